From an optimization exercise on the open Yosys and OpenROAD flow, aimed at small area; shortcuts taken in it are not production practice.
Only simulation tests tie the RTL to the original design; equivalence was not proved.
The runs stand in the order in which they began. Some may have run side by side, so a run need not build on the results above it, and the first need not be the original design.
Some runs may be left out. An edit can pass the tests and still lose a function that they never use.
No activity file was given, so power comes from the tool's default toggle rates.

==> flow/design.v <==
package ascon_pkg;
    typedef logic [64-1:0] lane_t;
    typedef logic [2*64-1:0] block_t;
    typedef logic [5-1:0] slice_t;
    typedef logic [3:0] round_idx_t;
    typedef enum logic [2:0]
    {
        IDLE,
        INIT,
        ASSOC,
        TEXT,
        FINAL
    } phase_t;
endpackage
`timescale 1ns/1ps
module ascon_sbox_column
(
    input  ascon_pkg::slice_t col_in,
    output ascon_pkg::slice_t col_out
);
    ascon_pkg::slice_t mix;
    ascon_pkg::slice_t chi;
    assign mix[0] = col_in[0] ^ col_in[4];
    assign mix[1] = col_in[1];
    assign mix[2] = col_in[1] ^ col_in[2];
    assign mix[3] = col_in[3];
    assign mix[4] = col_in[3] ^ col_in[4];
    always_comb
    begin
        for (int i = 0; i < 5; i++)
        begin
            chi[i] = mix[i] ^ (~mix[(i + 1) % 5] & mix[(i + 2) % 5]);
        end
    end
    assign col_out[0] = chi[0] ^ chi[4];
    assign col_out[1] = chi[1] ^ chi[0];
    assign col_out[2] = ~chi[2];
    assign col_out[3] = chi[3] ^ chi[2];
    assign col_out[4] = chi[4];
endmodule
`timescale 1ns/1ps
module ascon_linear_layer
(
    input  ascon_pkg::lane_t s0,
    input  ascon_pkg::lane_t s1,
    input  ascon_pkg::lane_t s2,
    input  ascon_pkg::lane_t s3,
    input  ascon_pkg::lane_t s4,
    output ascon_pkg::lane_t x0,
    output ascon_pkg::lane_t x1,
    output ascon_pkg::lane_t x2,
    output ascon_pkg::lane_t x3,
    output ascon_pkg::lane_t x4
);
    function automatic ascon_pkg::lane_t rotr
    (
        input ascon_pkg::lane_t v,
        input int               n
    );
        rotr = (v >> n) | (v << ($bits(v) - n));
    endfunction
    function automatic ascon_pkg::lane_t diffuse
    (
        input ascon_pkg::lane_t v,
        input int               a,
        input int               b
    );
        diffuse = v ^ rotr(v, a) ^ rotr(v, b);
    endfunction
    assign x0 = diffuse(s0, 19, 28);
    assign x1 = diffuse(s1, 61, 39);
    assign x2 = diffuse(s2, 1, 6);
    assign x3 = diffuse(s3, 10, 17);
    assign x4 = diffuse(s4, 7, 41);
endmodule
`timescale 1ns/1ps
module ascon_sequencer
(
    input  logic                clk,
    input  logic                reset,
    input  logic                start,
    input  ascon_pkg::block_t   key,
    input  ascon_pkg::block_t   nonce,
    input  ascon_pkg::block_t   ad,
    input  ascon_pkg::block_t   pt,
    input  ascon_pkg::lane_t    lin_x0,
    input  ascon_pkg::lane_t    lin_x1,
    input  ascon_pkg::lane_t    lin_x2,
    input  ascon_pkg::lane_t    lin_x3,
    input  ascon_pkg::lane_t    lin_x4,
    output ascon_pkg::lane_t    sbox_x0,
    output ascon_pkg::lane_t    sbox_x1,
    output ascon_pkg::lane_t    sbox_x2,
    output ascon_pkg::lane_t    sbox_x3,
    output ascon_pkg::lane_t    sbox_x4,
    output ascon_pkg::block_t   c,
    output ascon_pkg::block_t   t,
    output logic                busy,
    output logic                done
);
    localparam ascon_pkg::round_idx_t LAST_ROUND =
        ascon_pkg::round_idx_t'(12 - 1);
    localparam ascon_pkg::round_idx_t PB_FIRST =
        ascon_pkg::round_idx_t'(12 - 8);
    ascon_pkg::phase_t     phase;
    ascon_pkg::round_idx_t round;
    ascon_pkg::lane_t  st  [0:5-1];
    ascon_pkg::lane_t  rnd [0:5-1];
    ascon_pkg::lane_t  nxt [0:5-1];
    ascon_pkg::block_t key_q;
    ascon_pkg::block_t ad_q;
    ascon_pkg::block_t pt_q;
    ascon_pkg::block_t ct_q;
    ascon_pkg::lane_t  khi;
    ascon_pkg::lane_t  klo;
    ascon_pkg::lane_t  ahi;
    ascon_pkg::lane_t  alo;
    ascon_pkg::lane_t  phi;
    ascon_pkg::lane_t  plo;
    logic [7:0]        rc;
    logic              accept;
    logic              last_round;
    assign accept     = start && (phase == ascon_pkg::IDLE);
    assign last_round = (round == LAST_ROUND);
    assign busy       = (phase != ascon_pkg::IDLE);
    assign {khi, klo} = key_q;
    assign {ahi, alo} = ad_q;
    assign {phi, plo} = pt_q;
    assign rc = {4'hf - round, round};
    assign sbox_x0 = st[0];
    assign sbox_x1 = st[1];
    assign sbox_x2 = st[2] ^ {{(64-8){1'b0}}, rc};
    assign sbox_x3 = st[3];
    assign sbox_x4 = st[4];
    assign rnd[0] = lin_x0;
    assign rnd[1] = lin_x1;
    assign rnd[2] = lin_x2;
    assign rnd[3] = lin_x3;
    assign rnd[4] = lin_x4;
    always_comb
    begin
        for (int l = 0; l < 5; l++)
        begin
            nxt[l] = rnd[l];
        end
        if (last_round)
        begin
            case (phase)
                ascon_pkg::INIT:
                begin
                    nxt[3] = rnd[3] ^ khi;
                    nxt[4] = rnd[4] ^ klo;
                    nxt[0] = rnd[0] ^ ahi;
                    nxt[1] = rnd[1] ^ alo;
                end
                ascon_pkg::ASSOC:
                begin
                    nxt[4] = rnd[4] ^ 64'(1);
                    nxt[0] = rnd[0] ^ phi;
                    nxt[1] = rnd[1] ^ plo;
                end
                ascon_pkg::TEXT:
                begin
                    nxt[2] = rnd[2] ^ khi;
                    nxt[3] = rnd[3] ^ klo;
                end
                default:
                begin
                    for (int l = 0; l < 5; l++)
                    begin
                        nxt[l] = rnd[l];
                    end
                end
            endcase
        end
    end
    always_ff @(posedge clk)
    begin
        if (accept)
        begin
            key_q       <= key;
            ad_q        <= ad;
            pt_q        <= pt;
            st[0]       <= 64'h80800c0800000000;
            {st[1], st[2]} <= key;
            {st[3], st[4]} <= nonce;
        end
        else if (busy)
        begin
            for (int l = 0; l < 5; l++)
            begin
                st[l] <= nxt[l];
            end
            if ((phase == ascon_pkg::ASSOC) && last_round)
            begin
                ct_q <= {nxt[0], nxt[1]};
            end
        end
    end
    always_ff @(posedge clk)
    begin
        if (reset)
        begin
            phase <= ascon_pkg::IDLE;
            round <= '0;
            done  <= 1'b0;
            c     <= '0;
            t     <= '0;
        end
        else
        begin
            done <= 1'b0;
            if (busy && !last_round)
            begin
                round <= round + 1'b1;
            end
            case (phase)
                ascon_pkg::IDLE:
                begin
                    if (start)
                    begin
                        phase <= ascon_pkg::INIT;
                        round <= '0;
                    end
                end
                ascon_pkg::INIT:
                begin
                    if (last_round)
                    begin
                        phase <= ascon_pkg::ASSOC;
                        round <= PB_FIRST;
                    end
                end
                ascon_pkg::ASSOC:
                begin
                    if (last_round)
                    begin
                        phase <= ascon_pkg::TEXT;
                        round <= PB_FIRST;
                    end
                end
                ascon_pkg::TEXT:
                begin
                    if (last_round)
                    begin
                        phase <= ascon_pkg::FINAL;
                        round <= '0;
                    end
                end
                ascon_pkg::FINAL:
                begin
                    if (last_round)
                    begin
                        phase <= ascon_pkg::IDLE;
                        round <= '0;
                        done  <= 1'b1;
                        c     <= ct_q;
                        t     <= {rnd[3], rnd[4]} ^ key_q;
                    end
                end
                default:
                begin
                    phase <= ascon_pkg::IDLE;
                end
            endcase
        end
    end
endmodule
`timescale 1ns/1ps
module ascon_encrypt_1block
(
    input  logic              clk,
    input  logic              reset,
    input  logic              start,
    input  ascon_pkg::block_t key,
    input  ascon_pkg::block_t nonce,
    input  ascon_pkg::block_t ad,
    input  ascon_pkg::block_t pt,
    output ascon_pkg::block_t c,
    output ascon_pkg::block_t t,
    output logic              busy,
    output logic              done
);
    wire ascon_pkg::lane_t sbox_x0, sbox_x1, sbox_x2, sbox_x3, sbox_x4;
    wire ascon_pkg::lane_t sub_x0, sub_x1, sub_x2, sub_x3, sub_x4;
    wire ascon_pkg::lane_t lin_x0, lin_x1, lin_x2, lin_x3, lin_x4;
    ascon_sequencer u_sequencer
    (
        .clk     (clk),
        .reset   (reset),
        .start   (start),
        .key     (key),
        .nonce   (nonce),
        .ad      (ad),
        .pt      (pt),
        .lin_x0  (lin_x0),
        .lin_x1  (lin_x1),
        .lin_x2  (lin_x2),
        .lin_x3  (lin_x3),
        .lin_x4  (lin_x4),
        .sbox_x0 (sbox_x0),
        .sbox_x1 (sbox_x1),
        .sbox_x2 (sbox_x2),
        .sbox_x3 (sbox_x3),
        .sbox_x4 (sbox_x4),
        .c       (c),
        .t       (t),
        .busy    (busy),
        .done    (done)
    );
    for (genvar b = 0; b < 64; b++)
    begin : g_col
        wire ascon_pkg::slice_t col_in;
        wire ascon_pkg::slice_t col_out;
        assign col_in = {sbox_x4[b], sbox_x3[b], sbox_x2[b], sbox_x1[b], sbox_x0[b]};
        ascon_sbox_column u_sbox
        (
            .col_in  (col_in),
            .col_out (col_out)
        );
        assign sub_x0[b] = col_out[0];
        assign sub_x1[b] = col_out[1];
        assign sub_x2[b] = col_out[2];
        assign sub_x3[b] = col_out[3];
        assign sub_x4[b] = col_out[4];
    end
    ascon_linear_layer u_linear
    (
        .s0 (sub_x0),
        .s1 (sub_x1),
        .s2 (sub_x2),
        .s3 (sub_x3),
        .s4 (sub_x4),
        .x0 (lin_x0),
        .x1 (lin_x1),
        .x2 (lin_x2),
        .x3 (lin_x3),
        .x4 (lin_x4)
    );
endmodule
==> flow/run.sh <==
#!/bin/bash
# synth_recipe.tcl (not shown) runs the flow's synth.tcl, then flattens the netlist and writes it again
# the make line also repeats each setting of config.mk as NAME=value (left out here)
make -C /OpenROAD-flow-scripts/flow DESIGN_CONFIG=/design/flow/config.mk WORK_HOME=/design/flow/orfs CLKGATE_MAP_FILE= SYNTH_SCRIPT=/design/flow/synth_recipe.tcl finish
==> flow/config.mk <==
export PLATFORM = sky130hd
export DESIGN_NAME = ascon_encrypt_1block
export DESIGN_NICKNAME = ascon_encrypt_1block
export VERILOG_FILES = /design/flow/design.v
export SDC_FILE = /design/flow/constraint.sdc
export NUM_CORES = 4
export LEC_CHECK = 0
export CAP_MARGIN = 20
export CORE_MARGIN = 2
export CORE_UTILIZATION = 40
export SLEW_MARGIN = 20
==> flow/constraint.sdc <==
create_clock -name core_clock -period 8.0 [get_ports {clk}]
set_input_delay 1.6000 -clock core_clock [delete_from_list [all_inputs] [get_ports {clk}]]
set_output_delay 1.6000 -clock core_clock [all_outputs]
set_load 0.01 [all_outputs]
==> flow_metrics.tcl, run 1 <==
set metrics [dict create \
    wire_per_inst_um 31.6 \
    rsz0062_at_grt "no" \
    synth.distinct_cells 55 \
    stdcell_count 8229 \
    syn2layout_area_growth_pct 23.9 \
    clock_path_buffers 3 \
    nFillCells 13600 \
    worstMarginPinSlew_ns 1.29 \
    grt_antenna_before_repair 25 \
    required_ns 6.40 \
    htreeDepth 3 \
    maxSlewViolCount 0 \
    skew_ns 0.0552 \
    core_area_um2 149000 \
    cts_tree "done" \
    grt_max_degree 157 \
    finalHoldViolCount 0 \
    io-pin-count 773 \
    drive_gt1_frac 0.0938 \
    path_cells "nor3_2 > buf_4 > inv_2 > buf_4 > clkdlybuf4s50_1" \
    grt.total_usage 0.331 \
    numPlacedInstances 7988 \
    cp_slowest_cell "dfxtp_1" \
    numCtsBuffers 118 \
    worstSetupPathType "reg2out" \
    drv_cap 0 \
    die_area_um2 153000 \
    crit_top_cell "buf_4" \
    die_w_um 391 \
    crit_path_end_kind "primary output" \
    synth_top_area_frac 0.384 \
    synthTopCellsByArea "edfxtp_1 (38%), xnor2_1 (14%), dfxtp_1 (11%)" \
    syn_avg_cell_area_um2 11.2 \
    period_needed_ns 4.78 \
    status "timing/DRC/antenna clean" \
    async_reset_ff_frac 0 \
    cp_slowest_stage_delay_ns 0.67 \
    cts.clk_slew.worst_paths_ns 0.06 \
    synth_cells 5357 \
    cts_root_buf "clkbuf_16" \
    multiInputGateArea_um2 28700 \
    final_area_um2 74400 \
    drt-vias-per-instance 5.49 \
    synth_seq_cells 1096 \
    worstSetupStartpointType "flip-flop" \
    layout.nets 6737 \
    core.rowCount 142 \
    synth_top_cell_by_area "edfxtp_1" \
    die_h_um 391 \
    drt_first_pass_iters 5 \
    cts_sinks 1096 \
    initial_core_util 0.402 \
    port_buffers 772 \
    clk_latency_ns 0.79 \
    place_congestion 1.01 \
    max_freq_ghz 0.209 \
    postRouteAntennaNets 0 \
    vias 45200 \
    hold_path_class "reg2reg" \
    drc 0 \
    rrSetupSlack_ns 4.13 \
    grt_pass1_vias 42400 \
    fin_crit_sh 0.598 \
    cts_resized 0 \
    wirelength_um 260000 \
    postCtsHoldBufs 0 \
    place_area_um2 70300 \
    cp_max_fo 27 \
    grt_first_pass_wirelength_um 346000 \
    cp.arrival_ns 3.18 \
    drt_iter0_drc 5401 \
    tns_ns 0 \
    slew_headroom 0.131 \
    post-dp-hpwl_um 206000 \
    critical_path.top_delay_family "buffers and inverters" \
    crit_buf_inv 4 \
    synth_ff_type "edfxtp_1" \
    register_area_um2 29600 \
    post_cts_buffers 0 \
    setup_violations 0 \
    syn_area_um2 60000 \
    ys_warn_count 6 \
    syn-num-nets 6001 \
    yosysSeqAreaShare 0.493 \
    synth-edff-count 768 \
    overflow 0 \
]
[per-layer routing]
layer  vias to the layer above  routed length (um)  GRT usage  part of all wire
met3                       416               30100     0.0980              0.12
met1                     22400              101000      0.430              0.39
met2                      2489              111000      0.491              0.43
li1                      19900                   -          -                 -
met4                        12               16900      0.188             0.065
met5                         -                  72          0           0.00028
[placed cells by master (no fill, tap or decap), drive strengths merged, types with 22 or more instances in the layout]
master,count
xnor2,1039
nand2,1036
clkdlybuf4s50,770
edfxtp,768
dfxtp,328
a21oi,307
o21ai,299
xor2,251
inv,204
clkbuf,171
ha,129
xnor3,126
buf,106
o221ai,64
mux2,64
maj3,64
nor2,53
nor3b,51
a21o,50
a311o,46
nor4,39
and4,39
clkinv,34
a211oi,25
nor3,22
[cell usage after synthesis, types with 25 or more instances]
master / instances
nand2_1: 1036
xnor2_1: 961
edfxtp_1: 768
dfxtp_1: 328
a21oi_1: 265
o21ai_0: 248
xor2_1: 239
inv_1: 189
clkbuf_1: 160
ha_1: 129
xnor3_1: 125
xnor2_2: 78
buf_2: 66
mux2_2: 64
o221ai_1: 64
nor2_1: 52
nor3b_1: 51
o21ai_1: 51
a21o_1: 50
a311o_1: 46
a21oi_2: 42
maj3_2: 41
and4_1: 39
nor4_1: 39
a211oi_1: 25
buf_1: 25
[worst register-to-register path: stages (launching register included)]
cell,delay [ns]
dfxtp_1,0.55
ha_1,0.28
and3b_1,0.50
o211ai_4,0.16
buf_12,0.29
a21oi_1,0.57
xnor2_1,0.23
xnor2_1,0.86
mux2_2,0.31
[metrics by stage]
stage               worst slack [ns]  utilization  hold WS (ns)
floorplan                      0.305            -         0.471
global placement                3.49        0.471         0.443
detailed placement              3.44        0.471         0.447
CTS                             3.16        0.498         0.456
global route                    3.05        0.498         0.466
finish                          3.22        0.498         0.455
[final cells by class]
class | instances | area share
clock inverters | 54 | 0.00762
clock buffers | 170 | 0.0464
flip-flops and latches | 1096 | 0.398
well taps | 2016 | 0.0339
multi-input cells | 3801 | 0.386
inverters | 199 | 0.0103
diodes | 16 | 0.000538
repair buffers | 877 | 0.117
[cell families (layout without fill, tap and decap cells)]
kind of cell / after synthesis / in the layout / share of synthesized area
other: 0 / 16 / 0
multiplexers: 68 / 68 / 0.0127
AND/OR/NAND/NOR: 1291 / 1291 / 0.0917
adder cells (fa/ha/maj): 193 / 193 / 0.0384
buffers and inverters: 460 / 1300 / 0.0312
XOR/XNOR: 1418 / 1418 / 0.247
flip-flops: 1096 / 1096 / 0.493
AO/OA/AOI/OAI: 831 / 831 / 0.0851
[registers in the layout, summed over array words and instances (netlist names)]
| signal | count |
|---|---|
| u_sequencer.st | 320 |
| u_sequencer.ad_q | 128 |
| u_sequencer.c | 128 |
| u_sequencer.ct_q | 128 |
| u_sequencer.key_q | 128 |
| u_sequencer.pt_q | 128 |
| u_sequencer.t | 128 |
| u_sequencer.round | 4 |
| u_sequencer.phase | 3 |
| u_sequencer.done | 1 |
[final timing paths]
path	cells past startpoint	startpoint	end
worst max-delay path	5	u_sequencer.phase[2]	busy
worst min-delay path	2	u_sequencer.c[53]	u_sequencer.c[53]
worst max register to register	8	u_sequencer.round[0]	u_sequencer.st[1][24]
worst min register to register	2	u_sequencer.c[53]	u_sequencer.c[53]
Power of run 1 is left out: the tool's default activity adds up to more than one toggle a clock period on the data nets, which glitch-free logic cannot reach.
==> inputs of run 2 (changes only) <==
--- a/flow/design.v
+++ b/flow/design.v
@@ -281,60 +281,228 @@
     output logic              busy,
     output logic              done
 );
-    wire ascon_pkg::lane_t sbox_x0, sbox_x1, sbox_x2, sbox_x3, sbox_x4;
-    wire ascon_pkg::lane_t sub_x0, sub_x1, sub_x2, sub_x3, sub_x4;
-    wire ascon_pkg::lane_t lin_x0, lin_x1, lin_x2, lin_x3, lin_x4;
-    ascon_sequencer u_sequencer
+    localparam logic [63:0] IV = 64'h80800c0800000000;
+    logic [2:0] q;       
+    logic [5:0] r;       
+    logic       busy_q;
+    logic       done_q;
+    logic       accept;
+    assign accept = start && !busy_q;
+    assign busy   = busy_q;
+    assign done   = done_q;
+    always_ff @(posedge clk)
+    begin
+        if (reset)
+        begin
+            busy_q <= 1'b0;
+            done_q <= 1'b0;
+        end
+        else
+        begin
+            done_q <= 1'b0;
+            if (accept)
+            begin
+                busy_q <= 1'b1;
+            end
+            else if (busy_q && (q == 3'd7) && (r == 6'd40))
+            begin
+                busy_q <= 1'b0;
+                done_q <= 1'b1;
+            end
+        end
+    end
+    always_ff @(posedge clk)
+    begin
+        if (accept)
+        begin
+            q <= '0;
+            r <= '0;
+        end
+        else
+        begin
+            q <= q + 1'b1;
+            if (q == 3'd7)
+            begin
+                r <= r + 1'b1;
+            end
+        end
+    end
+    wire pass0 = (r == 6'd0);
+    wire inj_a = (r == 6'd12);
+    wire inj_p = (r == 6'd20);
+    wire inj_k = (r == 6'd28);
+    wire fin   = (r == 6'd40);
+    logic [63:0] R [0:4];                  
+    logic [63:0] KH, KL, AH, AL, PH, PL;   
+    logic [7:0]  wr [0:4];                 
+    logic [7:0]  x  [0:4];                 
+    always_ff @(posedge clk)
+    begin
+        for (int l = 0; l < 3; l++)
+        begin
+            R[l] <= {wr[l], R[l][63:8]};
+        end
+        if (accept)
+        begin
+            R[3] <= nonce[127:64];
+            R[4] <= nonce[63:0];
+            KH   <= key[127:64];
+            KL   <= key[63:0];
+            AH   <= ad[127:64];
+            AL   <= ad[63:0];
+            PH   <= pt[127:64];
+            PL   <= pt[63:0];
+        end
+        else
+        begin
+            R[3] <= {wr[3], R[3][63:8]};
+            R[4] <= {wr[4], R[4][63:8]};
+            KH   <= {KH[7:0], KH[63:8]};
+            KL   <= {KL[7:0], KL[63:8]};
+            AH   <= {AH[7:0], AH[63:8]};
+            AL   <= {AL[7:0], AL[63:8]};
+            PH   <= {(inj_p ? x[0] : PH[7:0]), PH[63:8]};
+            PL   <= {(inj_p ? x[1] : PL[7:0]), PL[63:8]};
+        end
+    end
+    logic [27:0] S0;
+    logic [5:0]  S2;
+    logic [16:0] S3;
+    logic [6:0]  S4;
+    function automatic int slot_src(input int x, input int w);
+        slot_src = (x + 8) % w;
+    endfunction
+        for (genvar x_ = 0; x_ < 28; x_++) begin : g_S0 
+            logic ld_; logic d_; 
+            always_comb begin 
+                ld_ = 1'b0; d_ = S0[slot_src(x_, 28)]; 
+                for (int u_ = 0; u_ < 8; u_++) begin 
+                    if ((((u_ - 8) % 28 + 28) % 28) == x_ && u_ < 28 && (8 * q + u_) < 28) begin 
+                        ld_ = 1'b1; d_ = R[0][u_]; 
+                    end 
+                end 
+            end 
+            always_ff @(posedge clk) S0[x_] <= d_; 
+        end
+        for (genvar x_ = 0; x_ < 6; x_++) begin : g_S2 
+            logic ld_; logic d_; 
+            always_comb begin 
+                ld_ = 1'b0; d_ = S2[slot_src(x_, 6)]; 
+                for (int u_ = 0; u_ < 8; u_++) begin 
+                    if ((((u_ - 8) % 6 + 6) % 6) == x_ && u_ < 6 && (8 * q + u_) < 6) begin 
+                        ld_ = 1'b1; d_ = R[2][u_]; 
+                    end 
+                end 
+            end 
+            always_ff @(posedge clk) S2[x_] <= d_; 
+        end
+        for (genvar x_ = 0; x_ < 17; x_++) begin : g_S3 
+            logic ld_; logic d_; 
+            always_comb begin 
+                ld_ = 1'b0; d_ = S3[slot_src(x_, 17)]; 
+                for (int u_ = 0; u_ < 8; u_++) begin 
+                    if ((((u_ - 8) % 17 + 17) % 17) == x_ && u_ < 17 && (8 * q + u_) < 17) begin 
+                        ld_ = 1'b1; d_ = R[3][u_]; 
+                    end 
+                end 
+            end 
+            always_ff @(posedge clk) S3[x_] <= d_; 
+        end
+        for (genvar x_ = 0; x_ < 7; x_++) begin : g_S4 
+            logic ld_; logic d_; 
+            always_comb begin 
+                ld_ = 1'b0; d_ = S4[slot_src(x_, 7)]; 
+                for (int u_ = 0; u_ < 8; u_++) begin 
+                    if ((((u_ - 8) % 7 + 7) % 7) == x_ && u_ < 7 && (8 * q + u_) < 7) begin 
+                        ld_ = 1'b1; d_ = R[4][u_]; 
+                    end 
+                end 
+            end 
+            always_ff @(posedge clk) S4[x_] <= d_; 
+        end
+    logic [63:39] F1;
+    logic [63:41] F4;
+    always_ff @(posedge clk)
+    begin
+        F1 <= {R[1][7:0], F1[63:47]};
+        F4 <= {R[4][7:0], F4[63:49]};
+    end
+    function automatic logic tap
     (
-        .clk     (clk),
-        .reset   (reset),
-        .start   (start),
-        .key     (key),
-        .nonce   (nonce),
-        .ad      (ad),
-        .pt      (pt),
-        .lin_x0  (lin_x0),
-        .lin_x1  (lin_x1),
-        .lin_x2  (lin_x2),
-        .lin_x3  (lin_x3),
-        .lin_x4  (lin_x4),
-        .sbox_x0 (sbox_x0),
-        .sbox_x1 (sbox_x1),
-        .sbox_x2 (sbox_x2),
-        .sbox_x3 (sbox_x3),
-        .sbox_x4 (sbox_x4),
-        .c       (c),
-        .t       (t),
-        .busy    (busy),
-        .done    (done)
+        input logic [63:0] ring,
+        input logic        saved,
+        input int          p,
+        input logic [2:0]  qq
     );
-    for (genvar b = 0; b < 64; b++)
+        if (p >= 64)
+            tap = ring[p - 64];
+        else if (8 * qq + p >= 64)
+            tap = saved;
+        else
+            tap = ring[p];
+    endfunction
+    logic [7:0] l [0:4];
+    for (genvar u = 0; u < 8; u++)
+    begin : g_lin
+        assign l[0][u] = R[0][u]
+                       ^ tap(R[0], S0[(u + 19 + 28 * 3 - 64) % 28], u + 19, q)
+                       ^ tap(R[0], S0[(u + 28 + 28 * 3 - 64) % 28], u + 28, q);
+        assign l[1][u] = R[1][u]
+                       ^ tap(R[1], (u + 61 < 64) ? F1[(u + 61 < 64) ? u + 61 : 63] : 1'b0, u + 61, q)
+                       ^ tap(R[1], F1[u + 39], u + 39, q);
+        assign l[2][u] = R[2][u]
+                       ^ tap(R[2], S2[(u + 1 + 6 * 11 - 64) % 6], u + 1, q)
+                       ^ tap(R[2], S2[(u + 6 + 6 * 11 - 64) % 6], u + 6, q);
+        assign l[3][u] = R[3][u]
+                       ^ tap(R[3], S3[(u + 10 + 17 * 4 - 64) % 17], u + 10, q)
+                       ^ tap(R[3], S3[(u + 17 + 17 * 4 - 64) % 17], u + 17, q);
+        assign l[4][u] = R[4][u]
+                       ^ tap(R[4], S4[(u + 7 + 7 * 10 - 64) % 7], u + 7, q)
+                       ^ tap(R[4], F4[u + 41], u + 41, q);
+    end
+    logic [3:0] j;
+    always_comb
+    begin
+        if (r < 6'd12)      j = r[3:0];
+        else if (r < 6'd20) j = 4'(r - 6'd8);
+        else if (r < 6'd28) j = 4'(r - 6'd16);
+        else                j = 4'(r - 6'd28);
+    end
+    wire [7:0] rc = (q == 3'd0) ? {~j, j} : 8'd0;
+    for (genvar u = 0; u < 8; u++)
     begin : g_col
-        wire ascon_pkg::slice_t col_in;
-        wire ascon_pkg::slice_t col_out;
-        assign col_in = {sbox_x4[b], sbox_x3[b], sbox_x2[b], sbox_x1[b], sbox_x0[b]};
+        always_comb
+        begin
+            if (pass0)
+            begin
+                x[0][u] = IV[{q, 3'(u)}];
+                x[1][u] = KH[u];
+                x[2][u] = KL[u];
+                x[3][u] = R[3][u];
+                x[4][u] = R[4][u];
+            end
+            else
+            begin
+                x[0][u] = l[0][u] ^ (inj_a & AH[u]) ^ (inj_p & PH[u]);
+                x[1][u] = l[1][u] ^ (inj_a & AL[u]) ^ (inj_p & PL[u]);
+                x[2][u] = l[2][u] ^ (inj_k & KH[u]);
+                x[3][u] = l[3][u] ^ ((inj_a | fin) & KH[u]) ^ (inj_k & KL[u]);
+                x[4][u] = l[4][u] ^ ((inj_a | fin) & KL[u])
+                        ^ (inj_p & (q == 3'd0) & (u == 0));
+            end
+        end
+        ascon_pkg::slice_t col_in, col_out;
+        assign col_in = {x[4][u], x[3][u], x[2][u] ^ rc[u], x[1][u], x[0][u]};
         ascon_sbox_column u_sbox
         (
             .col_in  (col_in),
             .col_out (col_out)
         );
-        assign sub_x0[b] = col_out[0];
-        assign sub_x1[b] = col_out[1];
-        assign sub_x2[b] = col_out[2];
-        assign sub_x3[b] = col_out[3];
-        assign sub_x4[b] = col_out[4];
+        for (genvar b = 0; b < 5; b++)
+        begin : g_wr
+            assign wr[b][u] = fin ? x[b][u] : col_out[b];
+        end
     end
-    ascon_linear_layer u_linear
-    (
-        .s0 (sub_x0),
-        .s1 (sub_x1),
-        .s2 (sub_x2),
-        .s3 (sub_x3),
-        .s4 (sub_x4),
-        .x0 (lin_x0),
-        .x1 (lin_x1),
-        .x2 (lin_x2),
-        .x3 (lin_x3),
-        .x4 (lin_x4)
-    );
+    assign c = {PH, PL};
+    assign t = {R[3], R[4]};
 endmodule
==> flow_metrics.tcl, run 2 <==
set metrics [dict create \
    status "timing/DRC/antenna clean" \
    maxSlewViolCount 0 \
    setup_violations 0 \
    cp.arrival_ns 4.89 \
    worstSetupPathType "reg2reg" \
    synth.most_common_cell "nand2_1" \
    synth_ff_type "dfxtp_1" \
    fin_crit_sh 0.544 \
    rrSetupSlack_ns 3.65 \
    vias 22700 \
    yosysSeqAreaShare 0.581 \
    overflow 0 \
    cts_resized 0 \
    grt_first_pass_wirelength_um 143000 \
    postCtsHoldBufs 0 \
    synth-edff-count 0 \
    numCtsBuffers 86 \
    hold_path_class "reg2reg" \
    postRouteAntennaNets 0 \
    place_congestion 0.891 \
    synthTopCellsByArea "dfxtp_1 (58%), nand2_1 (20%), xnor2_1 (3.0%)" \
    required_ns 8.54 \
    r2r_start "q[1]" \
    synthSimpleGateAreaFrac 0.232 \
    finalHoldViolCount 0 \
    rsz0062_at_grt "no" \
    synthXorXnorAreaFrac 0.0617 \
    grt_pass1_vias 21600 \
    powerDensity_nw_per_um2 338 \
    crit_path_end_kind "flip-flop" \
    leakagePower_nw 18.2 \
    cts.clk_slew.worst_paths_ns 0.07 \
    async_reset_ff_frac 0 \
    cts_tree "done" \
    cts_sinks 821 \
    wirelength_um 99400 \
    synth-compound-area-share 0.0421 \
    drive_gt1_frac 0.0554 \
    clk_latency_ns 0.62 \
    die_w_um 270 \
    syn-num-nets 3715 \
    drt_iter0_drc 1643 \
    synth_comb_area_leader "simple AND/OR/NAND/NOR gates" \
    period_needed_ns 4.35 \
    power_mw 13.4 \
    wire_per_inst_um 20.3 \
    core.rowCount 97 \
    synth_top_area_frac 0.581 \
    synth_cells 3175 \
    crit_end "R[4][56]" \
    die_h_um 270 \
    tns_ns 0 \
    final_common_cell "nand2_1" \
    post_cts_buffers 0 \
    layout.nets 4432 \
    layout_common_cells "nand2_1 (1540), dfxtp_1 (821), clkdlybuf4s50_1 (772)" \
    post-dp-hpwl_um 74300 \
    syn_avg_cell_area_um2 8.91 \
    htreeDepth 3 \
    synth_top_cell_by_area "dfxtp_1" \
    largest_reg_flops 320 \
    grt.total_usage 0.263 \
    worstSetupStartpointType "flip-flop" \
    ys_top_cells_by_count "nand2_1 (1540), dfxtp_1 (821), clkbuf_1 (129)" \
    syn2layout_area_growth_pct 40.3 \
    drt-vias-per-instance 4.63 \
    skew_ns 0.0191 \
    synth.distinct_cells 77 \
    syn_area_um2 28300 \
    top_register "R" \
    max_freq_ghz 0.230 \
    reg2reg_depth 11 \
    cp_max_fo 19 \
    grt_max_degree 212 \
    r2r-end "R[4][56]" \
    drt_first_pass_iters 5 \
    grt_antenna_before_repair 16 \
    cts_root_buf "clkbuf_16" \
    synthAdderAreaFrac 0.0129 \
    synth_seq_cells 821 \
    initial_core_util 0.404 \
    clock_path_buffers 3 \
    cp-startpoint "q[1]" \
    drc 0 \
    slew_headroom 0.181 \
    synthMuxAreaShare 0.0435 \
    ys_warn_count 6 \
    drv_cap 0 \
    die_area_um2 72900 \
    core_area_um2 70000 \
    worstMarginPinSlew_ns 1.23 \
    vdd_ir_drop_max_mv 0.208 \
    port_buffers 772 \
    io-pin-count 773 \
]
==> run 2: changes by cell type after synthesis, sizes merged, moves of 59 or more <==
cell and delta:
o221ai -63, ha -104, xnor3 -109, dfxtp +493, xor2 -213, mux2i +75, buf -74, xnor2 -938
a21oi -256, edfxtp -768, maj3 -59, nand2 +507, o21ai -264, inv -173
==> run 2: report_power, final <==
part	switching [mW]	internal, mW
logic	1.55	1.69
clock network	1.65	2.55
registers	0.679	5.29
total	3.88	9.53
==> run 2: per-stage QoR <==
step	std cells	util	setup WS, ns	area, um^2	hold WS (ns)
final	4902	0.567	3.65	39700	0.318
after global routing	4899	0.567	3.44	39700	0.327
after CTS	4894	0.567	3.79	39700	0.320
after detailed placement	4744	0.524	3.77	36700	0.312
after global placement	4744	0.524	3.79	36700	0.310
after floorplan	3175	-	4.45	28300	0.310
==> run 2: area by class of cell <==
class | count | area, um^2
clock inverter | 31 | 490
tap | 940 | 1180
antenna | 8 | 20.0
inverter | 26 | 97.6
sequential | 821 | 16400
multi-input combinational | 2171 | 11100
timing repair buffer | 786 | 7900
fill | 6444 | 30300
clock buffer | 119 | 2480
==> run 2: logic make-up after synthesis <==
family | count (synthesis)
muxes | 113
AOI/OAI and AO/OA | 179
adders and majority gates | 30
DFF | 821
buffers and inverters | 183
xor gates and xnor gates | 158
and+or+nand+nor | 1691
==> run 2: critical path, stage by stage, from the launching register on <==
cell and delay, ns:
dfxtp_1 0.68, nand3_2 0.76, mux2i_1 0.41, xnor2_1 0.19
xnor2_1 0.15, nor2_1 0.07, xnor2_1 0.53, ha_1 0.40
and2_1 0.18, mux4_2 0.47, a221o_1 0.27, a21oi_1 0.13
==> run 2: worst min-delay path by stage <==
stage          startpoint  endpoint  depth (start not counted)
3_5_place_dp       F1[51]    F1[43]                          0
4_1_cts            F1[51]    F1[43]                          0
6_report           F1[51]    F1[43]                          0
2_1_floorplan      F1[47]    F1[39]                          0
3_3_place_gp       F4[58]    F4[50]                          0
5_1_grt          R[2][28]  R[2][20]                          0
==> run 2: metal layers <==
metal | GRT usage | routed length (um)
met5 | 0 | 79
met2 | 0.449 | 48000
met3 | 0.0526 | 6150
met4 | 0.0681 | 1900
met1 | 0.340 | 43200
==> inputs of run 3 (changes only) <==
--- a/flow/design.v
+++ b/flow/design.v
@@ -285,35 +285,37 @@
     logic [2:0] q;       
     logic [5:0] r;       
     logic       busy_q;
+    logic       idle_q;  
     logic       done_q;
-    logic       accept;
-    assign accept = start && !busy_q;
-    assign busy   = busy_q;
-    assign done   = done_q;
+    assign busy = busy_q;
+    assign done = done_q;
     always_ff @(posedge clk)
     begin
         if (reset)
         begin
             busy_q <= 1'b0;
+            idle_q <= 1'b1;
             done_q <= 1'b0;
         end
         else
         begin
             done_q <= 1'b0;
-            if (accept)
+            if (idle_q)
             begin
-                busy_q <= 1'b1;
+                busy_q <= start;
+                idle_q <= !start;
             end
-            else if (busy_q && (q == 3'd7) && (r == 6'd40))
+            else if ((q == 3'd7) && (r == 6'd40))
             begin
                 busy_q <= 1'b0;
+                idle_q <= 1'b1;
                 done_q <= 1'b1;
             end
         end
     end
     always_ff @(posedge clk)
     begin
-        if (accept)
+        if (idle_q)
         begin
             q <= '0;
             r <= '0;
@@ -332,38 +334,40 @@
     wire inj_p = (r == 6'd20);
     wire inj_k = (r == 6'd28);
     wire fin   = (r == 6'd40);
+    function automatic logic [63:0] ld
+    (
+        input logic [63:0] in,
+        input logic [63:0] sh,
+        input logic        bsy,
+        input logic        idl
+    );
+        ld = ({64{bsy}} | in) & ({64{idl}} | sh);
+    endfunction
+    localparam logic [63:0] POL = 64'hff00ff00ff00ff00;
     logic [63:0] R [0:4];                  
-    logic [63:0] KH, KL, AH, AL, PH, PL;   
+    logic [63:0] KHs, KLs, AHs, ALs;
+    logic [63:0] KH, KL, AH, AL;           
+    logic [63:0] PH, PL;                   
     logic [7:0]  wr [0:4];                 
     logic [7:0]  x  [0:4];                 
+    assign KH = KHs ^ POL;
+    assign KL = KLs ^ POL;
+    assign AH = AHs ^ POL;
+    assign AL = ALs ^ POL;
     always_ff @(posedge clk)
     begin
         for (int l = 0; l < 3; l++)
         begin
             R[l] <= {wr[l], R[l][63:8]};
         end
-        if (accept)
-        begin
-            R[3] <= nonce[127:64];
-            R[4] <= nonce[63:0];
-            KH   <= key[127:64];
-            KL   <= key[63:0];
-            AH   <= ad[127:64];
-            AL   <= ad[63:0];
-            PH   <= pt[127:64];
-            PL   <= pt[63:0];
-        end
-        else
-        begin
-            R[3] <= {wr[3], R[3][63:8]};
-            R[4] <= {wr[4], R[4][63:8]};
-            KH   <= {KH[7:0], KH[63:8]};
-            KL   <= {KL[7:0], KL[63:8]};
-            AH   <= {AH[7:0], AH[63:8]};
-            AL   <= {AL[7:0], AL[63:8]};
-            PH   <= {(inj_p ? x[0] : PH[7:0]), PH[63:8]};
-            PL   <= {(inj_p ? x[1] : PL[7:0]), PL[63:8]};
-        end
+        R[3] <= ld(nonce[127:64], {wr[3], R[3][63:8]}, busy_q, idle_q);
+        R[4] <= ld(nonce[63:0],   {wr[4], R[4][63:8]}, busy_q, idle_q);
+        KHs  <= ld(key[127:64], {KH[7:0], KH[63:8]}, busy_q, idle_q) ^ POL;
+        KLs  <= ld(key[63:0],   {KL[7:0], KL[63:8]}, busy_q, idle_q) ^ POL;
+        AHs  <= ld(ad[127:64],  {AH[7:0], AH[63:8]}, busy_q, idle_q) ^ POL;
+        ALs  <= ld(ad[63:0],    {AL[7:0], AL[63:8]}, busy_q, idle_q) ^ POL;
+        PH   <= ld(pt[127:64], {(inj_p ? x[0] : PH[7:0]), PH[63:8]}, busy_q, idle_q);
+        PL   <= ld(pt[63:0],   {(inj_p ? x[1] : PL[7:0]), PL[63:8]}, busy_q, idle_q);
     end
     logic [27:0] S0;
     logic [5:0]  S2;
@@ -377,7 +381,7 @@
             always_comb begin 
                 ld_ = 1'b0; d_ = S0[slot_src(x_, 28)]; 
                 for (int u_ = 0; u_ < 8; u_++) begin 
-                    if ((((u_ - 8) % 28 + 28) % 28) == x_ && u_ < 28 && (8 * q + u_) < 28) begin 
+                    if ((((u_ - 8) % 28 + 28) % 28) == x_ && u_ < 28 && {1'b0, q} < 4'((28 - u_ + 7) / 8)) begin 
                         ld_ = 1'b1; d_ = R[0][u_]; 
                     end 
                 end 
@@ -389,7 +393,7 @@
             always_comb begin 
                 ld_ = 1'b0; d_ = S2[slot_src(x_, 6)]; 
                 for (int u_ = 0; u_ < 8; u_++) begin 
-                    if ((((u_ - 8) % 6 + 6) % 6) == x_ && u_ < 6 && (8 * q + u_) < 6) begin 
+                    if ((((u_ - 8) % 6 + 6) % 6) == x_ && u_ < 6 && {1'b0, q} < 4'((6 - u_ + 7) / 8)) begin 
                         ld_ = 1'b1; d_ = R[2][u_]; 
                     end 
                 end 
@@ -401,7 +405,7 @@
             always_comb begin 
                 ld_ = 1'b0; d_ = S3[slot_src(x_, 17)]; 
                 for (int u_ = 0; u_ < 8; u_++) begin 
-                    if ((((u_ - 8) % 17 + 17) % 17) == x_ && u_ < 17 && (8 * q + u_) < 17) begin 
+                    if ((((u_ - 8) % 17 + 17) % 17) == x_ && u_ < 17 && {1'b0, q} < 4'((17 - u_ + 7) / 8)) begin 
                         ld_ = 1'b1; d_ = R[3][u_]; 
                     end 
                 end 
@@ -413,7 +417,7 @@
             always_comb begin 
                 ld_ = 1'b0; d_ = S4[slot_src(x_, 7)]; 
                 for (int u_ = 0; u_ < 8; u_++) begin 
-                    if ((((u_ - 8) % 7 + 7) % 7) == x_ && u_ < 7 && (8 * q + u_) < 7) begin 
+                    if ((((u_ - 8) % 7 + 7) % 7) == x_ && u_ < 7 && {1'b0, q} < 4'((7 - u_ + 7) / 8)) begin 
                         ld_ = 1'b1; d_ = R[4][u_]; 
                     end 
                 end 
@@ -436,7 +440,7 @@
     );
         if (p >= 64)
             tap = ring[p - 64];
-        else if (8 * qq + p >= 64)
+        else if ({1'b0, qq} >= 4'((64 - p + 7) / 8))
             tap = saved;
         else
             tap = ring[p];
@@ -500,7 +504,10 @@
         );
         for (genvar b = 0; b < 5; b++)
         begin : g_wr
-            assign wr[b][u] = fin ? x[b][u] : col_out[b];
+            if (b >= 3)
+                assign wr[b][u] = fin ? x[b][u] : col_out[b];
+            else
+                assign wr[b][u] = col_out[b];
         end
     end
     assign c = {PH, PL};
==> flow/flow/run.sh (new file) <==
#!/bin/bash
# Standard ORFS layout (standard.sh, unchanged synthesis), with
# minimum-size port buffers and a lighter clock tree.
set -euo pipefail
export BUFFER_PORTS_ARGS="-buffer_cell sky130_fd_sc_hd__buf_1"
export CTS_ARGS="-sink_clustering_enable -repair_clock_nets -buf_list sky130_fd_sc_hd__clkbuf_4 -dont_use_dummy_load"
bash standard.sh > standard_flow.log 2>&1
==> flow/standard.sh (new file) <==
#!/bin/bash
# synth_recipe.tcl (not shown) runs the flow's synth.tcl, then flattens the netlist and writes it again
# the make line also repeats each setting of config.mk as NAME=value (left out here)
make -C /OpenROAD-flow-scripts/flow DESIGN_CONFIG=/design/flow/config.mk WORK_HOME=/design/flow/orfs CLKGATE_MAP_FILE= SYNTH_SCRIPT=/design/flow/synth_recipe.tcl "${@:-finish}"
removed: flow/run.sh
==> flow_metrics.tcl, run 3 <==
set metrics [dict create \
    status "timing/DRC/antenna clean" \
    register_area_um2 16500 \
    stdcell_count 4021 \
    max_freq_ghz 0.190 \
    post-dp-hpwl_um 82900 \
    grt_max_degree 194 \
    hold_path_class "reg2reg" \
    postCtsHoldBufs 0 \
    cts.clk_slew.worst_paths_ns 0.06 \
    die_h_um 262 \
    vias 22000 \
    grt_busiest_layer "met2" \
    htreeDepth 4 \
    grt.total_usage 0.308 \
    final_area_um2 31700 \
    tns_ns 0 \
    synth.most_common_cell "dfxtp_1" \
    power.share.clock 0.263 \
    largest_reg_flops 320 \
    synth_top_area_frac 0.620 \
    cts_tree "done" \
    ys_top_cells_by_count "dfxtp_1 (822), o22a_1 (234), nor2_1 (195)" \
    maxSlewViolCount 0 \
    grt_use_met3 0.0935 \
    nFillCells 6218 \
    final_common_cell "dfxtp_1" \
    yosysSeqAreaShare 0.620 \
    skew_ns 0.127 \
    drt_first_pass_iters 6 \
    slew_headroom 0.261 \
    required_ns 8.85 \
    drv_cap 0 \
    core_area_um2 65700 \
    setup_violations 0 \
    syn_area_um2 26600 \
    clk_latency_ns 1.02 \
    grt_pass1_vias 21700 \
    numPlacedInstances 3790 \
    numCtsBuffers 203 \
    grt_antenna_before_repair 43 \
    worstSetupPathType "reg2reg" \
    rsz0062_at_grt "no" \
    leakagePower_nw 12.6 \
    crit_path_end_kind "flip-flop" \
    synthTopCellsByArea "dfxtp_1 (62%), o22a_1 (7.7%), o22ai_1 (3.1%)" \
    wirelength_um 109000 \
    clock_path_buffers 3 \
    synth_cells 2292 \
    async_reset_ff_frac 0 \
    period_needed_ns 5.27 \
    powerDensity_nw_per_um2 314 \
    synth_top_cell_by_area "dfxtp_1" \
    synth-edff-count 0 \
    postRouteAntennaNets 0 \
    cp.arrival_ns 6.11 \
    worstMarginPinSlew_ns 1.11 \
    vdd_ir_drop_max_mv 0.137 \
    overflow 0 \
    die_w_um 262 \
    drive_gt1_frac 0.0940 \
    core.rowCount 94 \
    finalHoldViolCount 0 \
    layout.nets 3673 \
    top_register "R" \
    die_area_um2 68500 \
    initial_core_util 0.404 \
    port_buffers 772 \
    ys_warn_count 6 \
    grtUsageMet1 0.396 \
    drt-vias-per-instance 5.47 \
    wire_per_inst_um 27.2 \
    drt_iter0_drc 2082 \
    synth_ff_type "dfxtp_1" \
    worstSetupStartpointType "flip-flop" \
    post_cts_buffers 0 \
    p_sw_mw 3.00 \
    place_congestion 0.944 \
    grtUsageMet2 0.477 \
    syn-num-nets 2834 \
    cts_root_buf "clkbuf_4" \
    synth_seq_cells 822 \
    grt_first_pass_wirelength_um 150000 \
    synth.distinct_cells 80 \
    syn_avg_cell_area_um2 11.6 \
    drc 0 \
    swShare 0.302 \
    multiInputGateArea_um2 9390 \
    cp_max_fo 22 \
    fin_crit_sh 0.659 \
    cts_resized 0 \
    p_int_mw 6.94 \
    cts_sinks 822 \
    comb_power_share 0.175 \
    place_area_um2 30100 \
    io-pin-count 773 \
    syn2layout_area_growth_pct 19.2 \
    seqPwrFrac 0.562 \
    layout_common_cells "dfxtp_1 (820), buf_1 (772), o22a_1 (234)" \
]
run 3: cell count changes after synthesis, moves of 12 or more:
cell and change:
nor2_1 +123, xnor2_1 -12, a21oi_1 +111, nand2_1 -1477
o22ai_1 +128, xor2_1 +22, o22a_1 +232
run 3: worst max-delay path, stage by stage (launching register included):
cell      delay [ns]
dfxtp_1         0.64
ha_1            0.39
ha_1            0.33
a31oi_4         0.63
buf_4           0.32
mux2i_1         0.26
xnor3_1         0.35
nor2_1          0.23
xor2_1          0.24
ha_1            0.20
xor2_1          0.38
or3_1           0.20
o22ai_1         0.07
o21bai_1        0.19
o31ai_1         0.32
o211ai_1        0.17
a211oi_1        0.27
run 3: cell families after synthesis:
| logic type | Yosys count | synth area share |
|---|---|---|
| compound gates | 634 | 0.170 |
| xor+xnor | 162 | 0.0640 |
| fa+ha+maj | 31 | 0.0142 |
| buf+inv | 177 | 0.0277 |
| mux | 117 | 0.0468 |
| simple gates | 349 | 0.0578 |
| flops | 822 | 0.620 |
run 3: layer usage:
metal | wire, um | vias to the layer above | share of wire
met2 | 50900 | 1201 | 0.47
met3 | 9890 | 250 | 0.090
met1 | 44600 | 10700 | 0.41
met5 | 55 | - | 0.00050
met4 | 3930 | 10 | 0.036
li1 | - | 9858 | -
run 3: layout make-up:
type,instances,area share
sequential,822,0.520
multi-input combinational,1293,0.297
timing repair buffer,788,0.0960
clock buffer,203,0.0481
tap,864,0.0341
inverter,23,0.00281
antenna,28,0.00221
run 3: final timing paths:
path / endpoint / slack [ns] / cells after the start / start
hold reg to reg: R[2][47] / 0.30 / 0 / R[2][55]
setup / recovery: R[3][60] / 2.73 / 16 / q[1]
setup reg to reg: R[3][60] / 2.73 / 16 / q[1]
hold / removal: R[2][47] / 0.30 / 0 / R[2][55]
run 3: power groups by stage:
stage | clock network [mW] | logic [mW] | registers, mW
after floorplan | 0 | 1.09 | 5.42
after global placement | 0 | 1.68 | 5.65
after detailed placement | 0 | 1.70 | 5.66
after CTS | 2.67 | 1.71 | 5.59
after global routing | 2.87 | 1.86 | 5.66
final | 2.62 | 1.74 | 5.59
run 3: through the flow:
step | hold WS, ns | setup slack [ns] | total power [mW] | utilization
floorplan | 0.310 | 3.97 | 6.51 | -
global placement | 0.310 | 2.99 | 7.33 | 0.457
detailed placement | 0.312 | 2.88 | 7.35 | 0.457
CTS | 0.304 | 2.88 | 9.96 | 0.480
finish | 0.303 | 2.73 | 9.94 | 0.482
global route | 0.301 | 2.41 | 10.4 | 0.481
==> inputs of run 4 (changes only) <==
==> flow/flow/run.sh (replaced) <==
#!/bin/bash
# Standard ORFS layout (standard.sh, unchanged synthesis), with
# minimum-size port buffers and a lighter clock tree.
set -euo pipefail
export BUFFER_PORTS_ARGS="-buffer_cell sky130_fd_sc_hd__buf_1"
export CTS_ARGS="-sink_clustering_enable -repair_clock_nets -dont_use_dummy_load -buf_list sky130_fd_sc_hd__clkbuf_4 -sink_clustering_size 8 -sink_clustering_max_diameter 50"
bash standard.sh > standard_flow.log 2>&1
--- a/flow/config.mk
+++ b/flow/config.mk
@@ -7,5 +7,6 @@
 export LEC_CHECK = 0
 export CAP_MARGIN = 20
 export CORE_MARGIN = 2
-export CORE_UTILIZATION = 40
+export CORE_UTILIZATION = 65
+export PLACE_DENSITY = 0.72
 export SLEW_MARGIN = 20
==> flow_metrics.tcl, run 4 <==
set metrics [dict create \
    synth.most_common_cell "dfxtp_1" \
    synth_seq_cells 822 \
    synthSimpleGateAreaFrac 0.0578 \
    ys_top_cells_by_count "dfxtp_1 (822), o22a_1 (234), nor2_1 (195)" \
    ys_warn_count 6 \
    synth-compound-area-share 0.170 \
    syn_avg_cell_area_um2 11.6 \
    synthTopCellsByArea "dfxtp_1 (62%), o22a_1 (7.7%), o22ai_1 (3.1%)" \
    initial_core_util 0.655 \
    yosysSeqAreaShare 0.620 \
    die_h_um 206 \
    synth_ff_type "dfxtp_1" \
    async_reset_ff_frac 0 \
    synth_comb_area_leader "compound AO/OA/AOI/OAI gates" \
    synthMuxAreaShare 0.0468 \
    synthXorXnorAreaFrac 0.0640 \
    synth_top_area_frac 0.620 \
    core.rowCount 74 \
    stop_stage "I/O pin placement" \
    syn_area_um2 26600 \
    synth_top_cell_by_area "dfxtp_1" \
    error "[ERROR PPL-0024] Number of IO pins (773) exceeds maximum number of available positions (740). Increase the die perimeter from 824.58um to 1051.28um." \
    synthAdderAreaFrac 0.0142 \
    die_w_um 206 \
    synth_cells 2292 \
    syn-num-nets 2834 \
    synth-edff-count 0 \
    synth.distinct_cells 80 \
    status "did not finish" \
]
==> run 4: cell counts after synthesis <==
Identical to the previous run, type by type.
==> run 4: cells by family after synthesis <==
family	after synthesis
adders and majority gates	31
buffers and inverters	177
xor gates and xnor gates	162
DFF	822
AOI/OAI and AO/OA	634
muxes	117
and+or+nand+nor	349
==> inputs of run 5 (changes only) <==
--- a/flow/config.mk
+++ b/flow/config.mk
@@ -7,6 +7,5 @@
 export LEC_CHECK = 0
 export CAP_MARGIN = 20
 export CORE_MARGIN = 2
-export CORE_UTILIZATION = 65
-export PLACE_DENSITY = 0.72
+export CORE_UTILIZATION = 40
 export SLEW_MARGIN = 20
==> flow_metrics.tcl, run 5 <==
set metrics [dict create \
    status "timing/DRC/antenna clean" \
    cp_max_fo 22 \
    wire_per_inst_um 27.5 \
    postCtsHoldBufs 0 \
    drt_iter0_drc 2109 \
    p_sw_mw 2.85 \
    synth.distinct_cells 80 \
    hold_path_class "reg2reg" \
    drive_gt1_frac 0.0693 \
    grt_max_degree 194 \
    synth_comb_area_leader "compound AO/OA/AOI/OAI gates" \
    holdPathEnd "F1[47]" \
    cp_slowest_cell "dfxtp_1" \
    wirelength_um 108000 \
    grt_first_pass_wirelength_um 148000 \
    swShare 0.306 \
    cts_resized 0 \
    die_area_um2 68500 \
    critical_path.top_delay_family "compound AO/OA/AOI/OAI gates" \
    skew_ns 0.0942 \
    synth-edff-count 0 \
    fin_crit_sh 0.654 \
    async_reset_ff_frac 0 \
    rrSetupSlack_ns 2.77 \
    grt.total_usage 0.304 \
    finalHoldViolCount 0 \
    p_int_mw 6.47 \
    worstSetupStartpointType "flip-flop" \
    comb_power_share 0.186 \
    drv_cap 0 \
    cp-startpoint "q[1]" \
    syn-num-nets 2834 \
    syn_avg_cell_area_um2 11.6 \
    drt-vias-per-instance 5.47 \
    synthSimpleGateAreaFrac 0.0578 \
    vdd_ir_drop_max_mv 0.133 \
    crit_top_cell "ha_1" \
    synth_top_cell_by_area "dfxtp_1" \
    synthAdderAreaFrac 0.0142 \
    worstSetupPathType "reg2reg" \
    reg2reg_depth 16 \
    syn_area_um2 26600 \
    crit_path_end_kind "flip-flop" \
    tns_ns 0 \
    seqPwrFrac 0.598 \
    io-pin-count 773 \
    r2r-end "R[3][60]" \
    synth_cells 2292 \
    core_area_um2 65700 \
    ys_warn_count 6 \
    final_util 0.472 \
    synthMuxAreaShare 0.0468 \
    clock_path_buffers 3 \
    grt_pass1_vias 21000 \
    cts_tree "done" \
    max_freq_ghz 0.191 \
    slew_headroom 0.303 \
    cp_slowest_stage_delay_ns 0.65 \
    drt_first_pass_iters 7 \
    post_cts_buffers 0 \
    crit_buf_inv 1 \
    die_w_um 262 \
    synth-compound-area-share 0.170 \
    layout.nets 3590 \
    power_mw 9.32 \
    post-dp-hpwl_um 82900 \
    min_path_cells 0 \
    synth.most_common_cell "dfxtp_1" \
    overflow 0 \
    largest_reg_flops 320 \
    hold_start "F1[55]" \
    synth_seq_cells 822 \
    worstMarginPinSlew_ns 1.05 \
    synthXorXnorAreaFrac 0.0640 \
    yosysSeqAreaShare 0.620 \
    cp.arrival_ns 6.01 \
    drc 0 \
    syn2layout_area_growth_pct 16.9 \
    numCtsBuffers 119 \
    cts_sinks 822 \
    cts_root_buf "clkbuf_4" \
    die_h_um 262 \
    port_buffers 772 \
    initial_core_util 0.404 \
    vias 21500 \
    powerDensity_nw_per_um2 300 \
    power.share.clock 0.216 \
    final_common_cell "dfxtp_1" \
    top_register "R" \
    required_ns 8.78 \
    ys_top_cells_by_count "dfxtp_1 (822), o22a_1 (234), nor2_1 (195)" \
    setup_violations 0 \
    maxSlewViolCount 0 \
    htreeDepth 3 \
    cts.clk_slew.worst_paths_ns 0.09 \
    clk_latency_ns 0.90 \
    path_cells "ha_1 > ha_1 > a31oi_4 > buf_4 > mux2i_1 > xnor3_1 > nor2_1 > xor2_1 > ha_1 > xor2_1 > or3_1 > o22ai_1 > o21bai_1 > o31ai_1 > o211ai_1 > a211oi_1" \
    r2r_start "q[1]" \
    rsz0062_at_grt "no" \
    synth_top_area_frac 0.620 \
    grt_antenna_before_repair 39 \
    postRouteAntennaNets 0 \
    place_congestion 0.944 \
    period_needed_ns 5.23 \
    core.rowCount 94 \
    synthTopCellsByArea "dfxtp_1 (62%), o22a_1 (7.7%), o22ai_1 (3.1%)" \
    leakagePower_nw 12.2 \
    layout_common_cells "dfxtp_1 (820), buf_1 (772), o22a_1 (234)" \
    synth_ff_type "dfxtp_1" \
]
## run 5: cell counts after synthesis
Identical to the previous run, type by type.
## run 5: power by group through the flow
stage	combinational [mW]	sequential [mW]	clock [mW]
final	1.73	5.58	2.01
after global routing	1.86	5.65	2.23
after CTS	1.71	5.58	2.07
after detailed placement	1.70	5.66	0
after global placement	1.68	5.65	0
after floorplan	1.09	5.42	0
## run 5: cell type report
cell class / count / area [um^2]
multi-input cells: 1293 / 9390
fillers: 6240 / 34700
well taps: 864 / 1080
repair buffers: 789 / 3060
diodes: 25 / 62.6
clock buffers: 119 / 893
flip-flops and latches: 822 / 16500
inverters: 23 / 88.8
## run 5: through the flow
step | setup slack, ns | hold slack, ns | std cells | instance area (um^2)
after floorplan | 3.97 | 0.310 | 2292 | 26600
after global placement | 2.99 | 0.310 | 3790 | 30100
after detailed placement | 2.88 | 0.312 | 3790 | 30100
after CTS | 2.87 | 0.266 | 3909 | 30900
after global routing | 2.41 | 0.291 | 3928 | 31000
final | 2.77 | 0.275 | 3935 | 31000
## run 5: kinds of logic after synthesis
kind of cell / after synthesis
AO/OA/AOI/OAI: 634
XOR/XNOR: 162
adder cells (fa/ha/maj): 31
buffers and inverters: 177
flip-flops: 822
multiplexers: 117
AND/OR/NAND/NOR: 349
## run 5: worst max-delay path by stage
stage | to | slack [ns] | cells past startpoint
after detailed placement | R[3][60] | 2.88 | 16
after global routing | R[3][60] | 2.41 | 16
after global placement | R[3][60] | 2.99 | 16
after CTS | R[3][60] | 2.87 | 16
after floorplan | R[3][60] | 3.97 | 17
final | R[3][60] | 2.77 | 16
## run 5: layer usage
layer,wire (um),part of all wire,vias to the layer above,GRT usage
li1,-,-,9668,-
met1,44300,0.41,10500,0.400
met2,49900,0.46,1113,0.473
met3,9830,0.091,255,0.0833
met4,4160,0.038,10,0.124
met5,59,0.00054,-,0
==> inputs of run 6 (changes only) <==
--- a/flow/design.v
+++ b/flow/design.v
@@ -282,7 +282,16 @@
     output logic              done
 );
     localparam logic [63:0] IV = 64'h80800c0800000000;
-    logic [2:0] q;       
+    localparam int CW  = 8;
+    localparam int NQ  = (64 + CW - 1) / CW;
+    function automatic int bits_for(input int n);
+        bits_for = 1;
+        while ((1 << bits_for) < n)
+            bits_for++;
+    endfunction
+    localparam int QW  = bits_for(NQ);
+    localparam int ROT = (41 * NQ * CW) % 64;
+    logic [QW-1:0] q;    
     logic [5:0] r;       
     logic       busy_q;
     logic       idle_q;  
@@ -305,7 +314,7 @@
                 busy_q <= start;
                 idle_q <= !start;
             end
-            else if ((q == 3'd7) && (r == 6'd40))
+            else if ((q == QW'(NQ - 1)) && (r == 6'd40))
             begin
                 busy_q <= 1'b0;
                 idle_q <= 1'b1;
@@ -313,6 +322,18 @@
             end
         end
     end
+    logic [5:0] a;
+    always_ff @(posedge clk)
+    begin
+        if (idle_q)
+        begin
+            a <= '0;
+        end
+        else
+        begin
+            a <= a + 6'(CW);
+        end
+    end
     always_ff @(posedge clk)
     begin
         if (idle_q)
@@ -323,8 +344,9 @@
         else
         begin
             q <= q + 1'b1;
-            if (q == 3'd7)
+            if (q == QW'(NQ - 1))
             begin
+                q <= '0;
                 r <= r + 1'b1;
             end
         end
@@ -343,13 +365,19 @@
     );
         ld = ({64{bsy}} | in) & ({64{idl}} | sh);
     endfunction
-    localparam logic [63:0] POL = 64'hff00ff00ff00ff00;
+    localparam int G = CW & -CW;
+    function automatic logic [63:0] pol_mask();
+        for (int p = 0; p < 64; p++)
+            pol_mask[p] = ((p / G) % 2) == 1;
+    endfunction
+    localparam logic [63:0] POL = pol_mask();
     logic [63:0] R [0:4];                  
     logic [63:0] KHs, KLs, AHs, ALs;
     logic [63:0] KH, KL, AH, AL;           
     logic [63:0] PH, PL;                   
-    logic [7:0]  wr [0:4];                 
-    logic [7:0]  x  [0:4];                 
+    logic [CW-1:0] wr [0:4];                 
+    logic [CW-1:0] x  [0:4];
+    logic [CW-1:0] pw [0:1];               
     assign KH = KHs ^ POL;
     assign KL = KLs ^ POL;
     assign AH = AHs ^ POL;
@@ -358,30 +386,30 @@
     begin
         for (int l = 0; l < 3; l++)
         begin
-            R[l] <= {wr[l], R[l][63:8]};
+            R[l] <= {wr[l], R[l][63:CW]};
         end
-        R[3] <= ld(nonce[127:64], {wr[3], R[3][63:8]}, busy_q, idle_q);
-        R[4] <= ld(nonce[63:0],   {wr[4], R[4][63:8]}, busy_q, idle_q);
-        KHs  <= ld(key[127:64], {KH[7:0], KH[63:8]}, busy_q, idle_q) ^ POL;
-        KLs  <= ld(key[63:0],   {KL[7:0], KL[63:8]}, busy_q, idle_q) ^ POL;
-        AHs  <= ld(ad[127:64],  {AH[7:0], AH[63:8]}, busy_q, idle_q) ^ POL;
-        ALs  <= ld(ad[63:0],    {AL[7:0], AL[63:8]}, busy_q, idle_q) ^ POL;
-        PH   <= ld(pt[127:64], {(inj_p ? x[0] : PH[7:0]), PH[63:8]}, busy_q, idle_q);
-        PL   <= ld(pt[63:0],   {(inj_p ? x[1] : PL[7:0]), PL[63:8]}, busy_q, idle_q);
+        R[3] <= ld(nonce[127:64], {wr[3], R[3][63:CW]}, busy_q, idle_q);
+        R[4] <= ld(nonce[63:0],   {wr[4], R[4][63:CW]}, busy_q, idle_q);
+        KHs  <= ld(key[127:64], {KH[CW-1:0], KH[63:CW]}, busy_q, idle_q) ^ POL;
+        KLs  <= ld(key[63:0],   {KL[CW-1:0], KL[63:CW]}, busy_q, idle_q) ^ POL;
+        AHs  <= ld(ad[127:64],  {AH[CW-1:0], AH[63:CW]}, busy_q, idle_q) ^ POL;
+        ALs  <= ld(ad[63:0],    {AL[CW-1:0], AL[63:CW]}, busy_q, idle_q) ^ POL;
+        PH   <= ld(pt[127:64], {pw[0], PH[63:CW]}, busy_q, idle_q);
+        PL   <= ld(pt[63:0],   {pw[1], PL[63:CW]}, busy_q, idle_q);
     end
     logic [27:0] S0;
     logic [5:0]  S2;
     logic [16:0] S3;
     logic [6:0]  S4;
     function automatic int slot_src(input int x, input int w);
-        slot_src = (x + 8) % w;
+        slot_src = (x + CW) % w;
     endfunction
         for (genvar x_ = 0; x_ < 28; x_++) begin : g_S0 
             logic ld_; logic d_; 
             always_comb begin 
                 ld_ = 1'b0; d_ = S0[slot_src(x_, 28)]; 
-                for (int u_ = 0; u_ < 8; u_++) begin 
-                    if ((((u_ - 8) % 28 + 28) % 28) == x_ && u_ < 28 && {1'b0, q} < 4'((28 - u_ + 7) / 8)) begin 
+                for (int u_ = 0; u_ < CW; u_++) begin 
+                    if ((((u_ - CW) % 28 + 28) % 28) == x_ && u_ < 28 && {1'b0, q} < (QW+1)'((28 - u_ + CW - 1) / CW)) begin 
                         ld_ = 1'b1; d_ = R[0][u_]; 
                     end 
                 end 
@@ -392,8 +420,8 @@
             logic ld_; logic d_; 
             always_comb begin 
                 ld_ = 1'b0; d_ = S2[slot_src(x_, 6)]; 
-                for (int u_ = 0; u_ < 8; u_++) begin 
-                    if ((((u_ - 8) % 6 + 6) % 6) == x_ && u_ < 6 && {1'b0, q} < 4'((6 - u_ + 7) / 8)) begin 
+                for (int u_ = 0; u_ < CW; u_++) begin 
+                    if ((((u_ - CW) % 6 + 6) % 6) == x_ && u_ < 6 && {1'b0, q} < (QW+1)'((6 - u_ + CW - 1) / CW)) begin 
                         ld_ = 1'b1; d_ = R[2][u_]; 
                     end 
                 end 
@@ -404,8 +432,8 @@
             logic ld_; logic d_; 
             always_comb begin 
                 ld_ = 1'b0; d_ = S3[slot_src(x_, 17)]; 
-                for (int u_ = 0; u_ < 8; u_++) begin 
-                    if ((((u_ - 8) % 17 + 17) % 17) == x_ && u_ < 17 && {1'b0, q} < 4'((17 - u_ + 7) / 8)) begin 
+                for (int u_ = 0; u_ < CW; u_++) begin 
+                    if ((((u_ - CW) % 17 + 17) % 17) == x_ && u_ < 17 && {1'b0, q} < (QW+1)'((17 - u_ + CW - 1) / CW)) begin 
                         ld_ = 1'b1; d_ = R[3][u_]; 
                     end 
                 end 
@@ -416,8 +444,8 @@
             logic ld_; logic d_; 
             always_comb begin 
                 ld_ = 1'b0; d_ = S4[slot_src(x_, 7)]; 
-                for (int u_ = 0; u_ < 8; u_++) begin 
-                    if ((((u_ - 8) % 7 + 7) % 7) == x_ && u_ < 7 && {1'b0, q} < 4'((7 - u_ + 7) / 8)) begin 
+                for (int u_ = 0; u_ < CW; u_++) begin 
+                    if ((((u_ - CW) % 7 + 7) % 7) == x_ && u_ < 7 && {1'b0, q} < (QW+1)'((7 - u_ + CW - 1) / CW)) begin 
                         ld_ = 1'b1; d_ = R[4][u_]; 
                     end 
                 end 
@@ -428,25 +456,25 @@
     logic [63:41] F4;
     always_ff @(posedge clk)
     begin
-        F1 <= {R[1][7:0], F1[63:47]};
-        F4 <= {R[4][7:0], F4[63:49]};
+        F1 <= {R[1][CW-1:0], F1[63:39+CW]};
+        F4 <= {R[4][CW-1:0], F4[63:41+CW]};
     end
     function automatic logic tap
     (
         input logic [63:0] ring,
         input logic        saved,
         input int          p,
-        input logic [2:0]  qq
+        input logic [QW-1:0] qq
     );
+        logic w;
+        w = ({1'b0, qq} >= (QW+1)'((64 - p + CW - 1) / CW));
         if (p >= 64)
             tap = ring[p - 64];
-        else if ({1'b0, qq} >= 4'((64 - p + 7) / 8))
-            tap = saved;
         else
-            tap = ring[p];
+            tap = (w | ring[p]) & (!w | saved);
     endfunction
-    logic [7:0] l [0:4];
-    for (genvar u = 0; u < 8; u++)
+    logic [CW-1:0] l [0:4];
+    for (genvar u = 0; u < CW; u++)
     begin : g_lin
         assign l[0][u] = R[0][u]
                        ^ tap(R[0], S0[(u + 19 + 28 * 3 - 64) % 28], u + 19, q)
@@ -472,14 +500,19 @@
         else if (r < 6'd28) j = 4'(r - 6'd16);
         else                j = 4'(r - 6'd28);
     end
-    wire [7:0] rc = (q == 3'd0) ? {~j, j} : 8'd0;
-    for (genvar u = 0; u < 8; u++)
+    wire [7:0] rcv = {~j, j};
+    function automatic logic rc_bit(input logic [7:0] v, input logic [5:0] aa, input int u);
+        logic [5:0] i;
+        i = aa + 6'(u);
+        rc_bit = (i < 6'd8) ? v[i[2:0]] : 1'b0;
+    endfunction
+    for (genvar u = 0; u < CW; u++)
     begin : g_col
         always_comb
         begin
             if (pass0)
             begin
-                x[0][u] = IV[{q, 3'(u)}];
+                x[0][u] = IV[a + 6'(u)];
                 x[1][u] = KH[u];
                 x[2][u] = KL[u];
                 x[3][u] = R[3][u];
@@ -492,24 +525,34 @@
                 x[2][u] = l[2][u] ^ (inj_k & KH[u]);
                 x[3][u] = l[3][u] ^ ((inj_a | fin) & KH[u]) ^ (inj_k & KL[u]);
                 x[4][u] = l[4][u] ^ ((inj_a | fin) & KL[u])
-                        ^ (inj_p & (q == 3'd0) & (u == 0));
+                        ^ (inj_p & (a + 6'(u) == 6'd0));
             end
         end
         ascon_pkg::slice_t col_in, col_out;
-        assign col_in = {x[4][u], x[3][u], x[2][u] ^ rc[u], x[1][u], x[0][u]};
+        assign col_in = {x[4][u], x[3][u], x[2][u] ^ rc_bit(rcv, a, u), x[1][u], x[0][u]};
         ascon_sbox_column u_sbox
         (
             .col_in  (col_in),
             .col_out (col_out)
         );
+        wire dummy = (CW * (NQ - 1) + u >= 64) && (q == QW'(NQ - 1));
         for (genvar b = 0; b < 5; b++)
         begin : g_wr
-            if (b >= 3)
+            if (CW * (NQ - 1) + u >= 64)
+                assign wr[b][u] = dummy ? R[b][u] : (fin && b >= 3) ? x[b][u] : col_out[b];
+            else if (b >= 3)
                 assign wr[b][u] = fin ? x[b][u] : col_out[b];
             else
                 assign wr[b][u] = col_out[b];
         end
+        assign pw[0][u] = (inj_p && !dummy) ? x[0][u] : PH[u];
+        assign pw[1][u] = (inj_p && !dummy) ? x[1][u] : PL[u];
+    end
+    for (genvar i = 0; i < 64; i++)
+    begin : g_out
+        assign c[64 + i] = PH[(i - ROT + 64) % 64];
+        assign c[i]      = PL[(i - ROT + 64) % 64];
+        assign t[64 + i] = R[3][(i - ROT + 64) % 64];
+        assign t[i]      = R[4][(i - ROT + 64) % 64];
     end
-    assign c = {PH, PL};
-    assign t = {R[3], R[4]};
 endmodule
==> flow_metrics.tcl, run 6 <==
set metrics [dict create \
    numCtsBuffers 118 \
    drt-vias-per-instance 5.56 \
    largest_reg_flops 320 \
    rsz0062_at_grt "no" \
    comb_power_share 0.187 \
    syn2layout_area_growth_pct 17.1 \
    wire_per_inst_um 32.5 \
    fin_crit_sh 0.508 \
    cp.arrival_ns 4.85 \
    rrSetupSlack_ns 3.93 \
    drive_gt1_frac 0.0614 \
    swShare 0.317 \
    core_area_um2 64500 \
    wirelength_um 125000 \
    grt_max_degree 224 \
    async_reset_ff_frac 0 \
    port_buffers 772 \
    path_cells "inv_1 > ha_1 > nor2b_1 > and2_1 > a22oi_1 > xnor2_1 > nor2_1 > xnor2_1 > ha_1 > or4b_2 > o21ai_0 > nor4_1" \
    io-pin-count 773 \
    synth_top_cell_by_area "dfxtp_1" \
    ys_top_cells_by_count "dfxtp_1 (825), o22a_1 (237), nor2_1 (191)" \
    post-dp-hpwl_um 99700 \
    cts_sinks 825 \
    cp_slowest_cell "nor2b_1" \
    hold_path_class "reg2reg" \
    status "timing/DRC/antenna clean" \
    cts_root_buf "clkbuf_4" \
    die_area_um2 67300 \
    fin_hold_ws_ns 0.278 \
    syn_area_um2 26100 \
    die_w_um 259 \
    clk_latency_ns 0.94 \
    synth_cells 2235 \
    p_int_mw 6.37 \
    worstSetupPathType "reg2reg" \
    cts_resized 0 \
    htreeDepth 3 \
    worstMarginPinSlew_ns 1.11 \
    setup_violations 0 \
    synth.distinct_cells 60 \
    top_register "R" \
    cts.clk_slew.worst_paths_ns 0.09 \
    synth_ff_type "dfxtp_1" \
    required_ns 8.78 \
    drc 0 \
    postCtsHoldBufs 0 \
    leakagePower_nw 11.9 \
    tns_ns 0 \
    core.rowCount 93 \
    post_cts_buffers 0 \
    vdd_ir_drop_max_mv 0.149 \
    maxSlewViolCount 0 \
    yosysSeqAreaShare 0.633 \
    synth-edff-count 0 \
    seqPwrFrac 0.594 \
    finalHoldViolCount 0 \
    overflow 0 \
    powerDensity_nw_per_um2 305 \
    synth_top_area_frac 0.633 \
    crit_path_end_kind "flip-flop" \
    final_common_cell "dfxtp_1" \
    grt_antenna_before_repair 30 \
    synth.most_common_cell "dfxtp_1" \
    grt.total_usage 0.362 \
    cp_slowest_stage_delay_ns 0.70 \
    syn_avg_cell_area_um2 11.7 \
    cts_tree "done" \
    critical_path.top_delay_family "simple AND/OR/NAND/NOR gates" \
    drt_iter0_drc 2553 \
    power_mw 9.32 \
    power.share.clock 0.219 \
    grt_pass1_vias 20900 \
    p_sw_mw 2.95 \
    drv_cap 0 \
    slew_headroom 0.261 \
    vias 21500 \
    layout_common_cells "dfxtp_1 (823), buf_1 (772), o22a_1 (237)" \
    grt_first_pass_wirelength_um 167000 \
    crit_buf_inv 1 \
    max_freq_ghz 0.246 \
    skew_ns 0.118 \
    layout.nets 3534 \
    cp_max_fo 13 \
    period_needed_ns 4.07 \
    syn-num-nets 2772 \
    worstSetupStartpointType "flip-flop" \
    place_congestion 1.06 \
    synth_seq_cells 825 \
    ys_warn_count 7 \
    initial_core_util 0.405 \
    die_h_um 259 \
    postRouteAntennaNets 0 \
    drt_first_pass_iters 6 \
    synthTopCellsByArea "dfxtp_1 (63%), o22a_1 (8.0%), xnor2_1 (5.2%)" \
    clock_path_buffers 3 \
]
==> run 6: power by group through the flow <==
stage | sequential (mW) | clock, mW | combinational (mW)
final | 5.54 | 2.04 | 1.74
after CTS | 5.53 | 2.07 | 1.71
after detailed placement | 5.61 | 0 | 1.69
after floorplan | 5.37 | 0 | 1.02
after global placement | 5.61 | 0 | 1.68
after global routing | 5.60 | 2.25 | 1.84
==> run 6: cell type report <==
class,count,area [um^2]
timing repair buffer,789,3070
antenna,12,30.0
inverter,15,58.8
multi-input combinational,1248,8910
clock buffer,118,886
fill,6305,33900
sequential,825,16500
tap,855,1070
==> run 6: cell families (layout without fill, tap and decap cells) <==
| group | after synthesis | after routing | share of synthesized area |
|---|---|---|---|
| other | 0 | 12 | 0 |
| AOI/OAI and AO/OA | 592 | 592 | 0.160 |
| xor gates and xnor gates | 201 | 201 | 0.0705 |
| buffers and inverters | 162 | 922 | 0.0257 |
| DFF | 825 | 825 | 0.633 |
| adders and majority gates | 23 | 23 | 0.0109 |
| muxes | 119 | 119 | 0.0482 |
| and+or+nand+nor | 313 | 313 | 0.0513 |
==> run 6: worst reg2reg max path, cell delays in order (launching register included) <==
cell,delay [ns]
dfxtp_1,0.37
inv_1,0.10
ha_1,0.27
nor2b_1,0.70
and2_1,0.36
a22oi_1,0.12
xnor2_1,0.17
nor2_1,0.07
xnor2_1,0.46
ha_1,0.41
or4b_2,0.68
o21ai_0,0.16
nor4_1,0.07
==> run 6: final timing paths <==
kind,from,end,cells after the start
setup / recovery,r[0],R[4][62],12
setup reg to reg,r[0],R[4][62],12
hold reg to reg,F4[51],F4[43],0
hold / removal,F4[51],F4[43],0
==> run 6: per-layer routing <==
metal / track usage / part of all wire / up-vias
met1: 0.518 / 0.43 / 10600
met2: 0.492 / 0.40 / 1298
met3: 0.152 / 0.14 / 209
met4: 0.105 / 0.030 / 10
li1: - / - / 9390
met5: 0 / 0.00055 / -
==> run 6: stage by stage <==
stage / cells / setup slack (ns) / utilization / area [um^2]
2_1_floorplan: 2235 / 4.44 / - / 26100
6_report: 3862 / 3.93 / 0.474 / 30600
4_1_cts: 3849 / 4.03 / 0.473 / 30500
3_3_place_gp: 3731 / 4.10 / 0.459 / 29600
3_5_place_dp: 3731 / 4.05 / 0.459 / 29600
5_1_grt: 3856 / 3.73 / 0.474 / 30500
==> inputs of run 7 (changes only) <==
==> flow/flow/run.sh (replaced) <==
#!/bin/bash
# Layout flow: the standard synthesis, then the combinational logic
# between the registers is mapped again with a stronger ABC script (the
# registers, their names and cell types stay as the standard synthesis made
# them), then the standard ORFS steps from floorplan to finish, with
# minimum-size port buffers and a lighter clock tree. Each tool's output
# goes to a log file in this folder.
set -euo pipefail

export BUFFER_PORTS_ARGS="-buffer_cell sky130_fd_sc_hd__buf_1"
export CTS_ARGS="-sink_clustering_enable -repair_clock_nets -dont_use_dummy_load -buf_list sky130_fd_sc_hd__clkbuf_4 -sink_clustering_size 8 -sink_clustering_max_diameter 50"

WORK=$(pwd)
RES=$WORK/orfs/results/$FLOW_PLATFORM/ascon_encrypt_1block/base
LIB=$FLOW_HOME/platforms/$FLOW_PLATFORM/lib/sky130_fd_sc_hd__tt_025C_1v80.lib
YOSYS=$FLOW_HOME/../tools/install/yosys/bin/yosys

# 1. Standard synthesis
bash standard.sh synth > standard_synth.log 2>&1
cp $RES/1_2_yosys.v $WORK/std_1_2_yosys.v

# 2. Map the combinational logic again; flip-flop instances are kept whole
DU=""
for c in sky130_fd_sc_hd__probe_p_8 sky130_fd_sc_hd__probec_p_8 sky130_fd_sc_hd__lpflow_bleeder_1 sky130_fd_sc_hd__lpflow_clkbufkapwr_1 sky130_fd_sc_hd__lpflow_clkbufkapwr_16 sky130_fd_sc_hd__lpflow_clkbufkapwr_2 sky130_fd_sc_hd__lpflow_clkbufkapwr_4 sky130_fd_sc_hd__lpflow_clkbufkapwr_8 sky130_fd_sc_hd__lpflow_clkinvkapwr_1 sky130_fd_sc_hd__lpflow_clkinvkapwr_16 sky130_fd_sc_hd__lpflow_clkinvkapwr_2 sky130_fd_sc_hd__lpflow_clkinvkapwr_4 sky130_fd_sc_hd__lpflow_clkinvkapwr_8 sky130_fd_sc_hd__lpflow_decapkapwr_12 sky130_fd_sc_hd__lpflow_decapkapwr_3 sky130_fd_sc_hd__lpflow_decapkapwr_4 sky130_fd_sc_hd__lpflow_decapkapwr_6 sky130_fd_sc_hd__lpflow_decapkapwr_8 sky130_fd_sc_hd__lpflow_inputiso0n_1 sky130_fd_sc_hd__lpflow_inputiso0p_1 sky130_fd_sc_hd__lpflow_inputiso1n_1 sky130_fd_sc_hd__lpflow_inputiso1p_1 sky130_fd_sc_hd__lpflow_inputisolatch_1 sky130_fd_sc_hd__lpflow_isobufsrc_1 sky130_fd_sc_hd__lpflow_isobufsrc_16 sky130_fd_sc_hd__lpflow_isobufsrc_2 sky130_fd_sc_hd__lpflow_isobufsrc_4 sky130_fd_sc_hd__lpflow_isobufsrc_8 sky130_fd_sc_hd__lpflow_isobufsrckapwr_16 sky130_fd_sc_hd__lpflow_lsbuf_lh_hl_isowell_tap_1 sky130_fd_sc_hd__lpflow_lsbuf_lh_hl_isowell_tap_2 sky130_fd_sc_hd__lpflow_lsbuf_lh_hl_isowell_tap_4 sky130_fd_sc_hd__lpflow_lsbuf_lh_isowell_4 sky130_fd_sc_hd__lpflow_lsbuf_lh_isowell_tap_1 sky130_fd_sc_hd__lpflow_lsbuf_lh_isowell_tap_2 sky130_fd_sc_hd__lpflow_lsbuf_lh_isowell_tap_4 ; do DU="$DU -dont_use $c"; done
printf 'set_driving_cell sky130_fd_sc_hd__buf_1\nset_load 5\n' > $WORK/remap.constr
sed "s|@LIB@|$LIB|g; s|@IN@|$WORK/std_1_2_yosys.v|g; s|@OUT@|$WORK/remap_1_2_yosys.v|g; s|@ABC@|$WORK/flow/remap.abc|g; s|@CONSTR@|$WORK/remap.constr|g; s|@DU@|$DU|g" \
    flow/remap.ys > $WORK/remap_run.ys
$YOSYS -s $WORK/remap_run.ys > remap.log 2>&1
cp $WORK/remap_1_2_yosys.v $RES/1_2_yosys.v
rm -f $RES/1_synth.odb $RES/1_synth.sdc

# 3. Floorplan to finish on the remapped netlist
bash standard.sh > standard_flow.log 2>&1
==> flow/flow/remap.abc (new file) <==
&get -n
&st
&deepsyn -T 120
&dch -f
&nf -R 1000
&put
topo
dnsize -c
==> flow/flow/remap.ys (new file) <==
read_liberty -ignore_miss_func @LIB@
read_verilog @IN@
hierarchy -top ascon_encrypt_1block
setattr -mod -set keep_hierarchy 1 sky130_fd_sc_hd__dfxtp_1
flatten
opt_clean
abc -script @ABC@ -liberty @LIB@ @DU@ -constr @CONSTR@ -D 8000
opt_clean -purge
setattr -mod -set blackbox 1 sky130_fd_sc_hd__*
stat -liberty @LIB@
write_verilog -noattr -nohex -nodec @OUT@
==> flow_metrics.tcl, run 7 <==
set metrics [dict create \
    die_area_um2 63400 \
    postCtsHoldBufs 0 \
    comb_power_share 0.161 \
    cp_max_fo 19 \
    stdcell_count 3725 \
    wirelength_um 88700 \
    post-dp-hpwl_um 67100 \
    die_w_um 252 \
    p_sw_mw 2.60 \
    clock_path_buffers 3 \
    syn_avg_cell_area_um2 12.1 \
    io-pin-count 773 \
    grt.total_usage 0.269 \
    min_path_cells 0 \
    power.share.clock 0.226 \
    place_area_um2 28600 \
    seqPwrFrac 0.613 \
    cts_root_buf "clkbuf_4" \
    grt_pass1_vias 19600 \
    place_ws_ns 4.07 \
    layout_common_cells "dfxtp_1 (823), buf_1 (772), o22a_1 (224)" \
    cts_tree "done" \
    drv_cap 0 \
    vias 19800 \
    maxSlewViolCount 0 \
    final_util 0.487 \
    post_cts_buffers 0 \
    crit_buf_inv 1 \
    fin_ws_ns 3.98 \
    fin_crit_sh 0.503 \
    required_ns 8.80 \
    worstSetupStartpointType "flip-flop" \
    syn_area_um2 24600 \
    setup_violations 0 \
    worstSetupPathType "reg2reg" \
    p_int_mw 6.21 \
    crit_top_cell "xnor2_1" \
    holdPathEnd "R[2][33]" \
    swShare 0.295 \
    numPlacedInstances 3598 \
    drt_iter0_drc 1284 \
    htreeDepth 3 \
    numCtsBuffers 117 \
    die_h_um 252 \
    max_freq_ghz 0.249 \
    worstMarginPinSlew_ns 1.13 \
    crit_path_end_kind "flip-flop" \
    cp.arrival_ns 4.82 \
    drt_first_pass_iters 5 \
    core.rowCount 90 \
    reg2reg_depth 13 \
    powerDensity_nw_per_um2 299 \
    path_cells "nand2_1 > nand2_1 > nor2_1 > and4b_1 > and2_0 > buf_4 > a22oi_1 > xnor2_1 > o21ai_0 > xnor2_1 > xnor2_1 > o22ai_1 > a21oi_1" \
    cp_slowest_stage_delay_ns 0.71 \
    synth_cells 2029 \
    grt_max_degree 228 \
    place_congestion 0.932 \
    largest_reg_flops 320 \
    grt_antenna_before_repair 15 \
    status "timing/DRC/antenna clean" \
    clk_latency_ns 0.90 \
    finalHoldViolCount 0 \
    hold_path_class "reg2reg" \
    leakagePower_nw 11.4 \
    cts_resized 0 \
    cts.clk_slew.worst_paths_ns 0.10 \
    layout.nets 3450 \
    hold_start "R[2][41]" \
    vdd_ir_drop_max_mv 0.150 \
    ys_warn_count 7 \
    r2r-end "R[3][61]" \
    cp-startpoint "r[2]" \
    grt_first_pass_wirelength_um 126000 \
    postRouteAntennaNets 0 \
    rrSetupSlack_ns 3.98 \
    rsz0062_at_grt "no" \
    drc 0 \
    overflow 0 \
    skew_ns 0.125 \
    final_area_um2 29500 \
    initial_core_util 0.405 \
    slew_headroom 0.244 \
    cts_sinks 825 \
    r2r_start "r[2]" \
    drt-vias-per-instance 5.32 \
    port_buffers 772 \
    tns_ns 0 \
    period_needed_ns 4.02 \
    drive_gt1_frac 0.0467 \
    syn-num-nets 2544 \
    syn2layout_area_growth_pct 20.1 \
    wire_per_inst_um 23.8 \
    final_common_cell "dfxtp_1" \
    critical_path.top_delay_family "simple AND/OR/NAND/NOR gates" \
    top_register "R" \
    cp_slowest_cell "and4b_1" \
    core_area_um2 60600 \
]
-- run 7: cell count changes in the layout (fill, tap and decap cells not counted), sizes merged, moves of 11 or more --
cell,before,now
nand2,59,43
o21ai,20,65
a21oi,155,183
mux2i,89,62
xnor2,158,104
inv,15,1
ha,22,0
nor2,192,172
o22ai,133,161
xor2,39,50
o22a,237,224
-- run 7: area by class of cell --
type                            instances  area, um^2
Fill cell                            5811       31100
Sequential cell                       825       16500
Multi-Input combinational cell       1197        8030
Timing Repair Buffer                  787        3040
Tap cell                              782         978
Clock buffer                          117         878
Inverter                                7        28.8
Antenna cell                           10        25.0
-- run 7: metal layers --
| layer | global-route usage | share of wire |
|---|---|---|
| met3 | 0.0636 | 0.060 |
| met1 | 0.343 | 0.42 |
| met4 | 0.0801 | 0.024 |
| met5 | 0 | 0.00050 |
| met2 | 0.452 | 0.49 |
-- run 7: how the worst max path moves through the flow --
stage	end	depth (start not counted)
global placement	R[3][63]	15
finish	R[3][61]	13
detailed placement	R[3][61]	13
floorplan	R[4][59]	6
CTS	R[3][61]	13
global route	R[3][61]	13
-- run 7: worst register-to-register path, cell delays in order (launching register included) --
cell,delay [ns]
dfxtp_1,0.38
nand2_1,0.12
nand2_1,0.08
nor2_1,0.18
and4b_1,0.71
and2_0,0.54
buf_4,0.27
a22oi_1,0.10
xnor2_1,0.17
o21ai_0,0.71
xnor2_1,0.24
xnor2_1,0.19
o22ai_1,0.08
a21oi_1,0.17
-- run 7: through the flow --
| stage | total power [mW] | hold slack, ns |
|---|---|---|
| floorplan | 6.20 | 0.310 |
| global placement | 6.86 | 0.310 |
| detailed placement | 6.89 | 0.312 |
| CTS | 8.88 | 0.270 |
| global route | 9.22 | 0.282 |
| finish | 8.81 | 0.275 |
-- run 7: power groups by stage --
stage | registers [mW] | logic (mW) | clock network, mW
global placement | 5.48 | 1.38 | 0
floorplan | 5.37 | 0.829 | 0
CTS | 5.40 | 1.41 | 2.06
global route | 5.48 | 1.53 | 2.22
finish | 5.40 | 1.42 | 1.99
detailed placement | 5.49 | 1.40 | 0
==> inputs of run 8 (changes only) <==
--- a/flow/design.v
+++ b/flow/design.v
@@ -323,15 +323,22 @@
         end
     end
     logic [5:0] a;
-    always_ff @(posedge clk)
-    begin
-        if (idle_q)
+    if (64 % CW == 0)
+    begin : g_a_q
+        assign a = 6'(CW * q);
+    end
+    else
+    begin : g_a_reg
+        always_ff @(posedge clk)
         begin
-            a <= '0;
-        end
-        else
-        begin
-            a <= a + 6'(CW);
+            if (idle_q)
+            begin
+                a <= '0;
+            end
+            else
+            begin
+                a <= a + 6'(CW);
+            end
         end
     end
     always_ff @(posedge clk)
@@ -372,24 +379,26 @@
     endfunction
     localparam logic [63:0] POL = pol_mask();
     logic [63:0] R [0:4];                  
+    logic [63:0] R1s, R2s;                 
     logic [63:0] KHs, KLs, AHs, ALs;
     logic [63:0] KH, KL, AH, AL;           
     logic [63:0] PH, PL;                   
-    logic [CW-1:0] wr [0:4];                 
-    logic [CW-1:0] x  [0:4];
+    logic [CW-1:0] wr [0:4];               
+    logic [CW-1:0] x  [0:4];               
     logic [CW-1:0] pw [0:1];               
+    assign R[1] = R1s ^ POL;
+    assign R[2] = R2s ^ POL;
     assign KH = KHs ^ POL;
     assign KL = KLs ^ POL;
     assign AH = AHs ^ POL;
     assign AL = ALs ^ POL;
     always_ff @(posedge clk)
     begin
-        for (int l = 0; l < 3; l++)
-        begin
-            R[l] <= {wr[l], R[l][63:CW]};
-        end
-        R[3] <= ld(nonce[127:64], {wr[3], R[3][63:CW]}, busy_q, idle_q);
-        R[4] <= ld(nonce[63:0],   {wr[4], R[4][63:CW]}, busy_q, idle_q);
+        R[0] <= {wr[0], R[0][63:CW]};
+        R1s  <= ld(nonce[127:64], {wr[1], R[1][63:CW]}, busy_q, idle_q) ^ POL;
+        R2s  <= ld(nonce[63:0],   {wr[2], R[2][63:CW]}, busy_q, idle_q) ^ POL;
+        R[3] <= {wr[3], R[3][63:CW]};
+        R[4] <= {wr[4], R[4][63:CW]};
         KHs  <= ld(key[127:64], {KH[CW-1:0], KH[63:CW]}, busy_q, idle_q) ^ POL;
         KLs  <= ld(key[63:0],   {KL[CW-1:0], KL[63:CW]}, busy_q, idle_q) ^ POL;
         AHs  <= ld(ad[127:64],  {AH[CW-1:0], AH[63:CW]}, busy_q, idle_q) ^ POL;
@@ -515,8 +524,8 @@
                 x[0][u] = IV[a + 6'(u)];
                 x[1][u] = KH[u];
                 x[2][u] = KL[u];
-                x[3][u] = R[3][u];
-                x[4][u] = R[4][u];
+                x[3][u] = R[1][u];
+                x[4][u] = R[2][u];
             end
             else
             begin
==> flow_metrics.tcl, run 8 <==
set metrics [dict create \
    cts.clk_slew.worst_paths_ns 0.10 \
    syn_avg_cell_area_um2 11.4 \
    grt_pass1_vias 20100 \
    final_common_cell "dfxtp_1" \
    setup_violations 0 \
    fin_ws_ns 3.71 \
    r2r_start "q[2]" \
    port_buffers 772 \
    cp.arrival_ns 4.97 \
    postCtsHoldBufs 0 \
    vias 20300 \
    postRouteAntennaNets 0 \
    drv_cap 0 \
    core.rowCount 90 \
    clk_latency_ns 0.90 \
    worstSetupStartpointType "flip-flop" \
    drt_first_pass_iters 7 \
    nFillCells 5819 \
    post_cts_buffers 0 \
    cp_max_fo 20 \
    place_congestion 1.02 \
    drt-vias-per-instance 5.26 \
    top_register "R" \
    drt_iter0_drc 1446 \
    min_path_cells 0 \
    numCtsBuffers 114 \
    drive_gt1_frac 0.0462 \
    die_area_um2 63300 \
    period_needed_ns 4.29 \
    worstSetupPathType "reg2reg" \
    rrSetupSlack_ns 3.71 \
    power_mw 9.74 \
    clock_path_buffers 3 \
    wirelength_um 90500 \
    die_h_um 252 \
    vdd_ir_drop_max_mv 0.131 \
    numPlacedInstances 3721 \
    holdPathEnd "R[0][35]" \
    cts_root_buf "clkbuf_4" \
    finalHoldViolCount 0 \
    place_area_um2 28600 \
    hold_start "R[0][43]" \
    place_ws_ns 3.88 \
    fin_crit_sh 0.536 \
    syn_area_um2 24500 \
    syn2layout_area_growth_pct 20.4 \
    layout.nets 3571 \
    synth_cells 2149 \
    r2r-end "R[3][63]" \
    stdcell_count 3851 \
    drc 0 \
    largest_reg_flops 192 \
    skew_ns 0.0885 \
    ys_warn_count 7 \
    grt_antenna_before_repair 24 \
    maxSlewViolCount 0 \
    tns_ns 0 \
    grt_first_pass_wirelength_um 129000 \
    die_w_um 252 \
    core_area_um2 60500 \
    leakagePower_nw 11.3 \
    slew_headroom 0.312 \
    hold_path_class "reg2reg" \
    powerDensity_nw_per_um2 330 \
    wire_per_inst_um 23.5 \
    grt.total_usage 0.275 \
    final_area_um2 29500 \
    max_freq_ghz 0.233 \
    fin_hold_ws_ns 0.268 \
    initial_core_util 0.405 \
    layout_common_cells "dfxtp_1 (820), buf_1 (772), nor2_1 (310)" \
    overflow 0 \
    post-dp-hpwl_um 67600 \
    status "timing/DRC/antenna clean" \
    final_util 0.488 \
    required_ns 8.68 \
    io-pin-count 773 \
    rsz0062_at_grt "no" \
    crit_path_end_kind "flip-flop" \
    cts_tree "done" \
    cts_sinks 822 \
    reg2reg_depth 11 \
    syn-num-nets 2664 \
    cts_resized 0 \
    grt_max_degree 249 \
    htreeDepth 3 \
    worstMarginPinSlew_ns 1.03 \
]
==> run 8: worst max path at each step <==
stage / startpoint / to / slack [ns] / cells after the start
2_1_floorplan: idle_q / PH[56] / 1.17 / 4
6_report: q[2] / R[3][63] / 3.71 / 11
4_1_cts: q[2] / R[3][63] / 3.77 / 11
5_1_grt: q[2] / R[3][63] / 3.47 / 11
3_5_place_dp: q[2] / R[3][63] / 3.88 / 11
3_3_place_gp: q[2] / R[3][63] / 4.04 / 11
==> run 8: power breakdown <==
group          switching (mW)  leakage (nW)  internal [mW]
Sequential              0.650          6.93           5.04
Clock                    1.32         0.525          0.650
Combinational            1.24          3.84          0.844
Total                    3.21          11.3           6.53
==> run 8: per-layer routing <==
metal / GRT usage / part of all wire / up-vias / wire length (um)
li1: - / - / 9556 / -
met1: 0.337 / 0.41 / 9812 / 37000
met2: 0.469 / 0.49 / 722 / 44400
met3: 0.0655 / 0.069 / 161 / 6260
met4: 0.103 / 0.031 / 14 / 2780
met5: 0 / 0.00099 / - / 90
==> run 8: final cells by class <==
| type | count | area [um^2] | area share |
|---|---|---|---|
| sequential | 822 | 16500 | 0.558 |
| multi-input combinational | 1320 | 8060 | 0.273 |
| timing repair buffer | 791 | 3090 | 0.105 |
| tap | 782 | 978 | 0.0331 |
| clock buffer | 114 | 856 | 0.0290 |
| antenna | 15 | 37.5 | 0.00127 |
| inverter | 7 | 31.3 | 0.00106 |
==> run 8: worst max-delay path, cell delays in order, from the launching register on <==
cell	delay, ns
dfxtp_1	1.01
nand2_1	0.77
mux2i_1	0.46
xor2_1	0.26
xnor2_1	0.20
xnor2_1	0.17
nand2_1	0.07
o21ai_0	0.29
xor2_1	0.23
or3_1	0.39
a21oi_1	0.16
a21oi_1	0.05
==> inputs of run 9 (changes only) <==
--- a/flow/flow/run.sh
+++ b/flow/flow/run.sh
@@ -8,7 +8,7 @@
 set -euo pipefail
 
 export BUFFER_PORTS_ARGS="-buffer_cell sky130_fd_sc_hd__buf_1"
-export CTS_ARGS="-sink_clustering_enable -repair_clock_nets -dont_use_dummy_load -buf_list sky130_fd_sc_hd__clkbuf_4 -sink_clustering_size 8 -sink_clustering_max_diameter 50"
+export CTS_ARGS="-sink_clustering_enable -repair_clock_nets -dont_use_dummy_load -buf_list sky130_fd_sc_hd__clkbuf_4 -sink_clustering_size 9 -sink_clustering_max_diameter 50"
 
 WORK=$(pwd)
 RES=$WORK/orfs/results/$FLOW_PLATFORM/ascon_encrypt_1block/base
==> flow_metrics.tcl, run 9 <==
set metrics [dict create \
    drive_gt1_frac 0.0430 \
    ys_warn_count 7 \
    grt_first_pass_wirelength_um 128000 \
    initial_core_util 0.405 \
    power.share.clock 0.196 \
    worstSetupPathType "reg2reg" \
    cts_sinks 822 \
    finalHoldViolCount 0 \
    cp_slowest_stage_delay_ns 1.02 \
    core_area_um2 60500 \
    grt_max_degree 249 \
    tns_ns 0 \
    setup_violations 0 \
    p_sw_mw 3.19 \
    swShare 0.330 \
    grt.total_usage 0.274 \
    period_needed_ns 4.23 \
    crit_path_end_kind "flip-flop" \
    clk_latency_ns 0.93 \
    syn_area_um2 24500 \
    layout_common_cells "dfxtp_1 (820), buf_1 (772), nor2_1 (310)" \
    cts_root_buf "clkbuf_4" \
    wire_per_inst_um 23.4 \
    layout.nets 3561 \
    rsz0062_at_grt "no" \
    core.rowCount 90 \
    final_common_cell "dfxtp_1" \
    cp_slowest_cell "dfxtp_1" \
    maxSlewViolCount 0 \
    synth_cells 2149 \
    syn2layout_area_growth_pct 20.2 \
    hold_path_class "reg2reg" \
    required_ns 8.79 \
    die_w_um 252 \
    htreeDepth 3 \
    cts.clk_slew.worst_paths_ns 0.11 \
    die_area_um2 63300 \
    postRouteAntennaNets 0 \
    max_freq_ghz 0.237 \
    cts_tree "done" \
    clock_path_buffers 3 \
    cp.arrival_ns 5.02 \
    powerDensity_nw_per_um2 328 \
    die_h_um 252 \
    grt_pass1_vias 20100 \
    seqPwrFrac 0.588 \
    nFillCells 5825 \
    postCtsHoldBufs 0 \
    fin_crit_sh 0.528 \
    vdd_ir_drop_max_mv 0.135 \
    crit_buf_inv 0 \
    worstMarginPinSlew_ns 1.06 \
    slew_headroom 0.294 \
    overflow 0 \
    worstSetupStartpointType "flip-flop" \
    drt_iter0_drc 1424 \
    path_cells "nand2_1 > mux2i_1 > xor2_1 > xnor2_1 > xnor2_1 > nand2_1 > o21ai_0 > xor2_1 > or3_1 > a21oi_1 > a21oi_1" \
    syn_avg_cell_area_um2 11.4 \
    leakagePower_nw 11.2 \
    post-dp-hpwl_um 67600 \
    syn-num-nets 2664 \
    status "timing/DRC/antenna clean" \
    comb_power_share 0.216 \
    drt-vias-per-instance 5.24 \
    drc 0 \
    numCtsBuffers 104 \
    place_congestion 1.02 \
    skew_ns 0.137 \
    top_register "R" \
    cp_max_fo 20 \
    critical_path.top_delay_family "simple AND/OR/NAND/NOR gates" \
    largest_reg_flops 192 \
    cts_resized 0 \
    grt_antenna_before_repair 31 \
    wirelength_um 90100 \
    p_int_mw 6.47 \
    power_mw 9.66 \
    drv_cap 0 \
    port_buffers 772 \
    drt_first_pass_iters 5 \
    io-pin-count 773 \
    vias 20200 \
    post_cts_buffers 0 \
]
## run 9: final timing paths
kind | end | slack, ns | depth (start not counted) | start
worst max-delay path | R[3][63] | 3.77 | 11 | q[2]
worst min-delay path | S3[0] | 0.25 | 0 | S3[8]
worst max register to register | R[3][63] | 3.77 | 11 | q[2]
worst min register to register | S3[0] | 0.25 | 0 | S3[8]
## run 9: power groups by stage
stage | Combinational (mW) | Clock, mW | Sequential, mW
CTS | 2.08 | 1.95 | 5.69
detailed placement | 2.07 | 0 | 5.78
finish | 2.08 | 1.90 | 5.68
global placement | 2.03 | 0 | 5.77
floorplan | 1.11 | 0 | 5.69
global route | 2.26 | 2.12 | 5.77
## run 9: metal layers
| layer | global-route usage | vias up | routed length [um] |
|---|---|---|---|
| met2 | 0.457 | 774 | 43600 |
| met3 | 0.0710 | 183 | 6490 |
| met1 | 0.333 | 9641 | 36400 |
| li1 | - | 9539 | - |
| met4 | 0.120 | 14 | 3490 |
| met5 | 0 | - | 90 |
## run 9: worst register-to-register path: cells and delay by family (launching register included)
| family | cells | cell delay (ns) |
|---|---|---|
| AO/OA/AOI/OAI | 3 | 0.50 |
| XOR/XNOR | 4 | 0.85 |
| flip-flops | 1 | 1.02 |
| multiplexers | 1 | 0.46 |
| AND/OR/NAND/NOR | 3 | 1.25 |
## run 9: stage by stage
stage | cells | hold slack (ns) | worst slack [ns] | utilization | area [um^2]
CTS | 3825 | 0.268 | 3.83 | 0.486 | 29400
floorplan | 2149 | 0.310 | 1.17 | - | 24500
detailed placement | 3721 | 0.312 | 3.88 | 0.473 | 28600
global route | 3844 | 0.289 | 3.53 | 0.487 | 29400
finish | 3848 | 0.254 | 3.77 | 0.487 | 29500
global placement | 3721 | 0.310 | 4.04 | 0.473 | 28600
## run 9: cell type report
type	instances	area, um^2	share of cell area
sequential	822	16500	0.559
antenna	22	55.1	0.00187
multi-input combinational	1320	8060	0.274
tap	782	978	0.0332
inverter	7	31.3	0.00106
timing repair buffer	791	3090	0.105
clock buffer	104	781	0.0265

[re-timing with driven ports]
In the flow no input, the clock included, has a driving cell. The finished layouts below were timed again as built, in two steps.
Step 1 (the two cells are an assumption about what drives the block):
set clk [get_ports {clk}]
set_driving_cell -lib_cell sky130_fd_sc_hd__clkbuf_16 $clk
set_driving_cell -lib_cell sky130_fd_sc_hd__buf_2 [delete_from_list [all_inputs] $clk]
Step 2 times the ports against the registers' clock, not the clock port: input delays grow and output delays shrink by t, the midpoint of the rising clock arrivals with the driver on.
Three values: no drivers, after step 1, after step 2; two values: the first two.
| run | t (ns) | slack for setup (ns) | pins driven straight from the clock port |
|---|---|---|---|
| run 1 | 0.839 | 3.218 / 3.138 / 3.261 | 1 |
| run 2 | 0.664 | 3.649 / 3.649 / 3.649 | 1 |
| run 3 | 1.008 | 2.732 / 2.732 / 2.732 | 1 |
| run 5 | 0.899 | 2.771 / 2.771 / 2.771 | 1 |
| run 6 | 0.947 | 3.933 / 3.933 / 3.933 | 1 |
| run 7 | 0.900 | 3.978 / 3.978 / 3.978 | 1 |
| run 8 | 0.910 | 3.714 / 3.714 / 3.714 | 1 |
| run 9 | 0.911 | 3.773 / 3.773 / 3.773 | 1 |
After both steps setup and hold are still met in every run listed.
